Source: an optimization exercise on an open RTL-to-GDS flow (aim: small area, a short achievable clock period and few clock cycles). Production flows keep margins and buffers that such runs may drop.
Function was checked by simulation only, so behaviour that the tests miss may differ from the original.
The runs stand in the order in which they began. Some may have run side by side, so a run need not build on the results above it, and the first need not be the original design.
Not every run is shown, and edits may drop behaviour that the tests do not exercise.
Power and IR drop assume default switching activity.

## config.mk

```make
export PLATFORM = sky130hd
export DESIGN_NAME = arc_odometry_integrator_core
export DESIGN_NICKNAME = arc_odometry_integrator_core
export VERILOG_FILES = /design/flow/design.v
export SDC_FILE = /design/flow/constraint.sdc
export NUM_CORES = 4
export LEC_CHECK = 0
export CAP_MARGIN = 20
export CORE_MARGIN = 2
export CORE_UTILIZATION = 40
export PLACE_DENSITY = 0.6
export SLEW_MARGIN = 20
```

## constraint.sdc

```tcl
create_clock -name core_clock -period 10.0 [get_ports {aclk}]
set_input_delay 2.0000 -clock core_clock [delete_from_list [all_inputs] [get_ports {aclk}]]
set_output_delay 2.0000 -clock core_clock [all_outputs]
set_load 0.01 [all_outputs]
```

## design.v

```verilog
package arcodo_pkg;
    typedef enum logic [5:0] {
        ST_IDLE = 6'b000001,
        ST_LOAD = 6'b000010,
        ST_MUL  = 6'b000100,
        ST_DIV  = 6'b001000,
        ST_WB   = 6'b010000,
        ST_UPD  = 6'b100000
    } state_t;
    typedef enum logic [3:0] {
        OP_SPEED,
        OP_DTH,
        OP_SIN,
        OP_VX,
        OP_VY,
        OP_DX,
        OP_DY,
        OP_W,
        OP_AX,
        OP_QX,
        OP_AY,
        OP_QY
    } op_t;
    localparam logic [31:0] QUARTER_TURN     = 32'h4000_0000;
    localparam logic [31:0] TURN_PER_RAD_Q16 = 32'd683565276;
    localparam logic [31:0] SIN_TOP_COEF     = 32'd172273;
    localparam logic [30:0] ONE_Q30          = 31'h4000_0000;
    localparam logic [31:0] HALF_HEADING     = 32'h0000_8000;
    localparam logic [2:0]  SIN_LAST_STEP    = 3'd5;
    localparam logic [5:0]  MUL_LAST         = 6'd31;
    localparam logic [5:0]  DIV_LAST         = 6'd63;
    function automatic logic [31:0] sin_coef(input logic [2:0] k);
        logic [31:0] c;
        case (k)
            3'd1:    c = 32'd5026995;
            3'd2:    c = 32'd85569306;
            3'd3:    c = 32'd693598670;
            3'd4:    c = 32'd1686629713;
            default: c = 32'd0;
        endcase
        sin_coef = c;
    endfunction
endpackage
module arc_odometry_integrator_core #(
    parameter int ANGLE_BITS = 16
) (
    input  logic               aclk,
    input  logic               aresetn,
    input  logic               cfg_valid,
    output logic               cfg_ready,
    input  logic [31:0]        cfg_data,
    input  logic               s_valid,
    output logic               s_ready,
    input  logic signed [15:0] s_pulse_count,
    input  logic signed [23:0] s_yaw_rate,
    input  logic [15:0]        s_elapsed_time,
    output logic               m_valid,
    input  logic               m_ready,
    output logic signed [31:0] m_pos_x,
    output logic signed [31:0] m_pos_y,
    output logic [15:0]        m_heading,
    output logic signed [31:0] m_vel_x,
    output logic signed [31:0] m_vel_y
);
    localparam logic [29:0] ANG_MASK = 30'(32'hFFFF_FFFF << (32 - ANGLE_BITS));
    localparam logic signed [63:0] DELTA_LIMIT = 64'sd1 << 40;
    arcodo_pkg::state_t      state_reg;
    arcodo_pkg::op_t         op_reg;
    logic [2:0]  ksub_reg;
    logic [1:0]  sidx_reg;
    logic [5:0]  cnt_reg;
    logic        m_valid_reg;
    logic [31:0]        spp_reg;
    logic signed [15:0] pulse_reg;
    logic signed [23:0] omega_reg;
    logic [15:0]        dt_reg;
    logic signed [31:0] posx_reg;
    logic signed [31:0] posy_reg;
    logic [15:0]        head_reg;
    logic [47:0]        vmag_reg;
    logic               vneg_reg;
    logic [31:0]        dth_reg;
    logic [30:0]        x2_reg;
    logic [31:0]        t_reg;
    logic signed [31:0] sin_reg [4];
    logic signed [47:0] vx_reg;
    logic signed [47:0] vy_reg;
    logic [60:0]        w_reg;
    logic [63:0]        num_reg;
    logic               numneg_reg;
    logic signed [63:0] dx_reg;
    logic signed [63:0] dy_reg;
    logic [63:0] ma_reg;
    logic [63:0] mhi_reg;
    logic [31:0] mlo_reg;
    logic [63:0] dn_reg;
    logic [23:0] drem_reg;
    logic [23:0] dd_reg;
    logic signed [31:0] outx_reg, outy_reg, outvx_reg, outvy_reg;
    logic [15:0]        outh_reg;
    function automatic logic signed [31:0] sat32(input logic signed [63:0] v);
        logic signed [31:0] r;
        if (v > 64'sd2147483647) begin
            r = 32'sh7FFF_FFFF;
        end else if (v < -64'sd2147483648) begin
            r = 32'sh8000_0000;
        end else begin
            r = v[31:0];
        end
        sat32 = r;
    endfunction
    function automatic logic signed [63:0] clamp_delta(input logic signed [63:0] d);
        logic signed [63:0] r;
        if (d > DELTA_LIMIT) begin
            r = DELTA_LIMIT;
        end else if (d < -DELTA_LIMIT) begin
            r = -DELTA_LIMIT;
        end else begin
            r = d;
        end
        clamp_delta = r;
    endfunction
    logic [15:0] pulse_mag;
    logic [23:0] omega_mag;
    logic [47:0] vx_mag, vy_mag;
    logic [31:0] c0_mag, s0_mag;
    logic signed [32:0] diffx, diffy;
    logic [31:0] diffx_mag, diffy_mag;
    assign pulse_mag = pulse_reg[15] ? 16'(-pulse_reg) : 16'(pulse_reg);
    assign omega_mag = omega_reg[23] ? 24'(-omega_reg) : 24'(omega_reg);
    assign vx_mag    = vx_reg[47] ? 48'(-vx_reg) : 48'(vx_reg);
    assign vy_mag    = vy_reg[47] ? 48'(-vy_reg) : 48'(vy_reg);
    assign s0_mag    = sin_reg[0][31] ? 32'(-sin_reg[0]) : 32'(sin_reg[0]);
    assign c0_mag    = sin_reg[1][31] ? 32'(-sin_reg[1]) : 32'(sin_reg[1]);
    assign diffx     = 33'(sin_reg[2]) - 33'(sin_reg[0]);
    assign diffy     = 33'(sin_reg[1]) - 33'(sin_reg[3]);
    assign diffx_mag = diffx[32] ? 32'(-diffx) : 32'(diffx);
    assign diffy_mag = diffy[32] ? 32'(-diffy) : 32'(diffy);
    logic [31:0] th0, th1, sin_ang;
    logic [29:0] xm;
    logic [30:0] x_val;
    assign th0 = {head_reg, 16'h0000};
    assign th1 = th0 + dth_reg;
    always_comb begin
        case (sidx_reg)
            2'd0:    sin_ang = th0;
            2'd1:    sin_ang = th0 + arcodo_pkg::QUARTER_TURN;
            2'd2:    sin_ang = th1;
            default: sin_ang = th1 + arcodo_pkg::QUARTER_TURN;
        endcase
    end
    assign xm    = sin_ang[29:0] & ANG_MASK;
    assign x_val = sin_ang[30] ? arcodo_pkg::ONE_Q30 - {1'b0, xm} : {1'b0, xm};
    logic [63:0] op_a;
    logic [31:0] op_b;
    always_comb begin
        op_a = 64'd0;
        op_b = 32'd0;
        unique case (op_reg)
            arcodo_pkg::OP_SPEED: begin
                op_a = 64'(spp_reg);
                op_b = 32'(pulse_mag);
            end
            arcodo_pkg::OP_DTH: begin
                op_a = 64'(omega_mag);
                op_b = 32'(dt_reg);
            end
            arcodo_pkg::OP_SIN: begin
                if (ksub_reg == 3'd0) begin
                    op_a = 64'(x_val);
                    op_b = 32'(x_val);
                end else if (ksub_reg == 3'd1) begin
                    op_a = 64'(x2_reg);
                    op_b = arcodo_pkg::SIN_TOP_COEF;
                end else if (ksub_reg == arcodo_pkg::SIN_LAST_STEP) begin
                    op_a = 64'(x_val);
                    op_b = t_reg;
                end else begin
                    op_a = 64'(x2_reg);
                    op_b = t_reg;
                end
            end
            arcodo_pkg::OP_VX: begin
                op_a = 64'(vmag_reg);
                op_b = c0_mag;
            end
            arcodo_pkg::OP_VY: begin
                op_a = 64'(vmag_reg);
                op_b = s0_mag;
            end
            arcodo_pkg::OP_DX: begin
                op_a = 64'(vx_mag);
                op_b = 32'(dt_reg);
            end
            arcodo_pkg::OP_DY: begin
                op_a = 64'(vy_mag);
                op_b = 32'(dt_reg);
            end
            arcodo_pkg::OP_W: begin
                op_a = 64'(vmag_reg);
                op_b = arcodo_pkg::TURN_PER_RAD_Q16;
            end
            arcodo_pkg::OP_AX: begin
                op_a = 64'(w_reg);
                op_b = diffx_mag;
            end
            arcodo_pkg::OP_AY: begin
                op_a = 64'(w_reg);
                op_b = diffy_mag;
            end
            default: begin
                op_a = 64'd0;
                op_b = 32'd0;
            end
        endcase
    end
    logic [95:0] prod;
    logic [64:0] msum;
    logic [24:0] dshift;
    logic        dge;
    logic [31:0] sin_r;
    logic [31:0] sin_clamped;
    logic [47:0] vel_mag;
    logic [46:0] dstr_mag;
    logic        is_div;
    logic        is_last_op;
    assign prod   = {mhi_reg, mlo_reg};
    assign msum   = {1'b0, mhi_reg} + (mlo_reg[0] ? {1'b0, ma_reg} : 65'd0);
    assign dshift = {drem_reg, dn_reg[63]};
    assign dge    = dshift >= {1'b0, dd_reg};
    assign sin_r  = prod[61:30];
    assign sin_clamped = (sin_r > 32'(arcodo_pkg::ONE_Q30)) ? 32'(arcodo_pkg::ONE_Q30) : sin_r;
    assign vel_mag  = {1'b0, prod[76:30]};
    assign dstr_mag = prod[62:16];
    assign is_div   = (op_reg == arcodo_pkg::OP_QX) || (op_reg == arcodo_pkg::OP_QY);
    assign is_last_op = (op_reg == arcodo_pkg::OP_DY) || (op_reg == arcodo_pkg::OP_QY);
    logic signed [63:0] newx, newy;
    logic [31:0]        head_sum;
    assign newx     = 64'(posx_reg) + clamp_delta(dx_reg);
    assign newy     = 64'(posy_reg) + clamp_delta(dy_reg);
    assign head_sum = th0 + dth_reg + arcodo_pkg::HALF_HEADING;
    always_ff @(posedge aclk) begin
        if (!aresetn) begin
            state_reg   <= arcodo_pkg::ST_IDLE;
            op_reg      <= arcodo_pkg::OP_SPEED;
            ksub_reg    <= 3'd0;
            sidx_reg    <= 2'd0;
            cnt_reg     <= 6'd0;
            m_valid_reg <= 1'b0;
        end else begin
            if (state_reg == arcodo_pkg::ST_UPD && (!m_valid_reg || m_ready)) begin
                m_valid_reg <= 1'b1;
            end else if (m_valid_reg && m_ready) begin
                m_valid_reg <= 1'b0;
            end
            unique case (state_reg)
                arcodo_pkg::ST_IDLE: begin
                    if (s_valid) begin
                        state_reg <= arcodo_pkg::ST_LOAD;
                        op_reg    <= arcodo_pkg::OP_SPEED;
                        ksub_reg  <= 3'd0;
                        sidx_reg  <= 2'd0;
                    end
                end
                arcodo_pkg::ST_LOAD: begin
                    cnt_reg   <= 6'd0;
                    state_reg <= is_div ? arcodo_pkg::ST_DIV : arcodo_pkg::ST_MUL;
                end
                arcodo_pkg::ST_MUL: begin
                    cnt_reg <= cnt_reg + 6'd1;
                    if (cnt_reg == arcodo_pkg::MUL_LAST) begin
                        state_reg <= arcodo_pkg::ST_WB;
                    end
                end
                arcodo_pkg::ST_DIV: begin
                    cnt_reg <= cnt_reg + 6'd1;
                    if (cnt_reg == arcodo_pkg::DIV_LAST) begin
                        state_reg <= arcodo_pkg::ST_WB;
                    end
                end
                arcodo_pkg::ST_WB: begin
                    state_reg <= is_last_op ? arcodo_pkg::ST_UPD : arcodo_pkg::ST_LOAD;
                    unique case (op_reg)
                        arcodo_pkg::OP_SPEED: op_reg <= arcodo_pkg::OP_DTH;
                        arcodo_pkg::OP_DTH:   op_reg <= arcodo_pkg::OP_SIN;
                        arcodo_pkg::OP_SIN: begin
                            if (ksub_reg != arcodo_pkg::SIN_LAST_STEP) begin
                                ksub_reg <= ksub_reg + 3'd1;
                            end else begin
                                ksub_reg <= 3'd0;
                                if (sidx_reg == 2'd3) begin
                                    op_reg <= arcodo_pkg::OP_VX;
                                end else begin
                                    sidx_reg <= sidx_reg + 2'd1;
                                end
                            end
                        end
                        arcodo_pkg::OP_VX: op_reg <= arcodo_pkg::OP_VY;
                        arcodo_pkg::OP_VY: op_reg <= (omega_reg == 24'sd0) ? arcodo_pkg::OP_DX : arcodo_pkg::OP_W;
                        arcodo_pkg::OP_DX: op_reg <= arcodo_pkg::OP_DY;
                        arcodo_pkg::OP_W:  op_reg <= arcodo_pkg::OP_AX;
                        arcodo_pkg::OP_AX: op_reg <= arcodo_pkg::OP_QX;
                        arcodo_pkg::OP_QX: op_reg <= arcodo_pkg::OP_AY;
                        arcodo_pkg::OP_AY: op_reg <= arcodo_pkg::OP_QY;
                        default: ;
                    endcase
                end
                arcodo_pkg::ST_UPD: begin
                    if (!m_valid_reg || m_ready) begin
                        state_reg <= arcodo_pkg::ST_IDLE;
                    end
                end
                default: state_reg <= arcodo_pkg::ST_IDLE;
            endcase
        end
    end
    always_ff @(posedge aclk) begin
        if (!aresetn) begin
            spp_reg  <= 32'd0;
            posx_reg <= 32'sd0;
            posy_reg <= 32'sd0;
            head_reg <= 16'd0;
        end else begin
            if (cfg_valid) begin
                spp_reg <= cfg_data;
            end
            if (state_reg == arcodo_pkg::ST_UPD && (!m_valid_reg || m_ready)) begin
                posx_reg <= sat32(newx);
                posy_reg <= sat32(newy);
                head_reg <= head_sum[31:16];
            end
        end
    end
    always_ff @(posedge aclk) begin
        if (state_reg == arcodo_pkg::ST_IDLE && s_valid) begin
            pulse_reg <= s_pulse_count;
            omega_reg <= s_yaw_rate;
            dt_reg    <= s_elapsed_time;
        end
        if (state_reg == arcodo_pkg::ST_LOAD) begin
            ma_reg   <= op_a;
            mhi_reg  <= 64'd0;
            mlo_reg  <= op_b;
            dn_reg   <= num_reg;
            drem_reg <= 24'd0;
            dd_reg   <= omega_mag;
        end
        if (state_reg == arcodo_pkg::ST_MUL) begin
            mhi_reg <= msum[64:1];
            mlo_reg <= {msum[0], mlo_reg[31:1]};
        end
        if (state_reg == arcodo_pkg::ST_DIV) begin
            drem_reg <= dge ? 24'(dshift - {1'b0, dd_reg}) : dshift[23:0];
            dn_reg   <= {dn_reg[62:0], dge};
        end
        if (state_reg == arcodo_pkg::ST_WB) begin
            unique case (op_reg)
                arcodo_pkg::OP_SPEED: begin
                    vmag_reg <= prod[47:0];
                    vneg_reg <= pulse_reg[15];
                end
                arcodo_pkg::OP_DTH: dth_reg <= omega_reg[23] ? 32'(-prod[31:0]) : prod[31:0];
                arcodo_pkg::OP_SIN: begin
                    if (ksub_reg == 3'd0) begin
                        x2_reg <= prod[60:30];
                    end else if (ksub_reg == arcodo_pkg::SIN_LAST_STEP) begin
                        sin_reg[sidx_reg] <= sin_ang[31] ? 32'(-sin_clamped) : sin_clamped;
                    end else begin
                        t_reg <= arcodo_pkg::sin_coef(ksub_reg) - prod[61:30];
                    end
                end
                arcodo_pkg::OP_VX: vx_reg <= (vneg_reg ^ sin_reg[1][31]) ? 48'(-vel_mag) : vel_mag;
                arcodo_pkg::OP_VY: vy_reg <= (vneg_reg ^ sin_reg[0][31]) ? 48'(-vel_mag) : vel_mag;
                arcodo_pkg::OP_DX: dx_reg <= vx_reg[47] ? -(64'(dstr_mag)) : 64'(dstr_mag);
                arcodo_pkg::OP_DY: dy_reg <= vy_reg[47] ? -(64'(dstr_mag)) : 64'(dstr_mag);
                arcodo_pkg::OP_W:  w_reg  <= prod[76:16];
                arcodo_pkg::OP_AX: begin
                    num_reg    <= {2'b00, prod[91:30]};
                    numneg_reg <= vneg_reg ^ diffx[32];
                end
                arcodo_pkg::OP_AY: begin
                    num_reg    <= {2'b00, prod[91:30]};
                    numneg_reg <= vneg_reg ^ diffy[32];
                end
                arcodo_pkg::OP_QX: dx_reg <= (numneg_reg ^ omega_reg[23]) ? -dn_reg : dn_reg;
                arcodo_pkg::OP_QY: dy_reg <= (numneg_reg ^ omega_reg[23]) ? -dn_reg : dn_reg;
                default: ;
            endcase
        end
        if (state_reg == arcodo_pkg::ST_UPD && (!m_valid_reg || m_ready)) begin
            outx_reg  <= sat32(newx);
            outy_reg  <= sat32(newy);
            outh_reg  <= head_sum[31:16];
            outvx_reg <= sat32(64'(vx_reg));
            outvy_reg <= sat32(64'(vy_reg));
        end
    end
    assign cfg_ready = 1'b1;
    assign s_ready   = (state_reg == arcodo_pkg::ST_IDLE);
    assign m_valid   = m_valid_reg;
    assign m_pos_x   = outx_reg;
    assign m_pos_y   = outy_reg;
    assign m_heading = outh_reg;
    assign m_vel_x   = outvx_reg;
    assign m_vel_y   = outvy_reg;
endmodule
```

## run.sh

```bash
#!/bin/bash
# synth_recipe.tcl (not shown) runs the flow's synth.tcl, then flattens the netlist and writes it again
# the make line also repeats each setting of config.mk as NAME=value (left out here)
make -C /OpenROAD-flow-scripts/flow DESIGN_CONFIG=/design/flow/config.mk WORK_HOME=/design/flow/orfs CLKGATE_MAP_FILE= SYNTH_SCRIPT=/design/flow/synth_recipe.tcl finish
```

==> run_results.csv, run 1 <==
group,metric,value,unit
clock_tree,tritoncts,"built",
timing,drv_slew,0,
layout,stdcell_area,87620,µm²
yosys,synth_commonest_cells,"edfxtp_1, nand2_1, nor2_1, o21ai_0, a21oi_1",
worst_setup_path,startpoint_type,"register",
status,outcome,"finished clean",
floorplan,die-height,444.2,µm
floorplan,ios,240,
detailed_routing,route.detailed.drc,0,
timing,max_slew_margin,0.1149,
yosys,mappedNetlistArea,77500,µm²
global_routing,grt_pass1_vias,61720,
yosys,synthArstFlopShare,0,
yosys,synth_nets,8547,
clock_tree,root_buffer,"clkbuf_16",
yosys,netlist.area_leader.share,0.4162,
clock_tree,cts.sinks,1208,
placement,dp_hpwl,222400,µm
detailed_routing,vias,65960,
detailed_routing,via_per_inst,6.069,
layout,num-fill-cells,18360,
timing,period_share,0.8449,
yosys,yosysTopAreaCell,"edfxtp_1",
detailed_routing,first_pass_iters,10,
floorplan,rows,161,
detailed_routing,routed_wl,292200,µm
pwr,p_per_area,141.1,nW/µm²
yosys,synth-edff-count,1074,
layout,post-route-util,0.4550,
yosys,synthTopCellsByArea,"edfxtp_1, xnor2_1, ha_1, nand2_1, o21ai_0",
floorplan,core-area,192600,µm²
timing,tightest_slew,1.328,ns
layout,drive_gt1_frac,0.06179,
detailed_routing,drt-initial-drc-count,7748,
clock_tree,cts_hold_buf,0,
timing,final_hold_viol_count,0,
floorplan,die_area,197300,µm²
yosys,synth_seq_cells,1208,
layout,nNetsFinal,8661,
pwr,power.total,12.37,mW
worst_setup_path,cp.required,10.66,ns
placement,numPortBuffers,238,
floorplan,die_w,444.2,µm
yosys,netlist_instances,8106,
timing,finalClockSkew,0.04152,ns
global_routing,grt_start_max_net_pins,91,
clock_tree,cts_buffers,139,
detailed_routing,wl_per_cell,26.89,µm
placement,dpl_cell_area,82960,µm²
detailed_routing,ant_nets,0,
clock_tree,post_cts_buffers,0,
worst_setup_path,cp_max_fo,40,
global_routing,track_usage,0.2861,
timing,hold_ws,0.4680,ns
clock_tree,postCtsResizedCells,0,
pwr,vdd_drop_max,0.1323,mV
worst_setup_path,cp-end-kind,"register",
layout,largest_register_ffs,128,
worst_setup_path,path_class,"register to register",
yosys,synth_area_per_cell,9.560,µm²
flow_run,maxCapViolations,0,
yosys,ys_seq_area_frac,0.4508,
pwr,p_leak,32.34,nW
timing,min_period,8.449,ns
clock_tree,clock_latency,0.82,ns
clock_tree,cts.clk_slew.worst_paths,0.06,ns
timing,rsz0062_at_grt,"false",
yosys,synth_ff_type,"edfxtp_1",
global_routing,antenna_found_initial,20,
yosys,ys_types,95,
yosys,ys_warn_count,1,
global_routing,overflow,0,
layout,area_growth_syn_to_layout,13.06,%
worst_setup_path,arrival,9.10,ns
global_routing,grt_pass1_wl,419900,µm
floorplan,start_util,0.4024,
timing,setup-violations-final,0,
clock_tree,cts_buffer_depth,3,
timing,fmax,118.4,MHz
yosys,synth.most_common_cell,"edfxtp_1",
hold_path,hold_path_class,"register to register",
timing,totalNegativeSetupSlack,0,ns
placement,gp_congestion,0.9792,
clock_tree,cts.htree.levels,4,
-- layout make-up --
cell class                 count  area (µm²)  share of cell area
antenna                        6       15.01           0.0001714
clock buffer                 166        3704             0.04227
clock inverter                90       920.9             0.01051
inverter                     277        1049             0.01197
multi-input combinational   6206       40340              0.4604
sequential                  1208       34930              0.3987
tap                         2526        3161             0.03607
timing repair buffer         388        3498             0.03993
-- power breakdown --
group	leakage, nW	switching (mW)	internal (mW)	total (mW)
combinational	19.3	0.875	0.450	1.33
sequential	10.8	0.137	5.67	5.81
clock	2.23	2.24	2.99	5.23
total	32.3	3.26	9.11	12.4
-- stage by stage --
| step | cells | setup slack (ns) |
|---|---|---|
| 2_1_floorplan | 8106 | 2.756 |
| 3_3_place_gp | 10600 | 1.181 |
| 3_5_place_dp | 10610 | 1.043 |
| 4_1_cts | 10860 | 1.010 |
| 5_1_grt | 10860 | 0.9183 |
| 6_report | 10870 | 1.551 |
-- critical path: stages, from the launching register on --
cell and delay, ns:
edfxtp_1 0.39, nor4_1 0.74, nand4_1 0.17, o31ai_1 0.42, a41oi_2 0.54, nor2_1 0.25
buf_4 0.34, and2_1 0.18, ha_1 0.31, nand4_1 0.24, or4_1 0.68, or4_1 0.45
a211oi_1 0.47, nor3_1 0.16, xnor2_1 0.23, a2111o_1 0.41, or4_1 0.41, nor4_1 0.36
o2111a_1 0.27, nand4_1 0.29, nor2_4 0.63, buf_4 0.25, o211ai_1 0.09
-- path summary, 6_finish.rpt --
kind | from | endpoint | slack, ns | cells after the start
worst min register to register | mhi_reg[50]$_SDFFCE_PN0P_ | num_reg[52]$_DFFE_PP_ | 0.47 | 0
worst max register to register | dx_reg[1]$_DFFE_PP_ | posx_reg[1]$_SDFFE_PN0P_ | 1.55 | 22
worst max-delay path | dx_reg[1]$_DFFE_PP_ | posx_reg[1]$_SDFFE_PN0P_ | 1.55 | 22
worst min-delay path | mhi_reg[50]$_SDFFCE_PN0P_ | num_reg[52]$_DFFE_PP_ | 0.47 | 0
-- per-layer routing --
metal / routed length, µm / GRT usage
met3: 23530 / 0.04896
met1: 120400 / 0.3768
met2: 131300 / 0.4521
met4: 16890 / 0.1473
met5: 49 / 0
-- layout by cell type, fill, tap and decap left out, types with 80 or more instances in the layout --
| cell type | synthesis | routed |
|---|---|---|
| a21o_1 | 174 | 174 |
| a21oi_1 | 552 | 547 |
| a31oi_1 | 81 | 80 |
| and2_1 | 182 | 181 |
| buf_4 | 1 | 150 |
| clkbuf_16 | 0 | 142 |
| clkdlybuf4s50_1 | 0 | 236 |
| dfxtp_1 | 134 | 134 |
| edfxtp_1 | 1074 | 1074 |
| ha_1 | 340 | 340 |
| inv_1 | 265 | 262 |
| mux2i_1 | 81 | 81 |
| nand2_1 | 866 | 862 |
| nand3_1 | 153 | 152 |
| nand4_1 | 109 | 109 |
| nor2_1 | 685 | 677 |
| nor2b_1 | 93 | 92 |
| nor3_1 | 156 | 149 |
| nor4_1 | 86 | 80 |
| o21ai_0 | 589 | 589 |
| o31ai_1 | 95 | 95 |
| or3_1 | 109 | 109 |
| xnor2_1 | 518 | 513 |
| xor2_1 | 297 | 293 |
-- logic make-up (layout without fill, tap and decap cells) --
| kind of cell | after synthesis | count (layout) | synth area share |
|---|---|---|---|
| and+or+nand+nor | 2775 | 2775 | 0.1733 |
| buffers and inverters | 692 | 921 | 0.03378 |
| DFF | 1208 | 1208 | 0.4508 |
| muxes | 82 | 82 | 0.01061 |
| AOI/OAI and AO/OA | 2185 | 2185 | 0.1824 |
| other | 1 | 7 | 0.00004839 |
| adders and majority gates | 348 | 348 | 0.05696 |
| xor gates and xnor gates | 815 | 815 | 0.09211 |
Testbench counts, summed over its fixed seeds: cycles 435,292.
==> inputs of run 2 (changes only) <==
==> design.v (replaced) <==
package arcodo_pkg;
    typedef enum logic [2:0] {
        PH_IDLE = 3'd0,
        PH_S1   = 3'd1,    
        PH_M    = 3'd2,    
        PH_K    = 3'd3,    
        PH_Q0   = 3'd4,    
        PH_Q1   = 3'd5,    
        PH_V0   = 3'd6,    
        PH_D0   = 3'd7     
    } ph_t;
    function automatic logic [63:0] horner_k(input logic [2:0] k);
        logic [63:0] c;
        case (k)
            3'd1:    c = 64'h0004_cb4c_3fff_ffff;
            3'd2:    c = 64'h0051_9af2_afff_ffff;
            3'd3:    c = 64'h0295_779d_efff_ffff;
            3'd4:    c = 64'h0648_7ed6_1fff_ffff;
            default: c = 64'd0;
        endcase
        horner_k = c;
    endfunction
    localparam logic [31:0] TURN_PER_RAD_Q16 = 32'd683565276;
    localparam logic [31:0] SIN_TOP_COEF     = 32'd172273;
    localparam logic [30:0] ONE_Q30          = 31'h4000_0000;
    function automatic logic [31:0] sin_coef(input logic [2:0] k);
        logic [31:0] c;
        case (k)
            3'd1:    c = 32'd5026995;
            3'd2:    c = 32'd85569306;
            3'd3:    c = 32'd693598670;
            3'd4:    c = 32'd1686629713;
            default: c = 32'd0;
        endcase
        sin_coef = c;
    endfunction
endpackage
module arc_odometry_integrator_core #(
    parameter int ANGLE_BITS = 16
) (
    input  logic               aclk,
    input  logic               aresetn,
    input  logic               cfg_valid,
    output logic               cfg_ready,
    input  logic [31:0]        cfg_data,
    input  logic               s_valid,
    output logic               s_ready,
    input  logic signed [15:0] s_pulse_count,
    input  logic signed [23:0] s_yaw_rate,
    input  logic [15:0]        s_elapsed_time,
    output logic               m_valid,
    input  logic               m_ready,
    output logic signed [31:0] m_pos_x,
    output logic signed [31:0] m_pos_y,
    output logic [15:0]        m_heading,
    output logic signed [31:0] m_vel_x,
    output logic signed [31:0] m_vel_y
);
    localparam int U0_V   = 0;
    localparam int U0_SQ  = 1;
    localparam int U0_H1  = 2;
    localparam int U0_HK  = 3;
    localparam int U0_H5  = 4;
    localparam int U0_VXL = 5;
    localparam int U0_VXH = 6;
    localparam int U0_AXL = 7;
    localparam int U0_AXH = 8;
    localparam int U0_DXL = 9;
    localparam int U0_DXH = 10;
    localparam int U0_N   = 11;
    localparam int U1_X   = 0;
    localparam int U1_WL  = 1;
    localparam int U1_WH  = 2;
    localparam int U1_H1  = 3;
    localparam int U1_HK  = 4;
    localparam int U1_H5  = 5;
    localparam int U1_VYL = 6;
    localparam int U1_VYH = 7;
    localparam int U1_AYL = 8;
    localparam int U1_AYH = 9;
    localparam int U1_DYL = 10;
    localparam int U1_DYH = 11;
    localparam int U1_SQ  = 12;
    localparam int U1_N   = 13;
    arcodo_pkg::ph_t ph, ph_n;
    logic [2:0]  st, st_n;
    logic        hh, hh_n;     
    logic [U0_N-1:0] sel0;
    logic [U1_N-1:0] sel1;
    logic [31:0] spp_reg;
    logic [15:0] hf_reg;       
    logic        miss_reg;     
    logic        cur;
    logic [1:0]  ps_s, pc_s;
    logic [1:0][30:0] ps_m, pc_m;
    logic        sa_s, ca_s, sb_s, cb_s;
    logic [30:0] sa_m, ca_m, sb_m, cb_m;
    logic        pneg_reg;
    logic [23:0] wm_reg;
    logic        wneg_reg;
    logic        arc_reg;
    logic [15:0] t_reg;
    logic [46:0] v_reg;
    logic        vh_nz;
    logic [15:0] a1_reg;
    logic        rb_reg;
    logic [60:0] w_reg;
    logic [46:0] vxm_reg, vym_reg;
    logic [15:0] p0_lo, p1_lo;      
    logic [15:0] hnext;
    logic        dxs_reg, dys_reg;
    localparam logic [1:0] B_IDLE = 2'd0;
    localparam logic [1:0] B_DIV  = 2'd1;
    localparam logic [1:0] B_FIN  = 2'd2;
    logic [1:0][1:0]  bst;
    logic [1:0][3:0]  bcnt;
    logic [1:0][23:0] remx, remy, dd_reg;
    logic [1:0][25:0] d3_reg;
    logic [1:0][31:0] shx, shy;
    logic [1:0][5:0]  ntopx, ntopy;
    logic [1:0]       ovfx, ovfy, negx, negy;
    logic [1:0][31:0] velx_h, vely_h;
    logic [1:0][15:0] hb_reg;
    logic             pin, pout, fin_go;
    logic signed [31:0] posx_reg, posy_reg, outvx_reg, outvy_reg;
    logic [15:0]        outh_reg;
    logic               m_valid_reg;
    assign hnext = a1_reg + {15'd0, rb_reg};
    assign sa_s = cur ? ps_s[1] : ps_s[0];
    assign sa_m = cur ? ps_m[1] : ps_m[0];
    assign ca_s = cur ? pc_s[1] : pc_s[0];
    assign ca_m = cur ? pc_m[1] : pc_m[0];
    assign sb_s = cur ? ps_s[0] : ps_s[1];
    assign sb_m = cur ? ps_m[0] : ps_m[1];
    assign cb_s = cur ? pc_s[0] : pc_s[1];
    assign cb_m = cur ? pc_m[0] : pc_m[1];
    logic is_m, is_k;
    assign is_m = (ph == arcodo_pkg::PH_M);
    assign is_k = (ph == arcodo_pkg::PH_K);
    logic wh_nz, vxh_nz, vyh_nz;
    assign wh_nz  = |w_reg[60:32];
    assign vxh_nz = |vxm_reg[46:32];
    assign vyh_nz = |vym_reg[46:32];
    logic need_hi;
    always_comb begin
        case (ph)
            arcodo_pkg::PH_Q0: need_hi = vh_nz;
            arcodo_pkg::PH_V0: need_hi = vh_nz && (st == 3'd1);
            arcodo_pkg::PH_Q1: need_hi = wh_nz;
            arcodo_pkg::PH_D0: need_hi = vxh_nz | vyh_nz;
            default: need_hi = 1'b0;
        endcase
    end
    logic step_last;    
    assign step_last = hh | ~need_hi;
    logic fin_step, out_free, back_free, commit;
    assign fin_step  = ((ph == arcodo_pkg::PH_Q1) || (ph == arcodo_pkg::PH_D0)) && step_last;
    assign out_free  = !m_valid_reg || m_ready;
    assign fin_go    = (bst[pout] == B_FIN) && out_free;
    assign back_free = (bst[pin] == B_IDLE) || ((pin == pout) && fin_go);
    assign commit    = fin_step && back_free;
    logic accept;
    assign s_ready = (ph == arcodo_pkg::PH_IDLE) || commit;
    assign accept  = s_valid && s_ready;
    always_comb begin
        ph_n    = ph;
        st_n    = st;
        hh_n    = hh;
        case (ph)
            arcodo_pkg::PH_IDLE: begin
                if (s_valid) ph_n = arcodo_pkg::PH_S1;
            end
            arcodo_pkg::PH_S1: begin
                st_n    = 3'd0;
                hh_n    = 1'b0;
                if (miss_reg) begin
                    ph_n = arcodo_pkg::PH_M;
                end else if (arc_reg) begin
                    ph_n = arcodo_pkg::PH_K;
                end else begin
                    ph_n = arcodo_pkg::PH_V0;
                    st_n = 3'd1;
                end
            end
            arcodo_pkg::PH_M, arcodo_pkg::PH_K: begin
                if (!step_last) begin
                    hh_n = 1'b1;
                end else begin
                    hh_n = 1'b0;
                    if (st == 3'd5) begin
                        st_n = 3'd0;
                        if (is_k)         ph_n = arcodo_pkg::PH_Q0;
                        else if (arc_reg) ph_n = arcodo_pkg::PH_K;
                        else              ph_n = arcodo_pkg::PH_V0;
                    end else begin
                        st_n = st + 3'd1;
                    end
                end
            end
            arcodo_pkg::PH_Q0: begin
                if (!step_last) begin
                    hh_n = 1'b1;
                end else begin
                    hh_n = 1'b0;
                    if (st == 3'd0) begin
                        st_n = 3'd1;
                    end else begin
                        st_n = 3'd0;
                        ph_n = arcodo_pkg::PH_Q1;
                    end
                end
            end
            arcodo_pkg::PH_V0: begin
                if (st == 3'd0) begin
                    st_n = 3'd1;    
                end else if (!step_last) begin
                    hh_n = 1'b1;
                end else begin
                    hh_n = 1'b0;
                    st_n = 3'd0;
                    ph_n = arcodo_pkg::PH_D0;
                end
            end
            default: begin
                if (!step_last) begin
                    hh_n = 1'b1;
                end else if (commit) begin
                    hh_n = 1'b0;
                    ph_n = s_valid ? arcodo_pkg::PH_S1 : arcodo_pkg::PH_IDLE;
                end
            end
        endcase
    end
    logic [U0_N-1:0] sel0_n;
    logic [U1_N-1:0] sel1_n;
    always_comb begin
        sel0_n = '0;
        sel1_n = '0;
        case (ph_n)
            arcodo_pkg::PH_S1: begin
                sel0_n[U0_V] = 1'b1;
                sel1_n[U1_X] = 1'b1;
            end
            arcodo_pkg::PH_M, arcodo_pkg::PH_K: begin
                case (st_n)
                    3'd0: begin
                        sel0_n[U0_SQ] = 1'b1;
                        sel1_n[U1_SQ] = 1'b1;
                    end
                    3'd1: begin
                        sel0_n[U0_H1] = 1'b1;
                        sel1_n[U1_H1] = 1'b1;
                    end
                    3'd5: begin
                        sel0_n[U0_H5] = 1'b1;
                        sel1_n[U1_H5] = 1'b1;
                    end
                    default: begin
                        sel0_n[U0_HK] = 1'b1;
                        sel1_n[U1_HK] = 1'b1;
                    end
                endcase
            end
            arcodo_pkg::PH_Q0: begin
                if (st_n == 3'd0) begin
                    sel0_n[U0_VXL] = !hh_n;
                    sel0_n[U0_VXH] = hh_n;
                    sel1_n[U1_WL]  = !hh_n;
                    sel1_n[U1_WH]  = hh_n;
                end else begin
                    sel1_n[U1_VYL] = !hh_n;
                    sel1_n[U1_VYH] = hh_n;
                end
            end
            arcodo_pkg::PH_V0: begin
                sel0_n[U0_VXL] = (st_n == 3'd1) && !hh_n;
                sel0_n[U0_VXH] = (st_n == 3'd1) && hh_n;
                sel1_n[U1_VYL] = (st_n == 3'd1) && !hh_n;
                sel1_n[U1_VYH] = (st_n == 3'd1) && hh_n;
            end
            arcodo_pkg::PH_Q1: begin
                sel0_n[U0_AXL] = !hh_n;
                sel0_n[U0_AXH] = hh_n;
                sel1_n[U1_AYL] = !hh_n;
                sel1_n[U1_AYH] = hh_n;
            end
            arcodo_pkg::PH_D0: begin
                sel0_n[U0_DXL] = !hh_n;
                sel0_n[U0_DXH] = hh_n;
                sel1_n[U1_DYL] = !hh_n;
                sel1_n[U1_DYH] = hh_n;
            end
            default: ;
        endcase
    end
    logic [15:0] ang;
    logic [13:0] am;
    logic [14:0] i_s, i_c;
    logic [13:0] n_s, n_c;
    assign ang = is_m ? hf_reg : a1_reg;
    assign am  = ang[13:0];
    assign i_s = ang[14] ? (15'd16384 - {1'b0, am}) : {1'b0, am};
    assign i_c = ang[14] ? {1'b0, am} : (15'd16384 - {1'b0, am});
    assign n_s = ang[14] ? ~am : am;
    assign n_c = ang[14] ? am : ~am;
    logic [63:0] p0, p1;
    logic [63:0] uk0, uk1, ur0, ur1;
    logic        hs0, hs1;
    logic [31:0] oa0, ob0, oa1, ob1;
    logic [31:0] or0, or1;
    logic [31:0] oa0_n, ob0_n, oa1_n, ob1_n;
    logic [31:0] or0_n, or1_n;
    assign hs0 = sel0[U0_H1] | sel0[U0_HK];
    assign hs1 = sel1[U1_H1] | sel1[U1_HK];
    assign ur0 = hs0 ? {~oa0, oa0} : {32'd0, or0};
    assign ur1 = hs1 ? {~oa1, oa1} : {32'd0, or1};
    assign uk0 = {64{hs0}} & arcodo_pkg::horner_k(st);
    assign uk1 = {64{hs1}} & arcodo_pkg::horner_k(st);
    assign p0 = {32'd0, oa0} * {32'd0, ob0} + ur0 + uk0;
    assign p1 = {32'd0, oa1} * {32'd0, ob1} + ur1 + uk1;
    logic [30:0] sn0, sn1;
    assign sn0 = (p0[45] | p0[44]) ? arcodo_pkg::ONE_Q30 : p0[44:14];
    assign sn1 = (p1[45] | p1[44]) ? arcodo_pkg::ONE_Q30 : p1[44:14];
    logic [15:0] hf_cur;
    logic [23:0] wm_in;
    logic [31:0] addx_n;
    assign hf_cur = commit ? hnext : hf_reg;
    assign wm_in  = s_yaw_rate[23] ? 24'(-s_yaw_rate) : 24'(s_yaw_rate);
    assign addx_n = s_yaw_rate[23] ? ({hf_cur - wm_in[15:0], 16'd0} + {8'd0, wm_in})
                                   : {hf_cur, 16'd0};
    function automatic logic [32:0] sm_diff(input logic us, input logic [30:0] um,
                                            input logic vs, input logic [30:0] vm);
        logic [31:0] sum, dif, adif;
        sum  = {1'b0, um} + {1'b0, vm};
        dif  = {1'b0, um} - {1'b0, vm};
        adif = dif[31] ? 32'(-dif) : dif;
        sm_diff = (us == vs) ? {us ^ dif[31], adif} : {us, sum};
    endfunction
    logic [32:0] dxd, dyd;
    assign dxd = sm_diff(sb_s, sb_m, sa_s, sa_m);
    assign dyd = sm_diff(ca_s, ca_m, cb_s, cb_m);
    logic [61:0] nx, ny;
    assign nx = hh ? {p0[59:0], p0_lo[15:14]} : {28'd0, p0[63:30]};
    assign ny = hh ? {p1[59:0], p1_lo[15:14]} : {28'd0, p1[63:30]};
    logic [31:0] dsx, dsy;
    logic        dsx_ovf, dsy_ovf;
    assign dsx     = hh ? {p0[15:0], p0_lo} : p0[47:16];
    assign dsy     = hh ? {p1[15:0], p1_lo} : p1[47:16];
    assign dsx_ovf = hh && (|p0[30:16]);
    assign dsy_ovf = hh && (|p1[30:16]);
    function automatic logic [31:0] sat_mag(input logic [46:0] mag, input logic neg);
        logic [31:0] r;
        if (!neg) begin
            r = (|mag[46:31]) ? 32'h7FFF_FFFF : mag[31:0];
        end else begin
            r = (|mag[46:32] || (mag[31] && |mag[30:0])) ? 32'h8000_0000 : 32'(-mag[31:0]);
        end
        sat_mag = r;
    endfunction
    logic [31:0] spp_n, dxm_n, dym_n;
    logic [15:0] pm_in, t_n, hf_n, a1_n, ang_n;
    logic [23:0] wm_n;
    logic        wneg_n;
    logic [28:0] i2s_n, i2c_n;
    logic [46:0] v_n, vxm_n, vym_n;
    logic [60:0] w_n;
    logic [13:0] am_n, n_s_n, n_c_n;
    assign pm_in   = s_pulse_count[15] ? 16'(-s_pulse_count) : 16'(s_pulse_count);
    assign spp_n   = cfg_valid ? cfg_data : spp_reg;
    assign wm_n    = accept ? wm_in : wm_reg;
    assign t_n     = accept ? s_elapsed_time : t_reg;
    assign wneg_n  = accept ? s_yaw_rate[23] : wneg_reg;
    assign hf_n    = commit ? hnext : hf_reg;
    assign a1_n    = sel1[U1_X] ? p1[31:16] : a1_reg;
    assign i2s_n   = sel0[U0_SQ] ? p0[28:0] : oa0[28:0];
    assign i2c_n   = sel1[U1_SQ] ? p1[28:0] : oa1[28:0];
    assign v_n     = sel0[U0_V] ? p0[46:0] : v_reg;
    always_comb begin
        w_n = w_reg;
        if (sel1[U1_WL]) w_n = {13'd0, p1[63:16]};
        if (sel1[U1_WH]) w_n = {p1[44:0], w_reg[15:0]};
        vxm_n = vxm_reg;
        if (sel0[U0_VXL]) vxm_n = {13'd0, p0[63:30]};
        if (sel0[U0_VXH]) vxm_n = {p0[44:0], vxm_reg[1:0]};
        vym_n = vym_reg;
        if (sel1[U1_VYL]) vym_n = {13'd0, p1[63:30]};
        if (sel1[U1_VYH]) vym_n = {p1[44:0], vym_reg[1:0]};
        dxm_n = ob0;
        dym_n = ob1;
        if (ph == arcodo_pkg::PH_Q0) begin
            dxm_n = dxd[31:0];
            dym_n = dyd[31:0];
        end
    end
    assign ang_n = (ph_n == arcodo_pkg::PH_M) ? hf_n : a1_n;
    assign am_n  = ang_n[13:0];
    assign n_s_n = ang_n[14] ? ~am_n : am_n;
    assign n_c_n = ang_n[14] ? am_n : ~am_n;
    always_comb begin
        oa0_n = ({32{sel0_n[U0_V]}}                   & spp_n)
              | ({32{sel0_n[U0_SQ]}}                  & {18'd0, n_s_n})
              | ({32{sel0_n[U0_H1] | sel0_n[U0_HK]}}  & {3'd0, i2s_n})
              | ({32{sel0_n[U0_H5]}}                  & {17'd0, i_s})
              | ({32{sel0_n[U0_VXL]}}                 & v_n[31:0])
              | ({32{sel0_n[U0_VXH]}}                 & {17'd0, v_n[46:32]})
              | ({32{sel0_n[U0_AXL]}}                 & w_n[31:0])
              | ({32{sel0_n[U0_AXH]}}                 & {3'd0, w_n[60:32]})
              | ({32{sel0_n[U0_DXL]}}                 & vxm_n[31:0])
              | ({32{sel0_n[U0_DXH]}}                 & {17'd0, vxm_n[46:32]});
        ob0_n = ({32{sel0_n[U0_V]}}                   & {16'd0, pm_in})
              | ({32{sel0_n[U0_SQ]}}                  & {18'd0, n_s_n})
              | ({32{sel0_n[U0_H1]}}                  & ~arcodo_pkg::SIN_TOP_COEF)
              | ({32{sel0_n[U0_HK]}}                  & ~p0[59:28])
              | ({32{sel0_n[U0_H5]}}                  & p0[59:28])
              | ({32{sel0_n[U0_VXL] | sel0_n[U0_VXH]}} & {1'b0, ca_m})
              | ({32{sel0_n[U0_AXL] | sel0_n[U0_AXH]}} & dxm_n)
              | ({32{sel0_n[U0_DXL] | sel0_n[U0_DXH]}} & {16'd0, t_n});
        or0_n = ({32{sel0_n[U0_SQ] & ang_n[14]}}      & {17'd0, n_s_n, 1'b1})
              | ({32{sel0_n[U0_VXH] | sel0_n[U0_AXH] | sel0_n[U0_DXH]}} &
                 ((sel0[U0_VXL] | sel0[U0_AXL] | sel0[U0_DXL]) ? p0[63:32] : or0));
    end
    always_comb begin
        oa1_n = ({32{sel1_n[U1_X]}}                   & {8'd0, wm_n})
              | ({32{sel1_n[U1_WL]}}                  & v_n[31:0])
              | ({32{sel1_n[U1_WH]}}                  & {17'd0, v_n[46:32]})
              | ({32{sel1_n[U1_H1] | sel1_n[U1_HK]}}  & {3'd0, i2c_n})
              | ({32{sel1_n[U1_H5]}}                  & {17'd0, i_c})
              | ({32{sel1_n[U1_SQ]}}                  & {18'd0, n_c_n})
              | ({32{sel1_n[U1_VYL]}}                 & v_n[31:0])
              | ({32{sel1_n[U1_VYH]}}                 & {17'd0, v_n[46:32]})
              | ({32{sel1_n[U1_AYL]}}                 & w_n[31:0])
              | ({32{sel1_n[U1_AYH]}}                 & {3'd0, w_n[60:32]})
              | ({32{sel1_n[U1_DYL]}}                 & vym_n[31:0])
              | ({32{sel1_n[U1_DYH]}}                 & {17'd0, vym_n[46:32]});
        ob1_n = ({32{sel1_n[U1_X]}}                   & {16'd0, wneg_n ? ~t_n : t_n})
              | ({32{sel1_n[U1_WL] | sel1_n[U1_WH]}}  & arcodo_pkg::TURN_PER_RAD_Q16)
              | ({32{sel1_n[U1_H1]}}                  & ~arcodo_pkg::SIN_TOP_COEF)
              | ({32{sel1_n[U1_HK]}}                  & ~p1[59:28])
              | ({32{sel1_n[U1_H5]}}                  & p1[59:28])
              | ({32{sel1_n[U1_SQ]}}                  & {18'd0, n_c_n})
              | ({32{sel1_n[U1_VYL] | sel1_n[U1_VYH]}} & {1'b0, sa_m})
              | ({32{sel1_n[U1_AYL] | sel1_n[U1_AYH]}} & dym_n)
              | ({32{sel1_n[U1_DYL] | sel1_n[U1_DYH]}} & {16'd0, t_n});
        or1_n = ({32{sel1_n[U1_X]}}                   & addx_n)
              | ({32{sel1_n[U1_SQ] & !ang_n[14]}}     & {17'd0, n_c_n, 1'b1})
              | ({32{sel1_n[U1_WH] | sel1_n[U1_VYH] | sel1_n[U1_AYH] | sel1_n[U1_DYH]}} &
                 ((sel1[U1_WL] | sel1[U1_VYL] | sel1[U1_AYL] | sel1[U1_DYL]) ? p1[63:32] : or1));
    end
    always_ff @(posedge aclk) begin
        if (!aresetn) begin
            ph       <= arcodo_pkg::PH_IDLE;
            st       <= 3'd0;
            hh       <= 1'b0;
            sel0     <= '0;
            sel1     <= '0;
            spp_reg  <= 32'd0;
            hf_reg   <= 16'd0;
            miss_reg <= 1'b0;
            cur      <= 1'b0;
            ps_s[0]  <= 1'b0;
            ps_m[0]  <= 31'd0;
            pc_s[0]  <= 1'b0;
            pc_m[0]  <= arcodo_pkg::ONE_Q30;
        end else begin
            spp_reg <= spp_n;
            ph      <= ph_n;
            st      <= st_n;
            hh      <= hh_n;
            sel0    <= sel0_n;
            sel1    <= sel1_n;
            hf_reg  <= hf_n;
            if (is_m && sel0[U0_H5]) begin
                miss_reg <= 1'b0;
            end
            for (int k = 0; k < 2; k++) begin
                if (sel0[U0_H5] && (is_m == (cur == k[0]))) begin
                    ps_s[k] <= ang[15];
                    ps_m[k] <= sn0;
                    pc_s[k] <= ang[15] ^ ang[14];
                    pc_m[k] <= sn1;
                end
            end
            if (commit && ph == arcodo_pkg::PH_Q1) begin
                miss_reg <= rb_reg;
                cur      <= ~cur;
            end
        end
    end
    always_ff @(posedge aclk) begin
        oa0 <= oa0_n;
        ob0 <= ob0_n;
        or0 <= or0_n;
        oa1 <= oa1_n;
        ob1 <= ob1_n;
        or1 <= or1_n;
        wm_reg   <= wm_n;
        t_reg    <= t_n;
        wneg_reg <= wneg_n;
        a1_reg   <= a1_n;
        v_reg    <= v_n;
        w_reg    <= w_n;
        vxm_reg  <= vxm_n;
        vym_reg  <= vym_n;
        if (sel0[U0_AXL] | sel0[U0_DXL]) p0_lo <= p0[31:16];
        if (sel1[U1_AYL] | sel1[U1_DYL]) p1_lo <= p1[31:16];
        if (accept) begin
            pneg_reg <= s_pulse_count[15];
            arc_reg  <= (s_yaw_rate != 24'sd0);
        end
        if (sel0[U0_V]) begin
            vh_nz <= |p0[46:32];
        end
        if (sel1[U1_X]) begin
            rb_reg <= p1[15];
        end
        if (ph == arcodo_pkg::PH_Q0) begin
            dxs_reg <= dxd[32];
            dys_reg <= dyd[32];
        end
    end
    function automatic logic [25:0] dstep4(input logic [23:0] r, input logic [1:0] b,
                                           input logic [23:0] d, input logic [25:0] d3);
        logic [26:0] s1, s2, s3;
        logic [1:0]  q;
        logic [23:0] rn;
        s1 = {1'b0, r, b} - {3'b000, d};
        s2 = {1'b0, r, b} - {2'b00, d, 1'b0};
        s3 = {1'b0, r, b} - {1'b0, d3};
        if (!s3[26]) begin
            q = 2'd3; rn = s3[23:0];
        end else if (!s2[26]) begin
            q = 2'd2; rn = s2[23:0];
        end else if (!s1[26]) begin
            q = 2'd1; rn = s1[23:0];
        end else begin
            q = 2'd0; rn = {r[21:0], b};
        end
        dstep4 = {q, rn};
    endfunction
    logic [1:0][23:0] rx, ry;
    logic [1:0][1:0]  gx, gy;
    function automatic logic signed [31:0] pos_step(input logic signed [31:0] pos,
                                                    input logic [31:0] q, input logic ovf,
                                                    input logic neg);
        logic signed [34:0] d, s;
        logic signed [31:0] r;
        d = ovf ? 35'sh1_0000_0000 : {3'b000, q};
        if (neg) d = -d;
        s = 35'(pos) + d;
        if (s > 35'sd2147483647) begin
            r = 32'sh7FFF_FFFF;
        end else if (s < -35'sd2147483648) begin
            r = 32'sh8000_0000;
        end else begin
            r = s[31:0];
        end
        pos_step = r;
    endfunction
    for (genvar k = 0; k < 2; k++) begin : g_slot
        assign {gx[k], rx[k]} = dstep4(remx[k], shx[k][31:30], dd_reg[k], d3_reg[k]);
        assign {gy[k], ry[k]} = dstep4(remy[k], shy[k][31:30], dd_reg[k], d3_reg[k]);
        always_ff @(posedge aclk) begin
            if (bst[k] == B_DIV) begin
                remx[k] <= rx[k];
                remy[k] <= ry[k];
                shx[k]  <= {shx[k][29:0], gx[k]};
                shy[k]  <= {shy[k][29:0], gy[k]};
                if (bcnt[k] == 4'd0) begin
                    ovfx[k] <= ({ntopx[k], remx[k]} >= {6'd0, dd_reg[k]});
                    ovfy[k] <= ({ntopy[k], remy[k]} >= {6'd0, dd_reg[k]});
                end
            end
            if (commit && pin == k) begin
                hb_reg[k] <= hnext;
                velx_h[k] <= sat_mag(vxm_reg, pneg_reg ^ ca_s);
                vely_h[k] <= sat_mag(vym_reg, pneg_reg ^ sa_s);
                if (ph == arcodo_pkg::PH_Q1) begin
                    dd_reg[k] <= wm_reg;
                    d3_reg[k] <= {2'b00, wm_reg} + {1'b0, wm_reg, 1'b0};
                    remx[k]   <= nx[55:32];
                    shx[k]    <= nx[31:0];
                    ntopx[k]  <= nx[61:56];
                    remy[k]   <= ny[55:32];
                    shy[k]    <= ny[31:0];
                    ntopy[k]  <= ny[61:56];
                    negx[k]   <= pneg_reg ^ dxs_reg ^ wneg_reg;
                    negy[k]   <= pneg_reg ^ dys_reg ^ wneg_reg;
                end else begin
                    shx[k]  <= dsx;
                    shy[k]  <= dsy;
                    ovfx[k] <= dsx_ovf;
                    ovfy[k] <= dsy_ovf;
                    negx[k] <= pneg_reg ^ ca_s;
                    negy[k] <= pneg_reg ^ sa_s;
                end
            end
        end
    end
    always_ff @(posedge aclk) begin
        if (!aresetn) begin
            bst         <= {B_IDLE, B_IDLE};
            bcnt        <= '0;
            pin         <= 1'b0;
            pout        <= 1'b0;
            m_valid_reg <= 1'b0;
            posx_reg    <= 32'sd0;
            posy_reg    <= 32'sd0;
            outh_reg    <= 16'd0;
        end else begin
            if (m_valid_reg && m_ready) begin
                m_valid_reg <= 1'b0;
            end
            for (int k = 0; k < 2; k++) begin
                if (bst[k] == B_DIV) begin
                    bcnt[k] <= bcnt[k] + 4'd1;
                    if (bcnt[k] == 4'd15) begin
                        bst[k] <= B_FIN;
                    end
                end
            end
            if (fin_go) begin
                m_valid_reg <= 1'b1;
                posx_reg    <= pos_step(posx_reg, shx[pout], ovfx[pout], negx[pout]);
                posy_reg    <= pos_step(posy_reg, shy[pout], ovfy[pout], negy[pout]);
                outh_reg    <= hb_reg[pout];
                bst[pout]   <= B_IDLE;
                pout        <= ~pout;
            end
            if (commit) begin
                bcnt[pin] <= 4'd0;
                bst[pin]  <= (ph == arcodo_pkg::PH_Q1) ? B_DIV : B_FIN;
                pin       <= ~pin;
            end
        end
    end
    always_ff @(posedge aclk) begin
        if (fin_go) begin
            outvx_reg <= velx_h[pout];
            outvy_reg <= vely_h[pout];
        end
    end
    assign cfg_ready = 1'b1;
    assign m_valid   = m_valid_reg;
    assign m_pos_x   = posx_reg;
    assign m_pos_y   = posy_reg;
    assign m_heading = outh_reg;
    assign m_vel_x   = outvx_reg;
    assign m_vel_y   = outvy_reg;
endmodule
--- a/config.mk
+++ b/config.mk
@@ -9,4 +9,5 @@
 export CORE_MARGIN = 2
-export CORE_UTILIZATION = 40
-export PLACE_DENSITY = 0.6
+export CORE_UTILIZATION = 55
+export PLACE_DENSITY = 0.7
+export SETUP_SLACK_MARGIN = 0.2
 export SLEW_MARGIN = 20
==> run 2 against run 1 <==
Sequential share of layout area is 22 points lower. Highest routed layer unchanged. Cell area is 110% higher. First-iteration DRC count is 140% higher. Register-to-register slack worse by 1.1 ns. Critical path depth is 11 higher. Count of clock-buffer cells in the layout is 51 higher. Routed wire length grew to 2.5 times the previous value. Hold slack worse by 0.014 ns. Flip-flop and latch count is 152 higher.
==> run_results.csv, run 2 <==
group,metric,value,unit
worst_setup_path,cpPeakStageDelay,0.86,ns
yosys,synth_commonest_cells,"nand2_1, inv_1, fa_1, ha_1, clkbuf_1",
detailed_routing,drt-initial-drc-count,18980,
detailed_routing,vias,148900,
yosys,synth_ff_type,"dfxtp_1",
layout,num-fill-cells,26650,
layout,nNetsFinal,22350,
yosys,ys_warn_count,1,
yosys,ys_seq_area_frac,0.1981,
detailed_routing,wl_per_cell,31.81,µm
timing,period_share,0.9588,
worst_setup_path,cp.required,10.80,ns
worst_setup_path,cp-end-kind,"register",
global_routing,grt_pass1_wl,1048000,µm
clock_tree,tritoncts,"built",
yosys,yosysTopAreaCell,"fa_1",
worst_setup_path,critPathSlowestCell,"xnor2_2",
worst_setup_path,path_class,"register to register",
global_routing,antenna_found_initial,64,
placement,gp_congestion,1.110,
timing,drv_slew,0,
layout,multi_input_area,121700,µm²
floorplan,core-area,302300,µm²
global_routing,grt_pass1_vias,143400,
layout,drive_gt1_frac,0.09094,
floorplan,die-height,554.7,µm
yosys,synthArstFlopShare,0,
detailed_routing,ant_nets,0,
clock_tree,root_buffer,"clkbuf_16",
layout,mostFrequentLayoutCell,"nand2_1",
yosys,mappedNetlistArea,166800,µm²
yosys,synth-edff-count,581,
global_routing,grt_start_max_net_pins,107,
yosys,netlist.area_leader.share,0.2459,
yosys,synth.most_common_cell,"nand2_1",
yosys,synthTopCellsByArea,"fa_1, edfxtp_1, dfxtp_1, ha_1, nand2_1",
detailed_routing,first_pass_iters,10,
flow_run,maxCapViolations,0,
global_routing,use_met1,0.6032,
clock_tree,cts.clk_slew.worst_paths,0.06,ns
worst_setup_path,cp_max_fo,25,
global_routing,overflow,0,
global_routing,grt.busiest_layer,"met2",
clock_tree,cts.sinks,1360,
layout,area_growth_syn_to_layout,10.19,%
timing,fmax,104.3,MHz
worst_setup_path,arrival,10.39,ns
status,outcome,"finished clean",
clock_tree,clock_latency,0.89,ns
detailed_routing,routed_wl,738400,µm
floorplan,ios,240,
yosys,ys_types,97,
yosys,synth_nets,22190,
yosys,synth_area_per_cell,8.821,µm²
clock_tree,cts_buffer_depth,4,
floorplan,rows,202,
yosys,netlist_instances,18910,
timing,finalClockSkew,0.04720,ns
floorplan,start_util,0.5519,
timing,tightest_slew,1.364,ns
layout,post-route-util,0.6081,
layout,seqCellArea,33090,µm²
timing,rsz0062_at_grt,"true",
timing,totalNegativeSetupSlack,0,ns
hold_path,hold_path_class,"register to register",
worst_setup_path,startpoint_type,"register",
global_routing,use_met3,0.1171,
global_routing,grtUsageMet2,0.6923,
timing,max_slew_margin,0.09058,
layout,final_cell_mix,"nand2_1, inv_1, fa_1",
floorplan,die_w,554.7,µm
floorplan,die_area,307700,µm²
timing,min_period,9.588,ns
placement,numPortBuffers,238,
timing,final_hold_viol_count,0,
placement,dp_hpwl,582500,µm
yosys,synth_seq_cells,1360,
worst_setup_path,critical_path.most_common_cell,"fa_1",
worst_setup_path,r2r_setup_slack,0.41,ns
global_routing,track_usage,0.4755,
detailed_routing,via_per_inst,6.415,
timing,setup-violations-final,0,
clock_tree,cts_buffers,165,
detailed_routing,route.detailed.drc,0,
clock_tree,cts.htree.levels,4,
## run 2: cell count changes in the layout (fill, tap and decap cells not counted), sizes merged, moves of 205 or more
cell	before	now
mux2i	81	319
nor2	685	890
inv	280	2443
a21oi	552	893
dfxtp	134	779
mux2	1	301
edfxtp	1074	581
buf	152	830
ha	340	1138
nand2	866	2506
and2	184	986
fa	8	2049
o21ai	593	831
## run 2: worst paths after layout
check / from / end / depth (start not counted)
hold / removal: or0[21]$_DFF_P_ / or0[21]$_DFF_P_ / 2
hold reg to reg: or0[21]$_DFF_P_ / or0[21]$_DFF_P_ / 2
setup reg to reg: st[2]$_SDFF_PN0_ / oa0[7]$_DFF_P_ / 33
setup / recovery: st[2]$_SDFF_PN0_ / oa0[7]$_DFF_P_ / 33
## run 2: cell families (layout without fill, tap and decap cells)
kind of cell	count (synthesis)	after routing	synth area share
flops	1360	1360	0.1981
other cells	1	47	0.00002248
compound gates	3630	3630	0.1425
xor+xnor	751	751	0.03943
buf+inv	3525	3803	0.07941
mux	658	658	0.04461
simple gates	5799	5799	0.1647
fa+ha+maj	3187	3187	0.3312
## run 2: area by class of cell
type | count | area share
diodes | 46 | 0.0006262
clock buffers | 217 | 0.02501
clock inverters | 72 | 0.004485
inverters | 2448 | 0.05007
multi-input cells | 14030 | 0.6619
flip-flops and latches | 1360 | 0.1800
well taps | 3978 | 0.02708
repair buffers | 1066 | 0.05084
## run 2: stage by stage
step	area (µm²)	hold WS, ns	setup slack [ns]	cells
after floorplan	166900	0.4108	0.2001	18910
after global placement	177800	0.4266	0.01144	22860
after detailed placement	177800	0.4352	0.1593	22870
after CTS	183200	0.4478	0.3059	23160
after global routing	183700	0.4679	0.1239	23170
final	183800	0.4539	0.4116	23210
## run 2: routing by layer
metal / wire length (µm) / share of wire
met1: 273100 / 0.37
met2: 309800 / 0.42
met3: 82180 / 0.11
met4: 72870 / 0.099
met5: 392 / 0.00053
## run 2: repair_timing
item / CTS / global route
endpoints found under the setup margin: 5 / 244
setup buffers: 0 / 7
gates resized for setup: 1 / 66
pin swaps: 0 / 13
gates cloned: 0 / 0
hold buffers: 0 / 0
## run 2: critical path, delay by kind of cell (launching register included)
kind	cells	cell delay [ns]
AOI/OAI and AO/OA	7	1.89
and+or+nand+nor	6	1.27
muxes	1	0.16
DFF	1	0.34
buffers and inverters	9	0.89
xor gates and xnor gates	1	0.86
adders and majority gates	9	4.04
Testbench counts for the RTL of run 2, summed over its fixed seeds: cycles 4,369.
Power of run 2 is not shown: default switching activity piles up to over one toggle a cycle in this logic, so the estimate is an artifact.
==> inputs of run 3 (changes only) <==
--- a/design.v
+++ b/design.v
@@ -87,2 +87,3 @@
     logic        hh, hh_n;     
+    logic        wdone, wdone_n;
     logic [U0_N-1:0] sel0;
@@ -111,15 +112,12 @@
     logic        dxs_reg, dys_reg;
-    localparam logic [1:0] B_IDLE = 2'd0;
-    localparam logic [1:0] B_DIV  = 2'd1;
-    localparam logic [1:0] B_FIN  = 2'd2;
-    logic [1:0][1:0]  bst;
-    logic [1:0][3:0]  bcnt;
-    logic [1:0][23:0] remx, remy, dd_reg;
-    logic [1:0][25:0] d3_reg;
-    logic [1:0][31:0] shx, shy;
-    logic [1:0][5:0]  ntopx, ntopy;
-    logic [1:0]       ovfx, ovfy, negx, negy;
-    logic [1:0][31:0] velx_h, vely_h;
-    logic [1:0][15:0] hb_reg;
-    logic             pin, pout, fin_go;
+    typedef enum logic [1:0] {B_IDLE, B_DIV, B_FIN} bst_t;
+    bst_t        bst;
+    logic [2:0]  bcnt;
+    logic [23:0] remx, remy, dd_reg;
+    logic [25:0] d3_reg;
+    logic [31:0] shx, shy;
+    logic [5:0]  ntopx, ntopy;
+    logic        ovfx, ovfy, negx, negy;
+    logic [31:0] velx_h, vely_h;
+    logic [15:0] hb_reg;
     logic signed [31:0] posx_reg, posy_reg, outvx_reg, outvy_reg;
@@ -136,5 +134,6 @@
     assign cb_m = cur ? pc_m[0] : pc_m[1];
-    logic is_m, is_k;
+    logic is_m, is_k, wop;
     assign is_m = (ph == arcodo_pkg::PH_M);
     assign is_k = (ph == arcodo_pkg::PH_K);
+    assign wop  = (is_m || is_k) && (st == 3'd0) && (is_m ? arc_reg : !wdone);
     logic wh_nz, vxh_nz, vyh_nz;
@@ -146,2 +145,3 @@
         case (ph)
+            arcodo_pkg::PH_M, arcodo_pkg::PH_K: need_hi = wop & vh_nz;
             arcodo_pkg::PH_Q0: need_hi = vh_nz;
@@ -158,4 +158,3 @@
     assign out_free  = !m_valid_reg || m_ready;
-    assign fin_go    = (bst[pout] == B_FIN) && out_free;
-    assign back_free = (bst[pin] == B_IDLE) || ((pin == pout) && fin_go);
+    assign back_free = (bst == B_IDLE) || ((bst == B_FIN) && out_free);
     assign commit    = fin_step && back_free;
@@ -168,2 +167,3 @@
         hh_n    = hh;
+        wdone_n = wdone;
         case (ph)
@@ -175,2 +175,3 @@
                 hh_n    = 1'b0;
+                wdone_n = 1'b0;
                 if (miss_reg) begin
@@ -189,2 +190,3 @@
                     hh_n = 1'b0;
+                    if (wop) wdone_n = 1'b1;
                     if (st == 3'd5) begin
@@ -204,8 +206,3 @@
                     hh_n = 1'b0;
-                    if (st == 3'd0) begin
-                        st_n = 3'd1;
-                    end else begin
-                        st_n = 3'd0;
-                        ph_n = arcodo_pkg::PH_Q1;
-                    end
+                    ph_n = arcodo_pkg::PH_Q1;
                 end
@@ -235,2 +232,3 @@
     logic [U1_N-1:0] sel1_n;
+    logic            wop_n;
     always_comb begin
@@ -238,2 +236,4 @@
         sel1_n = '0;
+        wop_n  = (st_n == 3'd0) &&
+                 ((ph_n == arcodo_pkg::PH_M) ? arc_reg : ((ph_n == arcodo_pkg::PH_K) && !wdone_n));
         case (ph_n)
@@ -247,3 +247,4 @@
                         sel0_n[U0_SQ] = 1'b1;
-                        sel1_n[U1_SQ] = 1'b1;
+                        sel1_n[U1_WL] = wop_n && !hh_n;
+                        sel1_n[U1_WH] = wop_n && hh_n;
                     end
@@ -264,11 +265,6 @@
             arcodo_pkg::PH_Q0: begin
-                if (st_n == 3'd0) begin
-                    sel0_n[U0_VXL] = !hh_n;
-                    sel0_n[U0_VXH] = hh_n;
-                    sel1_n[U1_WL]  = !hh_n;
-                    sel1_n[U1_WH]  = hh_n;
-                end else begin
-                    sel1_n[U1_VYL] = !hh_n;
-                    sel1_n[U1_VYH] = hh_n;
-                end
+                sel0_n[U0_VXL] = !hh_n;
+                sel0_n[U0_VXH] = hh_n;
+                sel1_n[U1_VYL] = !hh_n;
+                sel1_n[U1_VYH] = hh_n;
             end
@@ -310,2 +306,3 @@
     logic [31:0] or0, or1;
+    logic [14:0] or0h, or0h_n;
     logic [31:0] oa0_n, ob0_n, oa1_n, ob1_n;
@@ -314,3 +311,3 @@
     assign hs1 = sel1[U1_H1] | sel1[U1_HK];
-    assign ur0 = hs0 ? {~oa0, oa0} : {32'd0, or0};
+    assign ur0 = hs0 ? {~oa0, oa0} : {17'd0, or0h, or0};
     assign ur1 = hs1 ? {~oa1, oa1} : {32'd0, or1};
@@ -318,3 +315,11 @@
     assign uk1 = {64{hs1}} & arcodo_pkg::horner_k(st);
-    assign p0 = {32'd0, oa0} * {32'd0, ob0} + ur0 + uk0;
+    logic [31:0] alo0, ahi0;
+    assign alo0 = {sel0[U0_SQ] ? 16'd0 : oa0[31:16], oa0[15:0]};
+    assign ahi0 = {oa0[31:16], sel0[U0_SQ] ? 16'd0 : oa0[15:0]};
+    always_comb begin
+        p0 = ur0 + uk0;
+        for (int j = 0; j < 32; j++) begin
+            p0 = p0 + ({32'd0, {32{ob0[j]}} & ((j < 16) ? alo0 : ahi0)} << j);
+        end
+    end
     assign p1 = {32'd0, oa1} * {32'd0, ob1} + ur1 + uk1;
@@ -375,3 +380,3 @@
     assign i2s_n   = sel0[U0_SQ] ? p0[28:0] : oa0[28:0];
-    assign i2c_n   = sel1[U1_SQ] ? p1[28:0] : oa1[28:0];
+    assign i2c_n   = sel0[U0_SQ] ? p0[60:32] : oa1[28:0];
     assign v_n     = sel0[U0_V] ? p0[46:0] : v_reg;
@@ -400,3 +405,3 @@
         oa0_n = ({32{sel0_n[U0_V]}}                   & spp_n)
-              | ({32{sel0_n[U0_SQ]}}                  & {18'd0, n_s_n})
+              | ({32{sel0_n[U0_SQ]}}                  & {2'd0, n_c_n, 2'd0, n_s_n})
               | ({32{sel0_n[U0_H1] | sel0_n[U0_HK]}}  & {3'd0, i2s_n})
@@ -410,3 +415,3 @@
         ob0_n = ({32{sel0_n[U0_V]}}                   & {16'd0, pm_in})
-              | ({32{sel0_n[U0_SQ]}}                  & {18'd0, n_s_n})
+              | ({32{sel0_n[U0_SQ]}}                  & {2'd0, n_c_n, 2'd0, n_s_n})
               | ({32{sel0_n[U0_H1]}}                  & ~arcodo_pkg::SIN_TOP_COEF)
@@ -427,3 +432,2 @@
               | ({32{sel1_n[U1_H5]}}                  & {17'd0, i_c})
-              | ({32{sel1_n[U1_SQ]}}                  & {18'd0, n_c_n})
               | ({32{sel1_n[U1_VYL]}}                 & v_n[31:0])
@@ -439,3 +443,2 @@
               | ({32{sel1_n[U1_H5]}}                  & p1[59:28])
-              | ({32{sel1_n[U1_SQ]}}                  & {18'd0, n_c_n})
               | ({32{sel1_n[U1_VYL] | sel1_n[U1_VYH]}} & {1'b0, sa_m})
@@ -444,3 +447,2 @@
         or1_n = ({32{sel1_n[U1_X]}}                   & addx_n)
-              | ({32{sel1_n[U1_SQ] & !ang_n[14]}}     & {17'd0, n_c_n, 1'b1})
               | ({32{sel1_n[U1_WH] | sel1_n[U1_VYH] | sel1_n[U1_AYH] | sel1_n[U1_DYH]}} &
@@ -453,2 +455,3 @@
             hh       <= 1'b0;
+            wdone    <= 1'b0;
             sel0     <= '0;
@@ -468,2 +471,3 @@
             hh      <= hh_n;
+            wdone   <= wdone_n;
             sel0    <= sel0_n;
@@ -492,2 +496,3 @@
         or0 <= or0_n;
+        or0h <= {15{sel0_n[U0_SQ] & !ang_n[14]}} & {n_c_n, 1'b1};
         oa1 <= oa1_n;
@@ -520,2 +525,4 @@
     end
+    logic [23:0] rx1, rx2, ry1, ry2;
+    logic [1:0]  gx1, gx2, gy1, gy2;
     function automatic logic [25:0] dstep4(input logic [23:0] r, input logic [1:0] b,
@@ -539,4 +546,6 @@
     endfunction
-    logic [1:0][23:0] rx, ry;
-    logic [1:0][1:0]  gx, gy;
+    assign {gx1, rx1} = dstep4(remx, shx[31:30], dd_reg, d3_reg);
+    assign {gx2, rx2} = dstep4(rx1,  shx[29:28], dd_reg, d3_reg);
+    assign {gy1, ry1} = dstep4(remy, shy[31:30], dd_reg, d3_reg);
+    assign {gy2, ry2} = dstep4(ry1,  shy[29:28], dd_reg, d3_reg);
     function automatic logic signed [31:0] pos_step(input logic signed [31:0] pos,
@@ -558,48 +567,6 @@
     endfunction
-    for (genvar k = 0; k < 2; k++) begin : g_slot
-        assign {gx[k], rx[k]} = dstep4(remx[k], shx[k][31:30], dd_reg[k], d3_reg[k]);
-        assign {gy[k], ry[k]} = dstep4(remy[k], shy[k][31:30], dd_reg[k], d3_reg[k]);
-        always_ff @(posedge aclk) begin
-            if (bst[k] == B_DIV) begin
-                remx[k] <= rx[k];
-                remy[k] <= ry[k];
-                shx[k]  <= {shx[k][29:0], gx[k]};
-                shy[k]  <= {shy[k][29:0], gy[k]};
-                if (bcnt[k] == 4'd0) begin
-                    ovfx[k] <= ({ntopx[k], remx[k]} >= {6'd0, dd_reg[k]});
-                    ovfy[k] <= ({ntopy[k], remy[k]} >= {6'd0, dd_reg[k]});
-                end
-            end
-            if (commit && pin == k) begin
-                hb_reg[k] <= hnext;
-                velx_h[k] <= sat_mag(vxm_reg, pneg_reg ^ ca_s);
-                vely_h[k] <= sat_mag(vym_reg, pneg_reg ^ sa_s);
-                if (ph == arcodo_pkg::PH_Q1) begin
-                    dd_reg[k] <= wm_reg;
-                    d3_reg[k] <= {2'b00, wm_reg} + {1'b0, wm_reg, 1'b0};
-                    remx[k]   <= nx[55:32];
-                    shx[k]    <= nx[31:0];
-                    ntopx[k]  <= nx[61:56];
-                    remy[k]   <= ny[55:32];
-                    shy[k]    <= ny[31:0];
-                    ntopy[k]  <= ny[61:56];
-                    negx[k]   <= pneg_reg ^ dxs_reg ^ wneg_reg;
-                    negy[k]   <= pneg_reg ^ dys_reg ^ wneg_reg;
-                end else begin
-                    shx[k]  <= dsx;
-                    shy[k]  <= dsy;
-                    ovfx[k] <= dsx_ovf;
-                    ovfy[k] <= dsy_ovf;
-                    negx[k] <= pneg_reg ^ ca_s;
-                    negy[k] <= pneg_reg ^ sa_s;
-                end
-            end
-        end
-    end
     always_ff @(posedge aclk) begin
         if (!aresetn) begin
-            bst         <= {B_IDLE, B_IDLE};
-            bcnt        <= '0;
-            pin         <= 1'b0;
-            pout        <= 1'b0;
+            bst         <= B_IDLE;
+            bcnt        <= 3'd0;
             m_valid_reg <= 1'b0;
@@ -612,22 +579,23 @@
             end
-            for (int k = 0; k < 2; k++) begin
-                if (bst[k] == B_DIV) begin
-                    bcnt[k] <= bcnt[k] + 4'd1;
-                    if (bcnt[k] == 4'd15) begin
-                        bst[k] <= B_FIN;
+            case (bst)
+                B_DIV: begin
+                    bcnt <= bcnt + 3'd1;
+                    if (bcnt == 3'd7) begin
+                        bst <= B_FIN;
                     end
                 end
-            end
-            if (fin_go) begin
-                m_valid_reg <= 1'b1;
-                posx_reg    <= pos_step(posx_reg, shx[pout], ovfx[pout], negx[pout]);
-                posy_reg    <= pos_step(posy_reg, shy[pout], ovfy[pout], negy[pout]);
-                outh_reg    <= hb_reg[pout];
-                bst[pout]   <= B_IDLE;
-                pout        <= ~pout;
-            end
+                B_FIN: begin
+                    if (out_free) begin
+                        m_valid_reg <= 1'b1;
+                        posx_reg    <= pos_step(posx_reg, shx, ovfx, negx);
+                        posy_reg    <= pos_step(posy_reg, shy, ovfy, negy);
+                        outh_reg    <= hb_reg;
+                        bst         <= B_IDLE;
+                    end
+                end
+                default: ;
+            endcase
             if (commit) begin
-                bcnt[pin] <= 4'd0;
-                bst[pin]  <= (ph == arcodo_pkg::PH_Q1) ? B_DIV : B_FIN;
-                pin       <= ~pin;
+                bcnt <= 3'd0;
+                bst  <= (ph == arcodo_pkg::PH_Q1) ? B_DIV : B_FIN;
             end
@@ -636,5 +604,39 @@
     always_ff @(posedge aclk) begin
-        if (fin_go) begin
-            outvx_reg <= velx_h[pout];
-            outvy_reg <= vely_h[pout];
+        if (bst == B_DIV) begin
+            remx <= rx2;
+            remy <= ry2;
+            shx  <= {shx[27:0], gx1, gx2};
+            shy  <= {shy[27:0], gy1, gy2};
+            if (bcnt == 3'd0) begin
+                ovfx <= ({ntopx, remx} >= {6'd0, dd_reg});
+                ovfy <= ({ntopy, remy} >= {6'd0, dd_reg});
+            end
+        end
+        if (bst == B_FIN && out_free) begin
+            outvx_reg <= velx_h;
+            outvy_reg <= vely_h;
+        end
+        if (commit) begin
+            hb_reg <= hnext;
+            velx_h <= sat_mag(vxm_reg, pneg_reg ^ ca_s);
+            vely_h <= sat_mag(vym_reg, pneg_reg ^ sa_s);
+            if (ph == arcodo_pkg::PH_Q1) begin
+                dd_reg <= wm_reg;
+                d3_reg <= {2'b00, wm_reg} + {1'b0, wm_reg, 1'b0};
+                remx   <= nx[55:32];
+                shx    <= nx[31:0];
+                ntopx  <= nx[61:56];
+                remy   <= ny[55:32];
+                shy    <= ny[31:0];
+                ntopy  <= ny[61:56];
+                negx   <= pneg_reg ^ dxs_reg ^ wneg_reg;
+                negy   <= pneg_reg ^ dys_reg ^ wneg_reg;
+            end else begin
+                shx  <= dsx;
+                shy  <= dsy;
+                ovfx <= dsx_ovf;
+                ovfy <= dsy_ovf;
+                negx <= pneg_reg ^ ca_s;
+                negy <= pneg_reg ^ sa_s;
+            end
         end
==> run 3 against run 2 <==
Routed wire length decreased by 1.3%. Synthesized area decreased by 7.0%. Critical path depth is 1 lower. Clock skew up 0.065 ns. Cell area decreased by 6.5%. Hold slack worse by 0.047 ns. Register-to-register slack worse by 0.17 ns. Largest cell class unchanged. Die area is 6.9% lower. Non-clock buffer count rose by 96. Sequential share of layout area shrank 2.9 points. Flip-flop and latch count shrank 252. Global-route usage up 2.6 points.
==> run_results.csv, run 3 <==
group,metric,value,unit
status,outcome,"finished clean",
yosys,synth_area_per_cell,8.533,µm²
layout,post-route-util,0.6103,
floorplan,core-area,281600,µm²
floorplan,rows,195,
detailed_routing,ant_nets,0,
worst_setup_path,cp-end-kind,"register",
detailed_routing,via_per_inst,6.500,
timing,max_slew_margin,0.1405,
yosys,netlist.area_leader.share,0.2611,
worst_setup_path,critical_path.most_common_cell,"fa_1",
worst_setup_path,path_class,"register to register",
global_routing,grt_start_max_net_pins,115,
detailed_routing,vias,145400,
worst_setup_path,cpPeakStageDelay,0.79,ns
yosys,synth.most_common_cell,"nand2_1",
clock_tree,cts.htree.levels,4,
clock_tree,clock_latency,0.91,ns
global_routing,antenna_found_initial,96,
timing,tightest_slew,1.289,ns
worst_setup_path,startpoint_type,"register",
layout,num-fill-cells,25310,
floorplan,start_util,0.5512,
yosys,synth-edff-count,374,
layout,drive_gt1_frac,0.08740,
worst_setup_path,cp.required,10.79,ns
yosys,ys_warn_count,1,
floorplan,die-height,535.2,µm
yosys,synth_ff_type,"dfxtp_1",
yosys,synth_commonest_cells,"nand2_1, inv_1, fa_1, ha_1, a21oi_1",
yosys,synth_seq_cells,1108,
worst_setup_path,critPathSlowestCell,"a2111oi_4",
placement,dpl_cell_area,166600,µm²
clock_tree,cts_hold_buf,0,
layout,mostFrequentLayoutCell,"nand2_1",
detailed_routing,first_pass_iters,8,
layout,final_cell_mix,"nand2_1, inv_1, fa_1",
placement,dp_hpwl,586800,µm
yosys,ys_seq_area_frac,0.1670,
detailed_routing,routed_wl,728900,µm
timing,final_hold_viol_count,0,
timing,fmax,102.5,MHz
clock_tree,cts_buffer_depth,4,
placement,gp_congestion,1.142,
clock_tree,tritoncts,"built",
yosys,synth_nets,21430,
timing,drv_slew,0,
global_routing,overflow,0,
global_routing,grt_pass1_wl,1024000,µm
flow_run,maxCapViolations,0,
floorplan,ios,240,
yosys,synthArstFlopShare,0,
worst_setup_path,cp_max_fo,30,
detailed_routing,route.detailed.drc,0,
placement,numPortBuffers,238,
clock_tree,cts_buffers,144,
clock_tree,root_buffer,"clkbuf_16",
layout,stdcell_area,171800,µm²
timing,rsz0062_at_grt,"true",
layout,nNetsFinal,21710,
clock_tree,cts.sinks,1108,
timing,finalClockSkew,0.1123,ns
floorplan,die_area,286400,µm²
yosys,mappedNetlistArea,155200,µm²
worst_setup_path,arrival,10.55,ns
clock_tree,cts.clk_slew.worst_paths,0.06,ns
detailed_routing,drt-initial-drc-count,19530,
timing,period_share,0.9757,
floorplan,die_w,535.2,µm
global_routing,track_usage,0.5016,
timing,hold_ws,0.4071,ns
yosys,yosysTopAreaCell,"fa_1",
detailed_routing,wl_per_cell,32.59,µm
yosys,synthTopCellsByArea,"fa_1, dfxtp_1, ha_1, edfxtp_1, nand2_1",
timing,setup-violations-final,0,
timing,min_period,9.757,ns
layout,area_growth_syn_to_layout,10.72,%
global_routing,grt_pass1_vias,138100,
yosys,ys_types,115,
hold_path,hold_path_class,"register to register",
yosys,netlist_instances,18190,
timing,totalNegativeSetupSlack,0,ns
run 3: cell types whose count changed in the layout (fill, tap and decap cells not counted), sizes merged, moves of 96 or more:
cell | previous run | this run
nand2 | 2506 | 2832
and2 | 986 | 673
edfxtp | 581 | 374
mux2 | 301 | 146
a21oi | 893 | 994
buf | 830 | 926
run 3: timing repair:
| item | 4_1_cts | 5_1_grt |
|---|---|---|
| pin swaps | 0 | 1 |
| resized for setup | 5 | 36 |
| setup buffers | 2 | 7 |
| gates cloned | 0 | 0 |
| endpoints found under the setup margin | 84 | 220 |
run 3: cell families after synthesis:
group	share of synthesized area
AOI/OAI and AO/OA	0.1514
xor gates and xnor gates	0.04255
buffers and inverters	0.08322
other	0.00002416
muxes	0.03613
adders and majority gates	0.3518
DFF	0.1670
and+or+nand+nor	0.1679
run 3: per-layer routing:
metal  wire length (µm)  track usage
met3             103300       0.1869
met4              64770       0.3571
met1             267600       0.6326
met5                520     0.008161
met2             292800       0.7049
run 3: critical path: cells and delay by family, from the launching register on:
| kind | cells | cell delay, ns |
|---|---|---|
| AOI/OAI and AO/OA | 4 | 1.63 |
| adders and majority gates | 9 | 4.31 |
| buffers and inverters | 9 | 1.49 |
| DFF | 1 | 0.34 |
| and+or+nand+nor | 10 | 1.91 |
run 3: final cells by class:
type,count,area (µm²),area share
Timing Repair Buffer,1162,10110,0.05882
Antenna cell,44,110.1,0.0006407
Multi-Input combinational cell,13670,117300,0.6824
Clock inverter,58,644.4,0.003750
Tap cell,3743,4683,0.02725
Inverter,2381,8965,0.05217
Clock buffer,202,4088,0.02379
Sequential cell,1108,25970,0.1512
run 3: final timing paths:
check,slack [ns],cells after the start,end,start
max,0.24,32,oa1[15]$_DFF_P_,st[2]$_SDFF_PN0_
min,0.41,0,outvy_reg[15]$_DFFE_PP_,vely_h[15]$_DFFE_PP_
max reg2reg,0.24,32,oa1[15]$_DFF_P_,st[2]$_SDFF_PN0_
min reg2reg,0.41,0,outvy_reg[15]$_DFFE_PP_,vely_h[15]$_DFFE_PP_
run 3: stage by stage:
stage,std cells,setup WS (ns)
after detailed placement,22050,-0.1826
after CTS,22320,0.2204
after global placement,22050,-0.1182
after floorplan,18190,0.2237
after global routing,22330,0.06699
final,22370,0.2431
Testbench counts for the RTL of run 3, summed over its fixed seeds: cycles 4,019.
Power of run 3 is left out for the same reason.
==> inputs of run 4 (changes only) <==
--- a/design.v
+++ b/design.v
@@ -313,4 +313,2 @@
     assign ur1 = hs1 ? {~oa1, oa1} : {32'd0, or1};
-    assign uk0 = {64{hs0}} & arcodo_pkg::horner_k(st);
-    assign uk1 = {64{hs1}} & arcodo_pkg::horner_k(st);
     logic [31:0] alo0, ahi0;
@@ -403,48 +401,71 @@
     assign n_c_n = ang_n[14] ? am_n : ~am_n;
+    logic [13:0] ns_x, nc_x;       
+    assign ns_x = p1[30] ? ~p1[29:16] : p1[29:16];
+    assign nc_x = p1[30] ? p1[29:16] : ~p1[29:16];
+    logic        sqx;              
+    assign sqx = sel1[U1_X] && (ph_n == arcodo_pkg::PH_K);
     always_comb begin
-        oa0_n = ({32{sel0_n[U0_V]}}                   & spp_n)
-              | ({32{sel0_n[U0_SQ]}}                  & {2'd0, n_c_n, 2'd0, n_s_n})
-              | ({32{sel0_n[U0_H1] | sel0_n[U0_HK]}}  & {3'd0, i2s_n})
-              | ({32{sel0_n[U0_H5]}}                  & {17'd0, i_s})
-              | ({32{sel0_n[U0_VXL]}}                 & v_n[31:0])
-              | ({32{sel0_n[U0_VXH]}}                 & {17'd0, v_n[46:32]})
-              | ({32{sel0_n[U0_AXL]}}                 & w_n[31:0])
-              | ({32{sel0_n[U0_AXH]}}                 & {3'd0, w_n[60:32]})
-              | ({32{sel0_n[U0_DXL]}}                 & vxm_n[31:0])
-              | ({32{sel0_n[U0_DXH]}}                 & {17'd0, vxm_n[46:32]});
-        ob0_n = ({32{sel0_n[U0_V]}}                   & {16'd0, pm_in})
-              | ({32{sel0_n[U0_SQ]}}                  & {2'd0, n_c_n, 2'd0, n_s_n})
-              | ({32{sel0_n[U0_H1]}}                  & ~arcodo_pkg::SIN_TOP_COEF)
-              | ({32{sel0_n[U0_HK]}}                  & ~p0[59:28])
-              | ({32{sel0_n[U0_H5]}}                  & p0[59:28])
-              | ({32{sel0_n[U0_VXL] | sel0_n[U0_VXH]}} & {1'b0, ca_m})
-              | ({32{sel0_n[U0_AXL] | sel0_n[U0_AXH]}} & dxm_n)
-              | ({32{sel0_n[U0_DXL] | sel0_n[U0_DXH]}} & {16'd0, t_n});
-        or0_n = ({32{sel0_n[U0_SQ] & ang_n[14]}}      & {17'd0, n_s_n, 1'b1})
-              | ({32{sel0_n[U0_VXH] | sel0_n[U0_AXH] | sel0_n[U0_DXH]}} &
-                 ((sel0[U0_VXL] | sel0[U0_AXL] | sel0[U0_DXL]) ? p0[63:32] : or0));
+        oa0_n = ({32{sel0_n[U0_V]}}                                 & spp_n)
+              | ({32{sel0_n[U0_SQ] & !sqx}}                         & {2'd0, n_c_n, 2'd0, n_s_n})
+              | ({32{sel0_n[U0_SQ] & sqx}}                          & {2'd0, nc_x, 2'd0, ns_x})
+              | ({32{(sel0_n[U0_H1] | sel0_n[U0_HK]) & !sel0[U0_SQ]}} & {3'd0, oa0[28:0]})
+              | ({32{(sel0_n[U0_H1] | sel0_n[U0_HK]) & sel0[U0_SQ]}}  & {3'd0, p0[28:0]})
+              | ({32{sel0_n[U0_H5]}}                                & {17'd0, i_s})
+              | ({32{sel0_n[U0_VXL] & !sel0[U0_V]}}                 & v_reg[31:0])
+              | ({32{sel0_n[U0_VXL] & sel0[U0_V]}}                  & p0[31:0])
+              | ({32{sel0_n[U0_VXH] & !sel0[U0_V]}}                 & {17'd0, v_reg[46:32]})
+              | ({32{sel0_n[U0_VXH] & sel0[U0_V]}}                  & {17'd0, p0[46:32]})
+              | ({32{sel0_n[U0_AXL]}}                               & w_reg[31:0])
+              | ({32{sel0_n[U0_AXH]}}                               & {3'd0, w_reg[60:32]})
+              | ({32{sel0_n[U0_DXL] & sel0[U0_VXL]}}                & p0[61:30])
+              | ({32{sel0_n[U0_DXL] & sel0[U0_VXH]}}                & {p0[29:0], vxm_reg[1:0]})
+              | ({32{sel0_n[U0_DXL] & !sel0[U0_VXL] & !sel0[U0_VXH]}} & vxm_reg[31:0])
+              | ({32{sel0_n[U0_DXH]}}                               & {17'd0, vxm_reg[46:32]});
+        ob0_n = ({32{sel0_n[U0_V]}}                                 & {16'd0, pm_in})
+              | ({32{sel0_n[U0_SQ] & !sqx}}                         & {2'd0, n_c_n, 2'd0, n_s_n})
+              | ({32{sel0_n[U0_SQ] & sqx}}                          & {2'd0, nc_x, 2'd0, ns_x})
+              | ({32{sel0_n[U0_H1]}}                                & ~arcodo_pkg::SIN_TOP_COEF)
+              | ({32{sel0_n[U0_HK]}}                                & ~p0[59:28])
+              | ({32{sel0_n[U0_H5]}}                                & p0[59:28])
+              | ({32{sel0_n[U0_VXL] | sel0_n[U0_VXH]}}              & {1'b0, ca_m})
+              | ({32{sel0_n[U0_AXL] | sel0_n[U0_AXH]}}              & dxm_n)
+              | ({32{sel0_n[U0_DXL] | sel0_n[U0_DXH]}}              & {16'd0, t_reg});
+        or0_n = ({32{sel0_n[U0_SQ] & ang_n[14]}}                    & {17'd0, n_s_n, 1'b1})
+              | ({32{(sel0_n[U0_VXH] | sel0_n[U0_AXH] | sel0_n[U0_DXH]) &
+                     (sel0[U0_VXL] | sel0[U0_AXL] | sel0[U0_DXL])}}  & p0[63:32])
+              | ({32{(sel0_n[U0_VXH] | sel0_n[U0_AXH] | sel0_n[U0_DXH]) &
+                     !(sel0[U0_VXL] | sel0[U0_AXL] | sel0[U0_DXL])}} & or0);
     end
     always_comb begin
-        oa1_n = ({32{sel1_n[U1_X]}}                   & {8'd0, wm_n})
-              | ({32{sel1_n[U1_WL]}}                  & v_n[31:0])
-              | ({32{sel1_n[U1_WH]}}                  & {17'd0, v_n[46:32]})
-              | ({32{sel1_n[U1_H1] | sel1_n[U1_HK]}}  & {3'd0, i2c_n})
-              | ({32{sel1_n[U1_H5]}}                  & {17'd0, i_c})
-              | ({32{sel1_n[U1_VYL]}}                 & v_n[31:0])
-              | ({32{sel1_n[U1_VYH]}}                 & {17'd0, v_n[46:32]})
-              | ({32{sel1_n[U1_AYL]}}                 & w_n[31:0])
-              | ({32{sel1_n[U1_AYH]}}                 & {3'd0, w_n[60:32]})
-              | ({32{sel1_n[U1_DYL]}}                 & vym_n[31:0])
-              | ({32{sel1_n[U1_DYH]}}                 & {17'd0, vym_n[46:32]});
-        ob1_n = ({32{sel1_n[U1_X]}}                   & {16'd0, wneg_n ? ~t_n : t_n})
-              | ({32{sel1_n[U1_WL] | sel1_n[U1_WH]}}  & arcodo_pkg::TURN_PER_RAD_Q16)
-              | ({32{sel1_n[U1_H1]}}                  & ~arcodo_pkg::SIN_TOP_COEF)
-              | ({32{sel1_n[U1_HK]}}                  & ~p1[59:28])
-              | ({32{sel1_n[U1_H5]}}                  & p1[59:28])
-              | ({32{sel1_n[U1_VYL] | sel1_n[U1_VYH]}} & {1'b0, sa_m})
-              | ({32{sel1_n[U1_AYL] | sel1_n[U1_AYH]}} & dym_n)
-              | ({32{sel1_n[U1_DYL] | sel1_n[U1_DYH]}} & {16'd0, t_n});
-        or1_n = ({32{sel1_n[U1_X]}}                   & addx_n)
-              | ({32{sel1_n[U1_WH] | sel1_n[U1_VYH] | sel1_n[U1_AYH] | sel1_n[U1_DYH]}} &
-                 ((sel1[U1_WL] | sel1[U1_VYL] | sel1[U1_AYL] | sel1[U1_DYL]) ? p1[63:32] : or1));
+        oa1_n = ({32{sel1_n[U1_X]}}                                 & {8'd0, wm_n})
+              | ({32{sel1_n[U1_WL] & !sel0[U0_V]}}                  & v_reg[31:0])
+              | ({32{sel1_n[U1_WL] & sel0[U0_V]}}                   & p0[31:0])
+              | ({32{sel1_n[U1_WH] & !sel0[U0_V]}}                  & {17'd0, v_reg[46:32]})
+              | ({32{sel1_n[U1_WH] & sel0[U0_V]}}                   & {17'd0, p0[46:32]})
+              | ({32{(sel1_n[U1_H1] | sel1_n[U1_HK]) & !sel0[U0_SQ]}} & {3'd0, oa1[28:0]})
+              | ({32{(sel1_n[U1_H1] | sel1_n[U1_HK]) & sel0[U0_SQ]}}  & {3'd0, p0[60:32]})
+              | ({32{sel1_n[U1_H5]}}                                & {17'd0, i_c})
+              | ({32{sel1_n[U1_VYL] & !sel0[U0_V]}}                 & v_reg[31:0])
+              | ({32{sel1_n[U1_VYL] & sel0[U0_V]}}                  & p0[31:0])
+              | ({32{sel1_n[U1_VYH] & !sel0[U0_V]}}                 & {17'd0, v_reg[46:32]})
+              | ({32{sel1_n[U1_VYH] & sel0[U0_V]}}                  & {17'd0, p0[46:32]})
+              | ({32{sel1_n[U1_AYL]}}                               & w_reg[31:0])
+              | ({32{sel1_n[U1_AYH]}}                               & {3'd0, w_reg[60:32]})
+              | ({32{sel1_n[U1_DYL] & sel1[U1_VYL]}}                & p1[61:30])
+              | ({32{sel1_n[U1_DYL] & sel1[U1_VYH]}}                & {p1[29:0], vym_reg[1:0]})
+              | ({32{sel1_n[U1_DYL] & !sel1[U1_VYL] & !sel1[U1_VYH]}} & vym_reg[31:0])
+              | ({32{sel1_n[U1_DYH]}}                               & {17'd0, vym_reg[46:32]});
+        ob1_n = ({32{sel1_n[U1_X]}}                                 & {16'd0, wneg_n ? ~t_n : t_n})
+              | ({32{sel1_n[U1_WL] | sel1_n[U1_WH]}}                & arcodo_pkg::TURN_PER_RAD_Q16)
+              | ({32{sel1_n[U1_H1]}}                                & ~arcodo_pkg::SIN_TOP_COEF)
+              | ({32{sel1_n[U1_HK]}}                                & ~p1[59:28])
+              | ({32{sel1_n[U1_H5]}}                                & p1[59:28])
+              | ({32{sel1_n[U1_VYL] | sel1_n[U1_VYH]}}              & {1'b0, sa_m})
+              | ({32{sel1_n[U1_AYL] | sel1_n[U1_AYH]}}              & dym_n)
+              | ({32{sel1_n[U1_DYL] | sel1_n[U1_DYH]}}              & {16'd0, t_reg});
+        or1_n = ({32{sel1_n[U1_X]}}                                 & addx_n)
+              | ({32{(sel1_n[U1_WH] | sel1_n[U1_VYH] | sel1_n[U1_AYH] | sel1_n[U1_DYH]) &
+                     (sel1[U1_WL] | sel1[U1_VYL] | sel1[U1_AYL] | sel1[U1_DYL])}}  & p1[63:32])
+              | ({32{(sel1_n[U1_WH] | sel1_n[U1_VYH] | sel1_n[U1_AYH] | sel1_n[U1_DYH]) &
+                     !(sel1[U1_WL] | sel1[U1_VYL] | sel1[U1_AYL] | sel1[U1_DYL])}} & or1);
     end
@@ -495,2 +516,4 @@
         ob0 <= ob0_n;
+        uk0 <= {64{sel0_n[U0_H1] | sel0_n[U0_HK]}} & arcodo_pkg::horner_k(st_n);
+        uk1 <= {64{sel1_n[U1_H1] | sel1_n[U1_HK]}} & arcodo_pkg::horner_k(st_n);
         or0 <= or0_n;
--- a/config.mk
+++ b/config.mk
@@ -11,3 +11,3 @@
 export PLACE_DENSITY = 0.7
-export SETUP_SLACK_MARGIN = 0.2
+export SETUP_SLACK_MARGIN = 0.4
 export SLEW_MARGIN = 20
==> run 4 against run 3 <==
Still clean on timing, DRC and antenna. Via count is 2.5% lower. Sequential share of layout area is 1.5 points higher. Synthesized area is 0.75% lower. Non-clock buffer count is 136 lower. Global-route usage is 1.2 points lower. Cell count is 2.7% lower. Clock skew is 0.0068 ns lower. Fmax is 1.4% higher. Largest cell class unchanged. Highest routed layer unchanged.
==> run_results.csv, run 4 <==
group,metric,value,unit
timing,fmax,103.9,MHz
floorplan,start_util,0.5523,
timing,setup-violations-final,0,
yosys,ys_types,96,
floorplan,core-area,278900,µm²
worst_setup_path,path_class,"register to register",
layout,instances_no_fill,21770,
timing,max_slew_margin,0.06966,
yosys,netlist.area_leader.share,0.2668,
clock_tree,cts_buffers,146,
yosys,yosysTopAreaCell,"fa_1",
yosys,netlist_instances,17620,
worst_setup_path,cp.required,10.70,ns
yosys,synth_nets,20860,
clock_tree,root_buffer,"clkbuf_16",
timing,tightest_slew,1.357,ns
detailed_routing,route.detailed.drc,0,
timing,min_period,9.625,ns
placement,numPortBuffers,238,
yosys,synth.most_common_cell,"nand2_1",
worst_setup_path,r2r_setup_slack,0.37,ns
placement,gp_congestion,1.131,
worst_setup_path,timing.rr.start,"sel1[4]$_SDFF_PN0_",
worst_setup_path,crit_buf_inv,6,
clock_tree,cts.sinks,1122,
floorplan,die_w,533.2,µm
detailed_routing,first_pass_iters,10,
timing,period_share,0.9625,
global_routing,grt_pass1_vias,135000,
detailed_routing,wl_per_cell,32.51,µm
worst_setup_path,reg2reg_to,"oa0[12]$_DFF_P_",
global_routing,overflow,0,
worst_setup_path,cpPeakStageDelay,0.61,ns
timing,drv_slew,0,
floorplan,die-height,533.2,µm
yosys,synthArstFlopShare,0,
status,outcome,"finished clean",
worst_setup_path,critPathSlowestCell,"or2_2",
worst_setup_path,crit_family,"adder cells",
timing,finalClockSkew,0.1055,ns
worst_setup_path,reg2reg_depth,30,
yosys,synth_commonest_cells,"nand2_1, inv_1, fa_1, ha_1, clkbuf_1",
timing,rsz0062_at_grt,"true",
floorplan,ios,240,
yosys,ys_warn_count,1,
layout,final_cell_mix,"nand2_1, inv_1, fa_1",
clock_tree,tritoncts,"built",
worst_setup_path,cp-end-kind,"register",
worst_setup_path,arrival,10.33,ns
worst_setup_path,crit_end,"oa0[12]$_DFF_P_",
clock_tree,cts.clk_slew.worst_paths,0.06,ns
yosys,synth_ff_type,"edfxtp_1",
clock_tree,cts_buffer_depth,4,
clock_tree,cts_hold_buf,0,
floorplan,rows,194,
global_routing,grt_pass1_wl,993400,µm
worst_setup_path,startpoint,"sel1[4]$_SDFF_PN0_",
worst_setup_path,critical_path.most_common_cell,"fa_1",
detailed_routing,vias,141700,
worst_setup_path,cp.depth,30,
global_routing,antenna_found_initial,111,
yosys,mappedNetlistArea,154000,µm²
detailed_routing,via_per_inst,6.508,
yosys,synth_area_per_cell,8.742,µm²
timing,final_hold_viol_count,0,
layout,mostFrequentLayoutCell,"nand2_1",
worst_setup_path,startpoint_type,"register",
yosys,synth_seq_cells,1122,
global_routing,grt_start_max_net_pins,89,
hold_path,hold_path_class,"register to register",
worst_setup_path,cp_max_fo,20,
layout,nNetsFinal,21050,
global_routing,track_usage,0.4898,
detailed_routing,routed_wl,707900,µm
detailed_routing,ant_nets,0,
yosys,synth-edff-count,576,
yosys,synthTopCellsByArea,"fa_1, edfxtp_1, ha_1, dfxtp_1, nand2_1",
layout,area_growth_syn_to_layout,10.70,%
placement,dp_hpwl,561000,µm
detailed_routing,drt-initial-drc-count,19140,
yosys,ys_seq_area_frac,0.1832,
clock_tree,clock_latency,0.92,ns
layout,drive_gt1_frac,0.08620,
placement,dp_cells,21370,
flow_run,maxCapViolations,0,
floorplan,die_area,284300,µm²
clock_tree,cts.htree.levels,4,
==> run 4: how the worst min path moves through the flow <==
| stage | startpoint | endpoint | depth (start not counted) |
|---|---|---|---|
| detailed placement | velx_h[10]$_DFFE_PP_ | outvx_reg[10]$_DFFE_PP_ | 0 |
| floorplan | velx_h[0]$_DFFE_PP_ | outvx_reg[0]$_DFFE_PP_ | 0 |
| global placement | velx_h[3]$_DFFE_PP_ | outvx_reg[3]$_DFFE_PP_ | 0 |
| global route | vely_h[22]$_DFFE_PP_ | outvy_reg[22]$_DFFE_PP_ | 0 |
| CTS | vely_h[30]$_DFFE_PP_ | outvy_reg[30]$_DFFE_PP_ | 0 |
| finish | vely_h[30]$_DFFE_PP_ | outvy_reg[30]$_DFFE_PP_ | 0 |
==> run 4: cells by family (layout without fill, tap and decap cells) <==
logic type	count (synthesis)	count (layout)	synth area share
AND/OR/NAND/NOR	5386	5389	0.1593
AO/OA/AOI/OAI	3404	3404	0.1452
buffers and inverters	3399	3698	0.08309
adder cells (fa/ha/maj)	3148	3148	0.3557
flip-flops	1122	1122	0.1832
XOR/XNOR	729	729	0.04145
multiplexers	432	432	0.03196
other	1	126	0.00002434
==> run 4: cell type report <==
type                            count  area [µm²]
Timing Repair Buffer             1026        9004
Inverter                         2407        9055
Fill cell                       24350      108400
Sequential cell                  1122       28320
Clock inverter                     69       721.9
Antenna cell                      125       312.8
Tap cell                         3724        4659
Clock buffer                      196        4044
Multi-Input combinational cell  13100      114400
==> run 4: routing by layer <==
layer | track usage | up-vias | routed length, µm
met5 | 0.002998 | - | 786
li1 | - | 58790 | -
met2 | 0.6792 | 10330 | 281900
met1 | 0.6287 | 69990 | 262300
met3 | 0.1937 | 2525 | 103400
met4 | 0.3258 | 66 | 59540
==> run 4: per-stage QoR <==
step           worst slack, ns  instance area [µm²]  hold slack [ns]  TNS [ns]  utilization
2_1_floorplan           0.3934               154100           0.4003         0            -
3_3_place_gp            0.1112               164800           0.4002         0       0.5910
3_5_place_dp          -0.05854               164900           0.4045  -0.05854       0.5912
4_1_cts                 0.4142               169700           0.3938         0       0.6085
5_1_grt                 0.3110               170300           0.4119         0       0.6105
6_report                0.3748               170500           0.3946         0       0.6114
==> run 4: repair_timing <==
action                     in CTS  in global routing
cloned                          0                  3
setup endpoints to repair      57                195
resized for setup              16                 81
pin swaps                       2                  9
setup buffers                   1                  8
Testbench counts for the RTL of run 4, summed over its fixed seeds: cycles 4,019.
Power of run 4 is left out for the same reason.
==> inputs of run 5 (changes only) <==
--- a/config.mk
+++ b/config.mk
@@ -7,7 +7,8 @@
 export LEC_CHECK = 0
-export CAP_MARGIN = 20
+export CAP_MARGIN = 10
 export CORE_MARGIN = 2
 export CORE_UTILIZATION = 55
+export CTS_BUF_LIST = sky130_fd_sc_hd__clkbuf_8
 export PLACE_DENSITY = 0.7
 export SETUP_SLACK_MARGIN = 0.4
-export SLEW_MARGIN = 20
+export SLEW_MARGIN = 10
==> run 5 against run 4 <==
Highest routed layer unchanged. Synthesized area unchanged. The layout now fails its checks (max-capacitance violations, max-slew violations). Via count fell by 0.19%. Cell area fell by 0.27%. Count of clock-buffer cells in the layout is 60 higher. Largest cell class unchanged. Global-route usage rose by 0.057 points. Routed wire length about the same. Cell count is 0.45% higher. Core utilization is 0.17 points lower. Non-clock buffer count decreased by 1. Register-to-register slack worse by 0.05 ns.
==> run_results.csv, run 5 <==
group,metric,value,unit
detailed_routing,route.detailed.drc,0,
timing,final_hold_viol_count,0,
timing,period_share,0.9672,
floorplan,die_area,284300,µm²
worst_setup_path,crit_end,"oa0[18]$_DFF_P_",
timing,finalClockSkew,0.1473,ns
detailed_routing,wl_per_cell,32.36,µm
flow_run,maxCapViolations,4,
detailed_routing,vias,141400,
floorplan,ios,240,
layout,area_growth_syn_to_layout,10.40,%
clock_tree,cts_buffers,216,
yosys,synthTopCellsByArea,"fa_1, edfxtp_1, ha_1, dfxtp_1, nand2_1",
global_routing,grt_start_max_net_pins,89,
yosys,netlist_instances,17620,
timing,setup-violations-final,0,
yosys,synth_seq_cells,1122,
layout,mostFrequentLayoutCell,"nand2_1",
clock_tree,tritoncts,"built",
worst_setup_path,path_class,"register to register",
worst_setup_path,cp.required,10.77,ns
detailed_routing,routed_wl,707700,µm
timing,fmax,103.4,MHz
layout,post-route-util,0.6097,
global_routing,antenna_found_initial,114,
yosys,synth_ff_type,"edfxtp_1",
detailed_routing,ant_nets,0,
detailed_routing,first_pass_iters,13,
yosys,synth_nets,20860,
status,violations,"max-capacitance violations, max-slew violations",
clock_tree,cts_hold_buf,0,
clock_tree,clock_latency,1.13,ns
clock_tree,cts.htree.levels,4,
clock_tree,root_buffer,"clkbuf_8",
status,outcome,"failed layout checks",
floorplan,core-area,278900,µm²
yosys,ys_types,96,
yosys,ys_warn_count,1,
yosys,ys_seq_area_frac,0.1832,
worst_setup_path,cp_max_fo,12,
global_routing,grt_pass1_wl,994400,µm
hold_path,hold_path_class,"register to register",
worst_setup_path,reg2reg_to,"oa0[18]$_DFF_P_",
worst_setup_path,reg2reg_depth,27,
placement,gp_congestion,1.131,
worst_setup_path,r2r_setup_slack,0.33,ns
clock_tree,cts.clk_slew.worst_paths,0.06,ns
yosys,synthArstFlopShare,0,
yosys,mappedNetlistArea,154000,µm²
worst_setup_path,cp-end-kind,"register",
layout,nNetsFinal,21120,
yosys,yosysTopAreaCell,"fa_1",
global_routing,track_usage,0.4904,
timing,min_period,9.672,ns
placement,dp_hpwl,561100,µm
layout,num-fill-cells,24630,
yosys,synth_commonest_cells,"nand2_1, inv_1, fa_1, ha_1, clkbuf_1",
timing,drv_slew,14,
timing,rsz0062_at_grt,"true",
worst_setup_path,timing.rr.start,"sel1[3]$_SDFF_PN0_",
global_routing,grt_pass1_vias,135500,
clock_tree,cts_buffer_depth,4,
detailed_routing,drt-initial-drc-count,19180,
global_routing,overflow,0,
worst_setup_path,arrival,10.45,ns
clock_tree,cts.sinks,1122,
detailed_routing,via_per_inst,6.466,
yosys,synth-edff-count,576,
timing,tightest_slew,1.659,ns
yosys,netlist.area_leader.share,0.2668,
timing,max_slew_margin,-0.1082,
layout,final_cell_mix,"nand2_1, inv_1, fa_1",
floorplan,die-height,533.2,µm
yosys,synth.most_common_cell,"nand2_1",
worst_setup_path,startpoint_type,"register",
worst_setup_path,startpoint,"sel1[3]$_SDFF_PN0_",
floorplan,rows,194,
yosys,synth_area_per_cell,8.742,µm²
placement,numPortBuffers,238,
layout,drive_gt1_frac,0.08944,
floorplan,die_w,533.2,µm
floorplan,start_util,0.5523,
## run 5: cell counts after synthesis
No cell type changed its count.
## run 5: area by class of cell
cell class | count | area (µm²) | area share
antenna | 90 | 225.2 | 0.001324
clock buffer | 256 | 3523 | 0.02072
clock inverter | 144 | 1020 | 0.005996
inverter | 2407 | 9055 | 0.05325
multi-input combinational | 13100 | 114300 | 0.6721
sequential | 1122 | 28310 | 0.1665
tap | 3724 | 4659 | 0.02740
timing repair buffer | 1025 | 8969 | 0.05274
## run 5: critical path, stage by stage, from the launching register on
cell,delay (ns)
dfxtp_2,0.40
nor2_2,0.71
nand2_1,0.21
nand2_1,0.25
fa_1,0.50
fa_1,0.55
fa_1,0.46
fa_1,0.41
fa_1,0.51
fa_1,0.52
fa_1,0.42
ha_1,0.34
ha_1,0.32
a21o_1,0.19
a21o_1,0.16
a21oi_1,0.19
nand2_1,0.08
a211oi_1,0.29
o21ai_2,0.18
o41a_1,0.36
a31oi_1,0.29
o211ai_1,0.19
nand2_1,0.13
xor2_2,0.18
buf_12,0.25
nor2_1,0.07
a221oi_1,0.56
o221ai_1,0.57
## run 5: cells by family (layout without fill, tap and decap cells)
logic type / count (synthesis) / count (layout) / synth area share
AO/OA/AOI/OAI: 3404 / 3404 / 0.1452
XOR/XNOR: 729 / 729 / 0.04145
adder cells (fa/ha/maj): 3148 / 3148 / 0.3557
buffers and inverters: 3399 / 3832 / 0.08309
flip-flops: 1122 / 1122 / 0.1832
multiplexers: 432 / 432 / 0.03196
other: 1 / 91 / 0.00002434
AND/OR/NAND/NOR: 5386 / 5389 / 0.1593
## run 5: worst min path at each step
stage                                    to  slack [ns]                  from  depth (start not counted)
floorplan            outvx_reg[0]$_DFFE_PP_        0.40   velx_h[0]$_DFFE_PP_                          0
finish               outvx_reg[0]$_DFFE_PP_        0.41   velx_h[0]$_DFFE_PP_                          0
CTS                  outvx_reg[0]$_DFFE_PP_        0.41   velx_h[0]$_DFFE_PP_                          0
detailed placement  outvx_reg[10]$_DFFE_PP_        0.40  velx_h[10]$_DFFE_PP_                          0
global route         outvy_reg[0]$_DFFE_PP_        0.42   vely_h[0]$_DFFE_PP_                          0
global placement     outvx_reg[3]$_DFFE_PP_        0.40   velx_h[3]$_DFFE_PP_                          0
## run 5: metal layers
layer	track usage	up-vias	wire (µm)
met4	0.3193	64	57670
met3	0.2052	2344	105300
met1	0.6236	70090	260700
met5	0.009494	-	496
met2	0.6806	10030	283600
li1	-	58900	-
## run 5: per-stage QoR
step / setup TNS, ns / hold slack, ns / instance area (µm²) / cells / setup slack [ns]
finish: 0 / 0.4131 / 170100 / 21870 / 0.3276
global route: 0 / 0.4213 / 169900 / 21800 / 0.2053
CTS: 0 / 0.4128 / 169500 / 21770 / 0.4141
detailed placement: -0.05588 / 0.4045 / 164900 / 21370 / -0.05588
global placement: 0 / 0.4002 / 164800 / 21370 / 0.1112
floorplan: 0 / 0.4003 / 154100 / 17620 / 0.3934
## run 5: what timing repair did
action	4_1_cts	5_1_grt
endpoints found under the setup margin	58	173
pin swaps	2	9
setup buffers	1	6
gates resized for setup	20	64
cloned	0	3
Power of run 5 is left out for the same reason.
==> inputs of run 6 (changes only) <==
--- a/design.v
+++ b/design.v
@@ -122,2 +122,9 @@
     logic [15:0] hb_reg;
+    logic        sbv, sfirst;      
+    logic [31:0] s_qx, s_qy, s_velx, s_vely;
+    logic        s_ovfx, s_ovfy, s_negx, s_negy;
+    logic [15:0] s_hb;
+    logic        fin_main, fin_side, main_free, to_side, to_main;
+    logic [31:0] f_qx, f_qy;
+    logic        f_ovfx, f_ovfy, f_negx, f_negy;
     logic signed [31:0] posx_reg, posy_reg, outvx_reg, outvy_reg;
@@ -158,3 +165,14 @@
     assign out_free  = !m_valid_reg || m_ready;
-    assign back_free = (bst == B_IDLE) || ((bst == B_FIN) && out_free);
+    assign fin_main  = (bst == B_FIN) && !(sbv && sfirst) && out_free;
+    assign fin_side  = sbv && sfirst && out_free;
+    assign main_free = (bst == B_IDLE) || fin_main;
+    assign back_free = main_free || ((ph == arcodo_pkg::PH_D0) && !sbv);
+    assign to_side   = commit && !main_free;
+    assign to_main   = commit && main_free;
+    assign f_qx   = sfirst ? s_qx : shx;
+    assign f_qy   = sfirst ? s_qy : shy;
+    assign f_ovfx = sfirst ? s_ovfx : ovfx;
+    assign f_ovfy = sfirst ? s_ovfy : ovfy;
+    assign f_negx = sfirst ? s_negx : negx;
+    assign f_negy = sfirst ? s_negy : negy;
     assign commit    = fin_step && back_free;
@@ -594,2 +612,4 @@
             bcnt        <= 3'd0;
+            sbv         <= 1'b0;
+            sfirst      <= 1'b0;
             m_valid_reg <= 1'b0;
@@ -610,8 +630,4 @@
                 B_FIN: begin
-                    if (out_free) begin
-                        m_valid_reg <= 1'b1;
-                        posx_reg    <= pos_step(posx_reg, shx, ovfx, negx);
-                        posy_reg    <= pos_step(posy_reg, shy, ovfy, negy);
-                        outh_reg    <= hb_reg;
-                        bst         <= B_IDLE;
+                    if (fin_main) begin
+                        bst <= B_IDLE;
                     end
@@ -620,3 +636,20 @@
             endcase
-            if (commit) begin
+            if (fin_main || fin_side) begin
+                m_valid_reg <= 1'b1;
+                posx_reg    <= pos_step(posx_reg, f_qx, f_ovfx, f_negx);
+                posy_reg    <= pos_step(posy_reg, f_qy, f_ovfy, f_negy);
+                outh_reg    <= sfirst ? s_hb : hb_reg;
+            end
+            if (fin_main && sbv) begin
+                sfirst <= 1'b1;
+            end
+            if (fin_side) begin
+                sbv    <= 1'b0;
+                sfirst <= 1'b0;
+            end
+            if (to_side) begin
+                sbv    <= 1'b1;
+                sfirst <= 1'b0;
+            end
+            if (to_main) begin
                 bcnt <= 3'd0;
@@ -637,7 +670,18 @@
         end
-        if (bst == B_FIN && out_free) begin
-            outvx_reg <= velx_h;
-            outvy_reg <= vely_h;
+        if (fin_main || fin_side) begin
+            outvx_reg <= sfirst ? s_velx : velx_h;
+            outvy_reg <= sfirst ? s_vely : vely_h;
+        end
+        if (to_side) begin
+            s_hb   <= hnext;
+            s_velx <= sat_mag(vxm_reg, pneg_reg ^ ca_s);
+            s_vely <= sat_mag(vym_reg, pneg_reg ^ sa_s);
+            s_qx   <= dsx;
+            s_qy   <= dsy;
+            s_ovfx <= dsx_ovf;
+            s_ovfy <= dsy_ovf;
+            s_negx <= pneg_reg ^ ca_s;
+            s_negy <= pneg_reg ^ sa_s;
         end
-        if (commit) begin
+        if (to_main) begin
             hb_reg <= hnext;
--- a/config.mk
+++ b/config.mk
@@ -7,8 +7,7 @@
 export LEC_CHECK = 0
-export CAP_MARGIN = 10
+export CAP_MARGIN = 20
 export CORE_MARGIN = 2
 export CORE_UTILIZATION = 55
-export CTS_BUF_LIST = sky130_fd_sc_hd__clkbuf_8
 export PLACE_DENSITY = 0.7
-export SETUP_SLACK_MARGIN = 0.4
-export SLEW_MARGIN = 10
+export SETUP_SLACK_MARGIN = 0.5
+export SLEW_MARGIN = 20
==> run 6 against run 5 <==
Now clean on timing, DRC and antenna. Via count up 1.2%. Routed wire length down 3.6%. Die area up 3.8%. Fmax up 2.6%. Count of clock-buffer cells in the layout down 47. Non-clock buffer count up 26. Critical path depth up 1. Flip-flop and latch count up 150. Cell count up 2.4%. Critical path type unchanged. Largest cell class unchanged.
==> run_results.csv, run 6 <==
group,metric,value,unit
global_routing,antenna_found_initial,84,
worst_setup_path,cp.required,10.67,ns
floorplan,die-height,543.3,µm
yosys,ys_seq_area_frac,0.2045,
timing,period_share,0.9423,
timing,final_hold_viol_count,0,
placement,gp_congestion,1.108,
layout,final_cell_mix,"nand2_1, inv_1, fa_1",
timing,finalClockSkew,0.09823,ns
layout,mostFrequentLayoutCell,"nand2_1",
worst_setup_path,reg2reg_to,"shy[30]$_DFFE_PP_",
clock_tree,tritoncts,"built",
timing,min_period,9.423,ns
detailed_routing,top_layer_used,"met5",
layout,nNetsFinal,21530,
clock_tree,cts.clk_slew.worst_paths,0.06,ns
yosys,synth_ff_type,"edfxtp_1",
clock_tree,root_buffer,"clkbuf_16",
clock_tree,cts.sinks,1272,
worst_setup_path,r2r_setup_slack,0.58,ns
global_routing,grt_pass1_vias,136400,
flow_run,maxCapViolations,0,
worst_setup_path,crit_end,"shy[30]$_DFFE_PP_",
status,outcome,"finished clean",
yosys,netlist_instances,18100,
layout,area_growth_syn_to_layout,10.48,%
floorplan,start_util,0.5514,
detailed_routing,first_pass_iters,8,
yosys,synth_area_per_cell,8.838,µm²
placement,dp_hpwl,542000,µm
detailed_routing,via_per_inst,6.389,
detailed_routing,vias,143100,
clock_tree,cts.htree.levels,4,
layout,multi_input_area,115700,µm²
detailed_routing,drt-met1-wl,249500,µm
worst_setup_path,startpoint_type,"register",
detailed_routing,wl_met2,280100,µm
timing,tightest_slew,1.326,ns
clock_tree,cts_hold_buf,0,
detailed_routing,routed_wl,682500,µm
yosys,synth.most_common_cell,"nand2_1",
yosys,netlist.area_leader.share,0.2569,
timing,rsz0062_at_grt,"true",
yosys,synth_commonest_cells,"nand2_1, inv_1, fa_1, ha_1, clkbuf_1",
detailed_routing,drt-initial-drc-count,19850,
yosys,synthTopCellsByArea,"fa_1, edfxtp_1, ha_1, dfxtp_1, nand2_1",
yosys,synth_seq_cells,1272,
global_routing,grt_start_max_net_pins,136,
detailed_routing,wl_per_cell,30.48,µm
yosys,yosysTopAreaCell,"fa_1",
timing,max_slew_margin,0.1094,
floorplan,die_area,295200,µm²
timing,hold_ws,0.4459,ns
yosys,synth-edff-count,724,
yosys,synth_nets,21340,
worst_setup_path,cpPeakStageDelay,1.03,ns
yosys,mappedNetlistArea,160000,µm²
floorplan,die_w,543.3,µm
worst_setup_path,critical_path.most_common_cell,"fa_1",
detailed_routing,met3_length,91080,µm
clock_tree,cts_buffers,149,
global_routing,track_usage,0.4595,
worst_setup_path,critPathSlowestCell,"dfxtp_1",
worst_setup_path,reg2reg_depth,28,
worst_setup_path,timing.rr.start,"oa1[28]$_DFF_P_",
timing,fmax,106.1,MHz
layout,drive_gt1_frac,0.08486,
floorplan,ios,240,
timing,drv_slew,0,
yosys,ys_warn_count,1,
hold_path,hp-start,"t_reg[11]$_DFF_P_",
worst_setup_path,cp_max_fo,8,
layout,num-fill-cells,25370,
floorplan,rows,198,
worst_setup_path,path_class,"register to register",
worst_setup_path,arrival,10.09,ns
worst_setup_path,startpoint,"oa1[28]$_DFF_P_",
detailed_routing,ant_nets,0,
detailed_routing,route.detailed.drc,0,
global_routing,overflow,0,
clock_tree,clock_latency,0.89,ns
hold_path,hold_path_class,"register to register",
clock_tree,cts_buffer_depth,3,
worst_setup_path,cp-end-kind,"register",
global_routing,grt_pass1_wl,971800,µm
yosys,synthArstFlopShare,0,
layout,seqCellArea,32790,µm²
yosys,ys_types,89,
placement,numPortBuffers,238,
timing,setup-violations-final,0,
floorplan,core-area,290100,µm²
-- run 6: what timing repair did --
| item | CTS | global route |
|---|---|---|
| setup buffers | 1 | 11 |
| gates cloned | 0 | 1 |
| resized for setup | 20 | 91 |
| setup endpoints to repair | 89 | 260 |
| pin swaps | 2 | 7 |
-- run 6: worst max-delay path, delay by kind of cell, from the launching register on --
family | cells | cell delay, ns
adder cells (fa/ha/maj) | 9 | 4.40
AO/OA/AOI/OAI | 10 | 1.92
flip-flops | 1 | 1.03
XOR/XNOR | 1 | 0.78
buffers and inverters | 6 | 0.71
multiplexers | 1 | 0.27
AND/OR/NAND/NOR | 1 | 0.08
-- run 6: final cells by class --
class                           count  area share
Antenna cell                       75    0.001062
Sequential cell                  1272      0.1855
Clock buffer                      209     0.02385
Timing Repair Buffer             1051     0.05164
Clock inverter                     68    0.004814
Inverter                         2405     0.05117
Multi-Input combinational cell  13410      0.6543
Tap cell                         3900     0.02761
-- run 6: worst min path at each step --
stage / end / cells after the start / slack, ns
2_1_floorplan: t_reg[4]$_DFF_P_ / 2 / 0.42
4_1_cts: t_reg[1]$_DFF_P_ / 2 / 0.45
6_report: t_reg[11]$_DFF_P_ / 2 / 0.45
3_3_place_gp: t_reg[9]$_DFF_P_ / 2 / 0.43
5_1_grt: t_reg[10]$_DFF_P_ / 2 / 0.46
3_5_place_dp: t_reg[11]$_DFF_P_ / 2 / 0.44
-- run 6: kinds of logic after synthesis --
logic type,Yosys count,share of synthesized area
xor+xnor,775,0.04243
simple gates,5504,0.1556
compound gates,3462,0.1405
buf+inv,3417,0.08021
flops,1272,0.2045
other cells,1,0.00002344
mux,522,0.03423
fa+ha+maj,3148,0.3426
-- run 6: metrics by stage --
step	utilization	setup TNS (ns)	worst slack [ns]	cell area [µm²]	cells
2_1_floorplan	-	0	0.5328	160100	18100
5_1_grt	0.6087	0	0.4717	176600	22320
3_5_place_dp	0.5891	-0.2354	-0.2354	170900	22020
6_report	0.6093	0	0.5769	176700	22390
3_3_place_gp	0.5890	-0.09620	-0.09620	170900	22020
4_1_cts	0.6068	0	0.4312	176000	22300
-- run 6: per-layer routing --
layer | vias up | GRT usage
met5 | - | 0.0003247
met4 | 40 | 0.3352
met3 | 2303 | 0.1503
met2 | 9848 | 0.6517
met1 | 70480 | 0.5861
li1 | 60390 | -
Testbench counts for the RTL of run 6, summed over its fixed seeds: cycles 3,797.
Power of run 6 is left out for the same reason.
==> inputs of run 7 (changes only) <==
--- a/config.mk
+++ b/config.mk
@@ -11,3 +11,3 @@
 export PLACE_DENSITY = 0.7
-export SETUP_SLACK_MARGIN = 0.5
+export SETUP_SLACK_MARGIN = 0.4
 export SLEW_MARGIN = 20
==> run 7 against run 6 <==
Register-to-register slack worse by 0.24 ns. Hold slack better by 0.0027 ns. Still clean on timing, DRC and antenna. Die area unchanged. Via count down 0.19%. Largest cell class unchanged. Non-clock buffer count down 90. Fmax down 2.5%. Synthesized cell count unchanged. Synthesized area unchanged. Worst setup slack worse by 0.24 ns. Count of clock-buffer cells in the layout down 27. Clock skew about the same.
==> run_results.csv, run 7 <==
group,metric,value,unit
global_routing,use_met1,0.5697,
global_routing,grtUsageMet2,0.6408,
floorplan,ios,240,
yosys,netlist.area_leader.share,0.2569,
floorplan,die_area,295200,µm²
worst_setup_path,startpoint_type,"register",
layout,post-route-util,0.6064,
yosys,synth_ff_type,"edfxtp_1",
global_routing,use_met3,0.1540,
worst_setup_path,cp_max_fo,23,
detailed_routing,routed_wl,673500,µm
yosys,synthArstFlopShare,0,
layout,drive_gt1_frac,0.08005,
global_routing,antenna_found_initial,76,
clock_tree,cts.clk_slew.worst_paths,0.06,ns
timing,finalClockSkew,0.09854,ns
flow_run,maxCapViolations,0,
global_routing,track_usage,0.4540,
floorplan,rows,198,
timing,fin_ws,0.3366,ns
timing,rsz0062_at_grt,"true",
clock_tree,root_buffer,"clkbuf_16",
worst_setup_path,startpoint,"sel1[4]$_SDFF_PN0_",
worst_setup_path,arrival,10.36,ns
detailed_routing,first_pass_iters,10,
yosys,ys_types,89,
worst_setup_path,reg2reg_depth,26,
clock_tree,tritoncts,"built",
placement,dp_slack,-0.05463,ns
timing,setup-violations-final,0,
timing,drv_slew,0,
floorplan,start_util,0.5514,
placement,dp_hpwl,531100,µm
timing,max_slew_margin,0.1321,
worst_setup_path,path_class,"register to register",
timing,min_period,9.663,ns
floorplan,die_w,543.3,µm
detailed_routing,ant_nets,0,
global_routing,grt.busiest_layer,"met2",
global_routing,grt_start_max_net_pins,144,
hold_path,hold_path_class,"register to register",
detailed_routing,via_per_inst,6.406,
yosys,synth_commonest_cells,"nand2_1, inv_1, fa_1, ha_1, clkbuf_1",
yosys,synth-edff-count,724,
timing,fmax,103.5,MHz
worst_setup_path,timing.rr.start,"sel1[4]$_SDFF_PN0_",
timing,final_hold_viol_count,0,
yosys,netlist_instances,18100,
placement,gp_congestion,1.106,
yosys,synthTopCellsByArea,"fa_1, edfxtp_1, ha_1, dfxtp_1, nand2_1",
layout,mostFrequentLayoutCell,"nand2_1",
detailed_routing,vias,142800,
layout,seqCellArea,32770,µm²
yosys,synth_seq_cells,1272,
clock_tree,cts.htree.levels,4,
detailed_routing,route.detailed.drc,0,
yosys,synth.most_common_cell,"nand2_1",
worst_setup_path,cp.required,10.69,ns
yosys,synth_area_per_cell,8.838,µm²
global_routing,grt_pass1_vias,136800,
clock_tree,cts.sinks,1272,
timing,period_share,0.9663,
layout,multi_input_area,115600,µm²
worst_setup_path,reg2reg_to,"ob0[0]$_DFF_P_",
layout,nNetsFinal,21440,
clock_tree,cts_buffer_depth,3,
yosys,synth_nets,21340,
worst_setup_path,r2r_setup_slack,0.34,ns
global_routing,overflow,0,
clock_tree,cts_buffers,148,
detailed_routing,drt-initial-drc-count,20240,
layout,area_growth_syn_to_layout,9.973,%
yosys,mappedNetlistArea,160000,µm²
floorplan,core-area,290100,µm²
yosys,ys_warn_count,1,
clock_tree,clock_latency,0.89,ns
yosys,ys_seq_area_frac,0.2045,
timing,hold_ws,0.4486,ns
timing,tightest_slew,1.286,ns
yosys,yosysTopAreaCell,"fa_1",
layout,final_cell_mix,"nand2_1, inv_1, fa_1",
worst_setup_path,cp-end-kind,"register",
global_routing,grt_pass1_wl,962700,µm
detailed_routing,wl_per_cell,30.22,µm
layout,num-fill-cells,25600,
floorplan,die-height,543.3,µm
timing,totalNegativeSetupSlack,0,ns
placement,numPortBuffers,238,
worst_setup_path,crit_end,"ob0[0]$_DFF_P_",
status,outcome,"finished clean",
## run 7: changes by cell type in the layout (fill, tap and decap cells not counted), sizes merged
cell / delta
diode: -13
inv: -1
clkinvlp: +10
bufinv: +5
or2: -1
clkinv: +12
buf: -90
clkbuf: -27
## run 7: cell families after synthesis
logic type	share of synthesized area
mux	0.03423
other cells	0.00002344
fa+ha+maj	0.3426
simple gates	0.1556
buf+inv	0.08021
flops	0.2045
xor+xnor	0.04243
compound gates	0.1405
## run 7: routing by layer
metal / wire, µm / share of wire
met1: 242000 / 0.36
met3: 92080 / 0.14
met4: 66510 / 0.099
met2: 272700 / 0.40
met5: 214 / 0.00032
## run 7: worst min-delay path by stage
stage	start	cells past startpoint	slack [ns]	end
floorplan	t_reg[4]$_DFF_P_	2	0.42	t_reg[4]$_DFF_P_
global placement	t_reg[12]$_DFF_P_	2	0.43	t_reg[12]$_DFF_P_
detailed placement	t_reg[11]$_DFF_P_	2	0.44	t_reg[11]$_DFF_P_
CTS	t_reg[11]$_DFF_P_	2	0.45	t_reg[11]$_DFF_P_
global route	t_reg[11]$_DFF_P_	2	0.47	t_reg[11]$_DFF_P_
finish	t_reg[11]$_DFF_P_	2	0.45	t_reg[11]$_DFF_P_
## run 7: per-stage QoR
step | area [µm²] | instances
final | 175900 | 22290
after floorplan | 160000 | 18100
after detailed placement | 170300 | 21940
after global routing | 175800 | 22230
after CTS | 175400 | 22220
after global placement | 170200 | 21940
## run 7: worst max-delay path: stages, from the launching register on
cell and delay, ns:
dfxtp_1 0.38, or2_4 0.33, buf_4 0.32, nand2_1 0.11, a21boi_0 0.15, buf_4 0.21
fa_1 0.47, fa_1 0.52, fa_1 0.45, fa_1 0.53, inv_1 0.08, fa_1 0.45
ha_1 0.29, ha_1 0.27, ha_1 0.28, ha_1 0.24, fa_1 0.47, a21oi_1 0.33
o21a_1 0.19, o211ai_1 0.14, or3b_2 0.28, nand2_1 0.12, a21boi_0 0.50, xor2_1 0.70
inv_1 0.65, a21oi_1 0.68, o21ai_0 0.31
## run 7: cell type report
class,count,share of cell area
multi-input combinational,13410,0.6569
sequential,1272,0.1863
inverter,2405,0.05143
tap,3900,0.02774
clock inverter,94,0.006458
timing repair buffer,961,0.04796
antenna,62,0.0008819
clock buffer,182,0.02235
## run 7: repair_timing
action,CTS,global route
gates resized for setup,17,67
pin swaps,1,2
setup endpoints to repair,102,295
hold buffers,0,0
setup buffers,0,2
Power of run 7 is left out for the same reason.
==> inputs of run 8 (changes only) <==
--- a/config.mk
+++ b/config.mk
@@ -11,3 +11,3 @@
 export PLACE_DENSITY = 0.7
-export SETUP_SLACK_MARGIN = 0.4
+export SETUP_SLACK_MARGIN = 0.7
 export SLEW_MARGIN = 20
==> run 8 against run 7 <==
Routed wire length up 0.32%. Still clean on timing, DRC and antenna. Worst setup slack better by 0.22 ns. Flip-flop and latch count unchanged. Critical path type unchanged. Clock skew up 0.022 ns. Cell count about the same.
==> run_results.csv, run 8 <==
group,metric,value,unit
global_routing,grt_pass1_vias,136500,
placement,gp_congestion,1.132,
status,outcome,"finished clean",
yosys,synthArstFlopShare,0,
timing,drv_slew,0,
hold_path,min_to,"t_reg[9]$_DFF_P_",
layout,final_cell_mix,"nand2_1, inv_1, fa_1",
worst_setup_path,cp-end-kind,"register",
worst_setup_path,crit_buf_inv,6,
global_routing,antenna_found_initial,70,
detailed_routing,via_per_inst,6.364,
yosys,synth.most_common_cell,"nand2_1",
worst_setup_path,critical_path.most_common_cell,"fa_1",
yosys,ys_types,89,
clock_tree,cts_hold_buf,0,
timing,period_share,0.9444,
floorplan,die-height,543.3,µm
detailed_routing,routed_wl,675700,µm
detailed_routing,vias,142000,
flow_run,maxCapViolations,0,
global_routing,grt_start_max_net_pins,138,
detailed_routing,route.detailed.drc,0,
layout,stdcell_area,176800,µm²
layout,area_growth_syn_to_layout,10.51,%
floorplan,die_w,543.3,µm
floorplan,start_util,0.5514,
hold_path,hold_path_class,"register to register",
worst_setup_path,critPathSlowestCell,"a22oi_1",
yosys,ys_warn_count,1,
worst_setup_path,cp_max_fo,18,
worst_setup_path,startpoint_type,"register",
hold_path,hp-start,"t_reg[9]$_DFF_P_",
clock_tree,cts_buffers,149,
timing,totalNegativeSetupSlack,0,ns
worst_setup_path,cp.depth,30,
worst_setup_path,timing.rr.start,"sel1[3]$_SDFF_PN0_",
floorplan,ios,240,
timing,fmax,105.9,MHz
detailed_routing,first_pass_iters,17,
global_routing,overflow,0,
worst_setup_path,arrival,10.19,ns
timing,rsz0062_at_grt,"true",
clock_tree,cts_buffer_depth,3,
global_routing,grt_pass1_wl,963900,µm
layout,mostFrequentLayoutCell,"nand2_1",
hold_path,holdPathStages,2,
layout,nNetsFinal,21470,
timing,final_hold_viol_count,0,
timing,finalClockSkew,0.1207,ns
yosys,synth_area_per_cell,8.838,µm²
yosys,synth_commonest_cells,"nand2_1, inv_1, fa_1, ha_1, clkbuf_1",
worst_setup_path,crit_family,"adder cells",
clock_tree,cts.clk_slew.worst_paths,0.07,ns
detailed_routing,drt-initial-drc-count,19390,
detailed_routing,wl_per_cell,30.29,µm
timing,setup-violations-final,0,
timing,max_slew_margin,0.1195,
worst_setup_path,path_class,"register to register",
yosys,synth_ff_type,"edfxtp_1",
clock_tree,cts.sinks,1272,
yosys,mappedNetlistArea,160000,µm²
clock_tree,root_buffer,"clkbuf_16",
floorplan,die_area,295200,µm²
floorplan,core-area,290100,µm²
worst_setup_path,reg2reg_to,"oa0[30]$_DFF_P_",
clock_tree,cts.htree.levels,4,
yosys,synth_seq_cells,1272,
yosys,ys_seq_area_frac,0.2045,
layout,drive_gt1_frac,0.08492,
global_routing,track_usage,0.4543,
worst_setup_path,cpPeakStageDelay,0.65,ns
yosys,yosysTopAreaCell,"fa_1",
placement,numPortBuffers,238,
timing,tightest_slew,1.311,ns
detailed_routing,ant_nets,0,
worst_setup_path,reg2reg_depth,30,
yosys,netlist.area_leader.share,0.2569,
clock_tree,clock_latency,0.91,ns
yosys,synth_nets,21340,
yosys,synthTopCellsByArea,"fa_1, edfxtp_1, ha_1, dfxtp_1, nand2_1",
yosys,synth-edff-count,724,
yosys,netlist_instances,18100,
timing,min_period,9.444,ns
placement,dp_hpwl,535500,µm
placement,dpl_cell_area,170400,µm²
clock_tree,tritoncts,"built",
worst_setup_path,r2r_setup_slack,0.56,ns
floorplan,rows,198,
worst_setup_path,cp.required,10.74,ns
[run 8: final cells by class]
cell class                 count  area [µm²]
multi-input combinational  13410      115900
fill                       25220      113300
sequential                  1272       32830
inverter                    2405        9047
timing repair buffer         990        8800
tap                         3900        4880
clock buffer                 182        3923
clock inverter                96        1319
antenna                       51       127.6
[run 8: how the worst max path moves through the flow]
| stage | from | endpoint | slack (ns) |
|---|---|---|---|
| floorplan | uk1[41]$_DFF_P_ | oa0[7]$_DFF_P_ | 0.65 |
| global placement | oa1[14]$_DFF_P_ | ob0[8]$_DFF_P_ | 0.27 |
| detailed placement | ob1[2]$_DFF_P_ | shy[27]$_DFFE_PP_ | 0.13 |
| CTS | sel0[1]$_SDFF_PN0_ | shx[27]$_DFFE_PP_ | 0.64 |
| global route | sel0[1]$_SDFF_PN0_ | ob0[18]$_DFF_P_ | 0.59 |
| finish | sel1[3]$_SDFF_PN0_ | oa0[30]$_DFF_P_ | 0.56 |
[run 8: through the flow]
| stage | std cells | worst slack (ns) | util | hold WS, ns |
|---|---|---|---|---|
| 2_1_floorplan | 18100 | 0.6538 | - | 0.4224 |
| 3_3_place_gp | 21950 | 0.2748 | 0.5873 | 0.4300 |
| 3_5_place_dp | 21950 | 0.1294 | 0.5875 | 0.4370 |
| 4_1_cts | 22230 | 0.6378 | 0.6061 | 0.4458 |
| 5_1_grt | 22270 | 0.5868 | 0.6091 | 0.4655 |
| 6_report | 22310 | 0.5563 | 0.6094 | 0.4505 |
[run 8: timing repair]
item / 4_1_cts / 5_1_grt
pin swaps: 1 / 15
endpoints found under the hold margin: 0 / 0
setup buffers: 1 / 25
cloned: 0 / 3
setup endpoints to repair: 221 / 288
resized for setup: 52 / 127
[run 8: metal layers]
layer  wire (µm)  global-route usage  vias to the layer above
li1            -                   -                    60260
met1      246000              0.5768                    70130
met2      274700              0.6423                     9266
met3       91350              0.1536                     2262
met4       62970              0.3341                       54
met5         686            0.001786                        -
[run 8: cell families after synthesis]
logic type,synth area share
other,0.00002344
buffers and inverters,0.08021
adders and majority gates,0.3426
AOI/OAI and AO/OA,0.1405
muxes,0.03423
DFF,0.2045
and+or+nand+nor,0.1556
xor gates and xnor gates,0.04243
[run 8: worst register-to-register path, delay by kind of cell, from the launching register on]
kind	cells	cell delay, ns
buffers and inverters	6	1.45
AOI/OAI and AO/OA	8	2.61
and+or+nand+nor	5	0.99
DFF	1	0.36
adders and majority gates	10	3.65
xor gates and xnor gates	1	0.21
Power of run 8 is left out for the same reason.

-- re-timing with driven ports --
Ports are ideal in the flow. The routed layouts listed here were re-timed in OpenROAD. Step 1: set_driving_cell puts a clkbuf_16 on aclk and a buf_2 on each other input, an assumption about the parent block. Step 2 adds t to the input delays and takes it off the output delays; t is the mean of the earliest and latest rising clock arrival at the registers after step 1. Input paths then give back, and output paths get back, about the clock's delay inside the block. Three values: no drivers, after step 1, after step 2; two values: the first two.
| run | t, ns | setup slack, ns | slew at the worst register clock pin (ns) | cell pins on the clock port's net |
|---|---|---|---|---|
| run 1 | 0.893 | 1.551 / 1.551 / 1.551 | 0.07 / 0.07 | 1 |
| run 2 | 0.971 | 0.412 / 0.412 / 0.412 | 0.07 / 0.07 | 1 |
| run 3 | 0.979 | 0.243 / 0.243 / 0.243 | 0.08 / 0.08 | 1 |
| run 4 | 0.954 | 0.375 / 0.375 / 0.375 | 0.08 / 0.08 | 1 |
| run 5 | 1.140 | 0.328 / 0.328 / 0.328 | 0.09 / 0.09 | 1 |
| run 6 | 0.946 | 0.577 / 0.577 / 0.577 | 0.07 / 0.07 | 1 |
| run 7 | 0.955 | 0.337 / 0.337 / 0.337 | 0.07 / 0.07 | 1 |
| run 8 | 0.956 | 0.556 / 0.556 / 0.556 | 0.08 / 0.08 | 1 |
